From an optimization exercise on the open Yosys and OpenROAD flow, aimed at small area, a short achievable clock period and few clock cycles per item; shortcuts taken in it are not production practice.
The RTL was checked by simulation tests, not by an equivalence proof against the original design.
Order is by start time. A run may have started before the one above it ended, and the first run may already hold edits.
Not every run is shown, and edits may drop behaviour that the tests do not exercise.
No activity file was given, so power comes from the tool's default toggle rates.

$ cat design/flow/config.mk
export PLATFORM = sky130hd
export DESIGN_NAME = rle_led_frame_decoder
export DESIGN_NICKNAME = rle_led_frame_decoder
export VERILOG_FILES = /design/flow/design.v
export SDC_FILE = /design/flow/constraint.sdc
export NUM_CORES = 4
export LEC_CHECK = 0
export CAP_MARGIN = 20
export CORE_MARGIN = 2
export CORE_UTILIZATION = 40
export SLEW_MARGIN = 20
export SYNTH_MEMORY_MAX_BITS = 8192
$ cat design/flow/constraint.sdc
create_clock -name core_clock -period 6.0 [get_ports {clk}]
set_input_delay 1.2000 -clock core_clock [delete_from_list [all_inputs] [get_ports {clk}]]
set_output_delay 1.2000 -clock core_clock [all_outputs]
set_load 0.01 [all_outputs]
$ cat design/flow/design.v
package rled_pkg;
	typedef enum logic [1:0] {
		CMD_RUN    = 2'd0,
		CMD_COMMIT = 2'd1,
		CMD_READ   = 2'd2,
		CMD_NONE   = 2'd3
	} cmd_code_t;
	typedef enum logic [2:0] {
		ST_CLEAR,
		ST_IDLE,
		ST_RUN,
		ST_COPY,
		ST_DRAIN,
		ST_READ,
		ST_DONE
	} state_t;
	typedef struct packed {
		logic load;
		logic clear_en;
		logic run_en;
		logic copy_en;
		logic read_en;
	} ctrl_cmd_t;
	typedef struct packed {
		logic run_go;
		logic run_last;
		logic ptr_last;
	} dp_stat_t;
endpackage
module rled_ctrl
(
	input  logic       clk,
	input  logic       arst_n,
	input  logic       start,
	input  rled_pkg::cmd_code_t  cmd_code,
	input  rled_pkg::dp_stat_t   stat,
	output rled_pkg::ctrl_cmd_t  ctl,
	output logic       busy,
	output logic       done
);
	rled_pkg::state_t state_q;
	rled_pkg::state_t state_d;
	always_ff @(posedge clk or negedge arst_n) begin
		if (!arst_n) begin
			state_q <= rled_pkg::ST_CLEAR;
		end else begin
			state_q <= state_d;
		end
	end
	always_comb begin
		state_d = state_q;
		ctl     = '0;
		busy    = 1'b1;
		done    = 1'b0;
		case (state_q)
			rled_pkg::ST_CLEAR: begin
				ctl.clear_en = 1'b1;
				if (stat.ptr_last) begin
					state_d = rled_pkg::ST_IDLE;
				end
			end
			rled_pkg::ST_IDLE: begin
				busy = 1'b0;
				if (start) begin
					ctl.load = 1'b1;
					case (cmd_code)
						rled_pkg::CMD_RUN:    state_d = stat.run_go ? rled_pkg::ST_RUN : rled_pkg::ST_DONE;
						rled_pkg::CMD_COMMIT: state_d = rled_pkg::ST_COPY;
						rled_pkg::CMD_READ:   state_d = rled_pkg::ST_READ;
						default:    state_d = rled_pkg::ST_DONE;
					endcase
				end
			end
			rled_pkg::ST_RUN: begin
				ctl.run_en = 1'b1;
				if (stat.run_last) begin
					state_d = rled_pkg::ST_DONE;
				end
			end
			rled_pkg::ST_COPY: begin
				ctl.copy_en = 1'b1;
				if (stat.ptr_last) begin
					state_d = rled_pkg::ST_DRAIN;
				end
			end
			rled_pkg::ST_DRAIN: begin
				state_d = rled_pkg::ST_DONE;
			end
			rled_pkg::ST_READ: begin
				ctl.read_en = 1'b1;
				state_d     = rled_pkg::ST_DONE;
			end
			rled_pkg::ST_DONE: begin
				done    = 1'b1;
				state_d = rled_pkg::ST_IDLE;
			end
			default: begin
				state_d = rled_pkg::ST_IDLE;
			end
		endcase
	end
endmodule
module rled_dp
#(
	parameter int PIXEL_COUNT = 90
) (
	input  logic       clk,
	input  logic       arst_n,
	input  rled_pkg::ctrl_cmd_t  ctl,
	output rled_pkg::dp_stat_t   stat,
	input  rled_pkg::cmd_code_t  cmd_code,
	input  logic [7:0] run_length,
	input  logic [7:0] red_in,
	input  logic [7:0] green_in,
	input  logic [7:0] blue_in,
	input  logic       last_record,
	input  logic [6:0] read_index,
	output logic [7:0] red_out,
	output logic [7:0] green_out,
	output logic [7:0] blue_out,
	output logic [6:0] fill_position,
	output logic       overflow
);
	localparam int AW = (PIXEL_COUNT > 1) ? $clog2(PIXEL_COUNT) : 1;
	localparam int PW = $clog2(PIXEL_COUNT + 1);
	localparam logic [AW-1:0] PTR_LAST = AW'(PIXEL_COUNT - 1);
	localparam logic [PW-1:0] WP_END   = PW'(PIXEL_COUNT);
	logic [23:0]   stg_mem [PIXEL_COUNT];
	logic [23:0]   disp_mem [PIXEL_COUNT];
	logic [PW-1:0] wp_q;
	logic          ovf_q;
	logic          stop_q;
	logic [7:0]    cnt_q;
	logic [23:0]   color_q;
	logic [AW-1:0] ptr_q;
	logic [6:0]    idx_q;
	logic          rd_sel_q;
	logic          cp_v_s1;
	logic [AW-1:0] cp_addr_s1;
	logic [23:0]   stg_rd_s1;
	logic [23:0]   disp_rd_q;
	logic          wp_end;
	logic          stg_we;
	logic [AW-1:0] stg_wa;
	logic [23:0]   stg_wd;
	logic          disp_we;
	logic [AW-1:0] disp_wa;
	logic [23:0]   disp_wd;
	assign wp_end        = (wp_q == WP_END);
	assign stat.run_go   = !stop_q && (run_length != 8'd0);
	assign stat.run_last = (cnt_q == 8'd1) || wp_end;
	assign stat.ptr_last = (ptr_q == PTR_LAST);
	always_ff @(posedge clk or negedge arst_n) begin
		if (!arst_n) begin
			wp_q     <= '0;
			ovf_q    <= 1'b0;
			stop_q   <= 1'b0;
			cnt_q    <= '0;
			ptr_q    <= '0;
			rd_sel_q <= 1'b0;
			cp_v_s1  <= 1'b0;
		end else begin
			cp_v_s1 <= ctl.copy_en;
			if (ctl.load) begin
				ptr_q    <= '0;
				rd_sel_q <= (cmd_code == rled_pkg::CMD_READ) &&
				            (32'(read_index) < 32'(PIXEL_COUNT));
				case (cmd_code)
					rled_pkg::CMD_RUN: begin
						cnt_q <= run_length;
						if (stop_q) begin
							if (last_record) begin
								stop_q <= 1'b0;
							end
						end else if (run_length == 8'd0) begin
							stop_q <= !last_record;
						end
					end
					rled_pkg::CMD_COMMIT: begin
						wp_q   <= '0;
						ovf_q  <= 1'b0;
						stop_q <= 1'b0;
					end
					default: begin
					end
				endcase
			end
			if (ctl.clear_en || ctl.copy_en) begin
				ptr_q <= ptr_q + AW'(1);
			end
			if (ctl.run_en) begin
				if (wp_end) begin
					ovf_q <= 1'b1;
				end else begin
					wp_q  <= wp_q + PW'(1);
					cnt_q <= cnt_q - 8'd1;
				end
			end
		end
	end
	always_ff @(posedge clk) begin
		if (ctl.load) begin
			color_q <= {red_in, green_in, blue_in};
			idx_q   <= read_index;
		end
		cp_addr_s1 <= ptr_q;
	end
	assign stg_we  = ctl.clear_en || (ctl.run_en && !wp_end);
	assign stg_wa  = ctl.clear_en ? ptr_q : wp_q[AW-1:0];
	assign stg_wd  = ctl.clear_en ? 24'd0 : color_q;
	assign disp_we = ctl.clear_en || cp_v_s1;
	assign disp_wa = ctl.clear_en ? ptr_q : cp_addr_s1;
	assign disp_wd = ctl.clear_en ? 24'd0 : stg_rd_s1;
	always_ff @(posedge clk) begin
		if (stg_we) begin
			stg_mem[stg_wa] <= stg_wd;
		end
		if (ctl.copy_en) begin
			stg_rd_s1 <= stg_mem[ptr_q];
		end
	end
	always_ff @(posedge clk) begin
		if (disp_we) begin
			disp_mem[disp_wa] <= disp_wd;
		end
		if (ctl.read_en && rd_sel_q) begin
			disp_rd_q <= disp_mem[AW'(idx_q)];
		end
	end
	assign red_out       = rd_sel_q ? disp_rd_q[23:16] : 8'd0;
	assign green_out     = rd_sel_q ? disp_rd_q[15:8]  : 8'd0;
	assign blue_out      = rd_sel_q ? disp_rd_q[7:0]   : 8'd0;
	assign fill_position = 7'(wp_q);
	assign overflow      = ovf_q;
endmodule
module rle_led_frame_decoder
#(
	parameter int PIXEL_COUNT = 90
) (
	input  logic       clk,
	input  logic       arst_n,
	input  logic       start,
	output logic       busy,
	input  logic [1:0] cmd,
	input  logic [7:0] run_length,
	input  logic [7:0] red_in,
	input  logic [7:0] green_in,
	input  logic [7:0] blue_in,
	input  logic       last_record,
	input  logic [6:0] read_index,
	output logic       done,
	output logic [7:0] red_out,
	output logic [7:0] green_out,
	output logic [7:0] blue_out,
	output logic [6:0] fill_position,
	output logic       overflow
);
	rled_pkg::ctrl_cmd_t ctl;
	rled_pkg::dp_stat_t  stat;
	rled_pkg::cmd_code_t cmd_code;
	assign cmd_code = rled_pkg::cmd_code_t'(cmd);
	rled_ctrl u_ctrl (
		.clk      (clk),
		.arst_n   (arst_n),
		.start    (start),
		.cmd_code (cmd_code),
		.stat     (stat),
		.ctl      (ctl),
		.busy     (busy),
		.done     (done)
	);
	rled_dp #(
		.PIXEL_COUNT (PIXEL_COUNT)
	) u_dp (
		.clk           (clk),
		.arst_n        (arst_n),
		.ctl           (ctl),
		.stat          (stat),
		.cmd_code      (cmd_code),
		.run_length    (run_length),
		.red_in        (red_in),
		.green_in      (green_in),
		.blue_in       (blue_in),
		.last_record   (last_record),
		.read_index    (read_index),
		.red_out       (red_out),
		.green_out     (green_out),
		.blue_out      (blue_out),
		.fill_position (fill_position),
		.overflow      (overflow)
	);
endmodule
$ cat design/flow/run.sh
#!/bin/bash
# synth_recipe.tcl (not shown) runs the flow's synth.tcl, then flattens the netlist and writes it again
# the make line also repeats each setting of config.mk as NAME=value (left out here)
make -C /OpenROAD-flow-scripts/flow DESIGN_CONFIG=/design/flow/config.mk WORK_HOME=/design/flow/orfs CLKGATE_MAP_FILE= SYNTH_SCRIPT=/design/flow/synth_recipe.tcl finish
==> results of run 1 <==
metrics by stage:
stage                     power (mW)  utilization
after detailed placement        58.9        0.424
after CTS                       85.4        0.457
final                           85.1        0.458
after floorplan                 50.7            -
after global placement          58.4        0.424
after global routing            87.5        0.458
sequential cells by signal (all words and copies together), names as in the netlist, 3 cells and up:
name,flops
u_ctrl.state_q,3
u_dp.cnt_q,8
u_dp.color_q,24
u_dp.cp_addr_s1,7
u_dp.disp_mem,2160
u_dp.disp_rd_q,24
u_dp.idx_q,7
u_dp.ptr_q,7
u_dp.stg_mem,2160
u_dp.stg_rd_s1,24
u_dp.wp_q,7
critical path, delay by kind of cell, from the launching register on:
family                 cells  cell delay (ps)
buffers and inverters      1              430
AND/OR/NAND/NOR            2             1080
flip-flops                 1             1170
AO/OA/AOI/OAI              1              240
multiplexers               2              960
final cells by class:
type / count / area [sq um]
Inverter: 21 / 82.6
Clock buffer: 541 / 11400
Sequential cell: 4435 / 133000
Antenna cell: 8 / 20.0
Fill cell: 35100 / 230000
Multi-Input combinational cell: 2820 / 35900
Clock inverter: 237 / 2410
Timing Repair Buffer: 442 / 4160
Tap cell: 5663 / 7090
how the worst max path moves through the flow:
stage / start / endpoint
floorplan: u_ctrl.state_q[0] / u_dp.stg_mem[2][0]
global placement: u_dp.ptr_q[0] / u_dp.stg_rd_s1[21]
detailed placement: u_dp.ptr_q[0] / u_dp.stg_rd_s1[11]
CTS: u_dp.ptr_q[0] / u_dp.stg_rd_s1[11]
global route: u_dp.ptr_q[0] / u_dp.stg_rd_s1[8]
finish: u_dp.ptr_q[0] / u_dp.stg_rd_s1[17]
power by group:
part / total [mW] / switching [mW] / internal (mW)
Clock: 26.7 / 11.5 / 15.2
Sequential: 39.4 / 0.593 / 38.8
Combinational: 18.9 / 12.9 / 6.05
logic make-up after synthesis:
group | count (synthesis)
buf+inv | 428
xor+xnor | 3
fa+ha+maj | 11
flops | 4435
mux | 1345
simple gates | 838
compound gates | 623
metal layers:
layer / share of wire / GRT usage / vias up
met5: 0.00013 / 0 / -
met2: 0.48 / 0.342 / 4394
met3: 0.087 / 0.0326 / 717
li1: - / - / 33500
met1: 0.40 / 0.300 / 45600
met4: 0.040 / 0.0785 / 10
synth_stat cells, types with 13 or more instances:
cell and count:
a2111oi_0 15, a211oi_1 54, a21oi_1 93, a221oi_1 14, a22oi_1 92, a31oi_1 24, a32oi_1 24, and2_1 80
and3_1 13, buf_1 34, buf_2 111, buf_4 69, buf_6 19, clkbuf_1 172, dfrtp_1 29, edfxtp_1 4399
inv_1 17, mux2_2 56, mux2i_1 230, mux4_2 1057, nand2_1 248, nand2b_1 22, nand3_1 73, nand3b_1 13
nor2_1 252, nor2b_1 45, nor3_1 27, nor4_1 13, o211ai_1 31, o21ai_0 58, o221ai_1 21, o22ai_1 98
o31ai_1 14
==> results.ini, run 1 <==
[outcome]
outcome = complete, no violations

[logic_synthesis]
synthArstFlopShare = 0.00654
synth_compound_area_frac = 0.0255
synth_ff_type = edfxtp_1
syn_nets = 7739
synth_area_sq_um = 170000
synth.area.mux_share = 0.157
syn-instance-count = 7683
syn_area_per_cell_sq_um = 22.2
yosysSeqAreaShare = 0.780
synth_comb_area_leader = multiplexers
synth.top_cell.area_share = 0.775
ys_types = 73
synthXorXnorAreaFrac = 0.000154
synth_top_cell_by_area = edfxtp_1
ys_seq_elements = 4435
synth_edf_count = 4399
yosys_warnings = 2
yosys.area_share.simple = 0.0231
synthTopCellsByArea = edfxtp_1 (78%), mux4_2 (14%), mux2i_1 (1.4%)
synth_adder_area_share = 0.000808

[worst_setup_path]
path_cells = buf_12, mux4_2, mux2i_1, o22ai_1, nor4_1, nand3_1
start_kind = register
worstPathRequired_ps = 6700
arrival_ps = 4950
timing.rr.end = u_dp.stg_rd_s1[17]
critPathCaptureType = register
max_stage_delay_ps = 1170
timing.rr.start = u_dp.ptr_q[0]
cpMaxStageDelayCell = dfrtp_4
crit_fanout = 47
reg2reg_slack_ps = 1750
critical_path_class = reg -> reg
r2r_cells = 6

[timing]
setup_viol = 0
finalClockSkew_ps = 48.3
period_share = 0.708
maxSlewHeadroom = 0.0607
fin_setup_tns_ps = 0
clock.fmax_ghz = 0.235
rsz0062_at_grt = no
maxSlewViolCount = 0
finalCriticalPeriod_ps = 4250
hold_violations = 0
worstMarginPinSlew_ps = 1410
holdWs_ps = 378
fin_ws_ps = 1750

[cts]
cts-resized-gates = 0
cts_tree = done
h-tree-depth = 5
cts-buffers-inserted = 432
root_buffer = clkbuf_16
cts_setup_buffers = 0
clock_path_buffers = 4
clock-sinks = 4435
holdBufCountCts = 0
insertion_delay_ps = 990
clk_pin_slew_worst_paths_ps = 70

[place]
routabilityCongestion = 0.863
dp.cells = 13400
post-dp-hpwl_microns = 278000
dp_slack_ps = 1760
placed_cell_area_sq_um = 180000
port_buffers = 78

[drt]
post-route-drc-count = 0
vias = 84200
routedWlPerCell_microns = 33.3
via_per_inst = 5.94
antenna_left = 0
wirelength_microns = 472000
dr.first_iter.drc_count = 11100
firstDrtPassIters = 6

[run]
max-cap-violations = 0

[floorplanning]
dieWidth_microns = 657
die-area_sq_um = 431000
fp-row-count = 239
io_pins = 79
initial_core_util = 0.402
core_sq_um = 424000
die_height_microns = 657

[final_layout]
final_cell_mix = edfxtp_1 (4,399), mux4_2 (1,057), clkbuf_16 (438)
syn_to_final_growth_pct = 13.9
layoutNonFillerInstCount = 14200
design_area_sq_um = 194000
drive_gt1_frac = 0.274
nets = 8208
final_common_cell = edfxtp_1

[global_routing]
grtUsageTotal = 0.214
overflow = 0
first_global_vias = 83400
grt_pass1_wl_microns = 658000
grt_max_degree = 100
antenna_found_initial = 20

[power]
leakage_nw = 60.0
ir_drop_mv = 0.302
cellPowerDensity_nw_per_um2 = 438

[worst_hold_path]
hold_class = in -> async

Testbench counts, summed over its fixed seeds: cycles 319,281, items 24,000.
==> inputs of run 2 (changes only) <==
==> design/flow/design.v (replaced) <==
package rled_pkg;
	typedef enum logic [1:0] {
		CMD_RUN    = 2'd0,
		CMD_COMMIT = 2'd1,
		CMD_READ   = 2'd2,
		CMD_NONE   = 2'd3
	} cmd_code_t;
	typedef struct packed {
		logic        wr;       
		logic [6:0]  lo;
		logic [6:0]  hi;
		logic [23:0] color;
		logic        copy;     
		logic        rd;       
		logic [6:0]  idx;
	} apply_t;
endpackage
module rled_ctrl
#(
	parameter int PIXEL_COUNT = 90
) (
	input  logic       clk,
	input  logic       arst_n,
	input  logic       start,
	output logic       busy,
	input  logic [1:0] cmd,
	input  logic [7:0] run_length,
	input  logic [7:0] red_in,
	input  logic [7:0] green_in,
	input  logic [7:0] blue_in,
	input  logic       last_record,
	input  logic [6:0] read_index,
	output rled_pkg::apply_t op,
	output logic       op_v,
	output logic       clr_disp,
	output logic [6:0] fp,
	output logic       ovf
);
	localparam logic [8:0] FP_END = 9'(PIXEL_COUNT);
	logic       busy_q;
	logic       v1;
	logic [1:0] cmd1;
	logic [7:0] len1;
	logic [23:0] col1;
	logic       lst1;
	logic [6:0] idx1;
	logic [6:0] fp_q;
	logic       ovf_q;
	logic       stop_q;
	logic       clr2_q;
	logic       clr3_q;
	logic [8:0] sum;
	logic       is_run;
	logic       go;
	logic       over;
	logic [6:0] hi;
	assign busy = busy_q;
	always_ff @(posedge clk or negedge arst_n) begin
		if (!arst_n) begin
			busy_q <= 1'b1;
			v1     <= 1'b0;
		end else begin
			busy_q <= 1'b0;
			v1     <= start && !busy_q;
		end
	end
	always_ff @(posedge clk) begin
		cmd1 <= cmd;
		len1 <= run_length;
		col1 <= {red_in, green_in, blue_in};
		lst1 <= last_record;
		idx1 <= read_index;
	end
	assign sum    = 9'(fp_q) + 9'(len1);
	assign is_run = v1 && (cmd1 == rled_pkg::CMD_RUN);
	assign go     = is_run && !stop_q && (len1 != 8'd0);
	assign over   = (sum > FP_END);
	assign hi     = over ? 7'(PIXEL_COUNT) : sum[6:0];
	always_ff @(posedge clk or negedge arst_n) begin
		if (!arst_n) begin
			fp_q   <= '0;
			ovf_q  <= 1'b0;
			stop_q <= 1'b0;
		end else if (v1) begin
			case (cmd1)
				rled_pkg::CMD_RUN: begin
					if (stop_q) begin
						if (lst1) begin
							stop_q <= 1'b0;
						end
					end else if (len1 == 8'd0) begin
						stop_q <= !lst1;
					end else begin
						fp_q <= hi;
						if (over) begin
							ovf_q <= 1'b1;
						end
					end
				end
				rled_pkg::CMD_COMMIT: begin
					fp_q   <= '0;
					ovf_q  <= 1'b0;
					stop_q <= 1'b0;
				end
				default: begin
				end
			endcase
		end
	end
	always_ff @(posedge clk or negedge arst_n) begin
		if (!arst_n) begin
			op.wr    <= 1'b1;
			op.lo    <= '0;
			op.hi    <= 7'(PIXEL_COUNT);
			op.color <= '0;
			op.copy  <= 1'b0;
			op.rd    <= 1'b0;
			op_v     <= 1'b0;
			clr2_q   <= 1'b1;
			clr3_q   <= 1'b0;
		end else begin
			op.wr    <= go;
			op.lo    <= fp_q;
			op.hi    <= hi;
			op.color <= col1;
			op.copy  <= v1 && (cmd1 == rled_pkg::CMD_COMMIT);
			op.rd    <= v1 && (cmd1 == rled_pkg::CMD_READ);
			op_v     <= v1;
			clr2_q   <= 1'b0;
			clr3_q   <= clr2_q;
		end
	end
	always_ff @(posedge clk) begin
		op.idx <= idx1;
	end
	assign clr_disp = clr3_q;
	assign fp       = fp_q;
	assign ovf      = ovf_q;
endmodule
module rled_dp
#(
	parameter int PIXEL_COUNT = 90
) (
	input  logic       clk,
	input  logic       arst_n,
	input  rled_pkg::apply_t op,
	input  logic       op_v,
	input  logic       clr_disp,
	input  logic [6:0] fp,
	input  logic       ovf,
	output logic       done,
	output logic [7:0] red_out,
	output logic [7:0] green_out,
	output logic [7:0] blue_out,
	output logic [6:0] fill_position,
	output logic       overflow
);
	logic [23:0] stg_mem  [PIXEL_COUNT];
	logic [23:0] disp_mem [PIXEL_COUNT];
	logic        done_q;
	logic [23:0] rd_q;
	logic [6:0]  fill_q;
	logic        ovf_q;
	logic [23:0] rd_d;
	always_comb begin
		rd_d = '0;
		for (int i = 0; i < PIXEL_COUNT; i++) begin
			if (op.idx == 7'(i)) begin
				rd_d = rd_d | disp_mem[i];
			end
		end
		if (!op.rd) begin
			rd_d = '0;
		end
	end
	always_ff @(posedge clk) begin
		for (int i = 0; i < PIXEL_COUNT; i++) begin
			if (op.wr && (7'(i) >= op.lo) && (7'(i) < op.hi)) begin
				stg_mem[i] <= op.color;
			end
			if (op.copy || clr_disp) begin
				disp_mem[i] <= stg_mem[i];
			end
		end
		rd_q   <= rd_d;
		fill_q <= fp;
		ovf_q  <= ovf;
	end
	always_ff @(posedge clk or negedge arst_n) begin
		if (!arst_n) begin
			done_q <= 1'b0;
		end else begin
			done_q <= op_v;
		end
	end
	assign done          = done_q;
	assign red_out       = rd_q[23:16];
	assign green_out     = rd_q[15:8];
	assign blue_out      = rd_q[7:0];
	assign fill_position = fill_q;
	assign overflow      = ovf_q;
endmodule
module rle_led_frame_decoder
#(
	parameter int PIXEL_COUNT = 90
) (
	input  logic       clk,
	input  logic       arst_n,
	input  logic       start,
	output logic       busy,
	input  logic [1:0] cmd,
	input  logic [7:0] run_length,
	input  logic [7:0] red_in,
	input  logic [7:0] green_in,
	input  logic [7:0] blue_in,
	input  logic       last_record,
	input  logic [6:0] read_index,
	output logic       done,
	output logic [7:0] red_out,
	output logic [7:0] green_out,
	output logic [7:0] blue_out,
	output logic [6:0] fill_position,
	output logic       overflow
);
	rled_pkg::apply_t op;
	logic             op_v;
	logic             clr_disp;
	logic [6:0]       fp;
	logic             ovf;
	rled_ctrl #(
		.PIXEL_COUNT (PIXEL_COUNT)
	) u_ctrl (
		.clk         (clk),
		.arst_n      (arst_n),
		.start       (start),
		.busy        (busy),
		.cmd         (cmd),
		.run_length  (run_length),
		.red_in      (red_in),
		.green_in    (green_in),
		.blue_in     (blue_in),
		.last_record (last_record),
		.read_index  (read_index),
		.op          (op),
		.op_v        (op_v),
		.clr_disp    (clr_disp),
		.fp          (fp),
		.ovf         (ovf)
	);
	rled_dp #(
		.PIXEL_COUNT (PIXEL_COUNT)
	) u_dp (
		.clk           (clk),
		.arst_n        (arst_n),
		.op            (op),
		.op_v          (op_v),
		.clr_disp      (clr_disp),
		.fp            (fp),
		.ovf           (ovf),
		.done          (done),
		.red_out       (red_out),
		.green_out     (green_out),
		.blue_out      (blue_out),
		.fill_position (fill_position),
		.overflow      (overflow)
	);
endmodule
==> results.ini, run 2 <==
[cts]
cts-resized-gates = 0
clk_pin_slew_worst_paths_ps = 60
clock_path_buffers = 4
clock-sinks = 4456
cts-buffers-inserted = 429
insertion_delay_ps = 990
cts_setup_buffers = 0
h-tree-depth = 5
root_buffer = clkbuf_16
holdBufCountCts = 0
cts_tree = done

[drt]
via_per_inst = 6.53
vias = 84300
firstDrtPassIters = 7
post-route-drc-count = 0
dr.first_iter.drc_count = 22000
antenna_left = 0
wirelength_microns = 572000
routedWlPerCell_microns = 44.3

[global_routing]
antenna_found_initial = 81
overflow = 0
grt_pass1_wl_microns = 735000
grt_max_degree = 187
grtUsageTotal = 0.294
first_global_vias = 76200

[final_layout]
nets = 7571
syn_to_final_growth_pct = 16.6
design_area_sq_um = 174000
drive_gt1_frac = 0.155
final_cell_mix = edfxtp_1 (4,320), a22oi_1 (639), clkbuf_16 (437)
final_common_cell = edfxtp_1
top_regs = u_dp.disp_mem (2160), u_dp.stg_mem (2160), u_ctrl.op (48)

[timing]
clock.fmax_ghz = 0.219
finalCriticalPeriod_ps = 4560
worstMarginPinSlew_ps = 1300
maxSlewHeadroom = 0.136
fin_setup_tns_ps = 0
hold_violations = 0
period_share = 0.761
rsz0062_at_grt = no
finalClockSkew_ps = 65.2
holdWs_ps = 154
maxSlewViolCount = 0
fin_ws_ps = 1440
setup_viol = 0

[worst_setup_path]
start_kind = register
critPathCaptureType = register
critical_path_class = reg -> reg
worstPathRequired_ps = 6810
crit_fanout = 43
arrival_ps = 5380

[place]
post-dp-hpwl_microns = 321000
dp_slack_ps = 1540
routabilityCongestion = 0.920
port_buffers = 78
placed_cell_area_sq_um = 160000

[floorplanning]
fp-row-count = 224
die-area_sq_um = 377000
die_height_microns = 614
initial_core_util = 0.401
core_sq_um = 372000
io_pins = 79
dieWidth_microns = 614

[power]
cellPowerDensity_nw_per_um2 = 378
leakage_nw = 55.8
ir_drop_mv = 0.311
p_total_mw = 65.7

[logic_synthesis]
synthTopCellsByArea = edfxtp_1 (87%), a22oi_1 (3.2%), dfxtp_1 (1.1%)
synth_area_sq_um = 149000
syn-instance-count = 6941
synthArstFlopShare = 0.0123
synth_ff_type = edfxtp_1
ys_seq_elements = 4456
syn_area_per_cell_sq_um = 21.5
yosysSeqAreaShare = 0.891
ys_types = 80
synth_top_cell_by_area = edfxtp_1
syn_nets = 6994
synth.top_cell.area_share = 0.870
yosys_warnings = 4
synth_edf_count = 4320
synth_common_cells = edfxtp_1 (4,320), a22oi_1 (639), clkbuf_1 (181), nor2_1 (160), and3_1 (132)
synth_most_common_cell = edfxtp_1

[run]
max-cap-violations = 0

[outcome]
outcome = complete, no violations

[worst_hold_path]
hold_class = in -> async

## run 2: cell count changes in the layout (fill, tap and decap cells not counted), sizes merged, moves of 79 or more
cell    before   now
and3        13   132
edfxtp    4399  4320
nand2      248   106
a222oi       0    84
mux4      1059     0
mux2i      230     4
nor2       252   161
a22oi       92   639
## run 2: layer usage
layer / wire, microns / share of wire / track usage / up-vias
met5: 165 / 0.00029 / 0 / -
met4: 38700 / 0.068 / 0.163 / 30
met3: 96200 / 0.17 / 0.0922 / 1634
met2: 246000 / 0.43 / 0.428 / 9008
met1: 191000 / 0.33 / 0.394 / 43400
li1: - / - / - / 30300
## run 2: path summary, 6_finish.rpt
| check | from | end | slack, ps | cells after the start |
|---|---|---|---|---|
| setup / recovery | u_ctrl.op[2] | u_dp.rd_q[22] | 1440 | 7 |
| hold / removal | arst_n | u_ctrl.op[7] | 150 | 1 |
| setup reg to reg | u_ctrl.op[2] | u_dp.rd_q[22] | 1440 | 7 |
| hold reg to reg | u_ctrl.col1[14] | u_ctrl.op[23] | 320 | 0 |
| max in group asynchronous | arst_n | u_ctrl.op[32] | 4780 | 2 |
| min in group core_clock | u_ctrl.col1[14] | u_ctrl.op[23] | 320 | 0 |
## run 2: cell type report
cell class	instances	area (sq um)
fill	30500	198000
sequential	4456	133000
multi-input combinational	2170	16600
clock buffer	574	11600
tap	4972	6220
timing repair buffer	454	4350
clock inverter	224	2000
antenna	54	135
inverter	7	26.3
## run 2: stage by stage
stage / util / cells
2_1_floorplan: - / 6941
3_3_place_gp: 0.430 / 12000
3_5_place_dp: 0.430 / 12100
4_1_cts: 0.467 / 12900
5_1_grt: 0.467 / 12900
6_report: 0.468 / 12900
## run 2: where the power goes
group / total, mW / internal [mW] / leakage, nW / switching, mW
clock: 26.4 / 14.7 / 6.61 / 11.7
sequential: 36.0 / 35.5 / 42.1 / 0.493
combinational: 3.31 / 0.549 / 7.06 / 2.76
total: 65.7 / 50.7 / 55.8 / 15.0
## run 2: worst max-delay path: stages (launching register included)
cell and delay, ps:
dfxtp_2 980, nand4bb_4 500, buf_4 510, nor2_4 340, a2111oi_1 1030, nand3_1 410
nor4_1 390, a41oi_1 170
## run 2: logic make-up after synthesis
group           count (synthesis)  share of synthesized area
flops                        4456                      0.891
compound gates               1331                     0.0686
simple gates                  818                     0.0302
other cells                     1                  0.0000252
mux                             9                   0.000646
fa+ha+maj                       8                   0.000722
buf+inv                       315                    0.00895
xor+xnor                        3                   0.000176
Testbench counts for the RTL of run 2, summed over its fixed seeds: cycles 24,024, items 24,000.
==> inputs of run 3 (changes only) <==
--- a/design/flow/design.v
+++ b/design/flow/design.v
@@ -12,6 +12,5 @@
 		logic [23:0] color;
 		logic        copy;     
-		logic        rd;       
-		logic [6:0]  idx;
+		logic [89:0] rd_sel;   
 	} apply_t;
 endpackage
@@ -38,5 +37,5 @@
 );
 	localparam logic [8:0] FP_END = 9'(PIXEL_COUNT);
-	logic       busy_q;
+	logic       ready_q;
 	logic       v1;
 	logic [1:0] cmd1;
@@ -55,12 +54,12 @@
 	logic       over;
 	logic [6:0] hi;
-	assign busy = busy_q;
-	always_ff @(posedge clk or negedge arst_n) begin
-		if (!arst_n) begin
-			busy_q <= 1'b1;
-			v1     <= 1'b0;
+	assign busy = !ready_q;
+	always_ff @(posedge clk or negedge arst_n) begin
+		if (!arst_n) begin
+			ready_q <= 1'b0;
+			v1      <= 1'b0;
 		end else begin
-			busy_q <= 1'b0;
-			v1     <= start && !busy_q;
+			ready_q <= 1'b1;
+			v1      <= start && ready_q;
 		end
 	end
@@ -115,5 +114,4 @@
 			op.color <= '0;
 			op.copy  <= 1'b0;
-			op.rd    <= 1'b0;
 			op_v     <= 1'b0;
 			clr2_q   <= 1'b1;
@@ -125,5 +123,4 @@
 			op.color <= col1;
 			op.copy  <= v1 && (cmd1 == rled_pkg::CMD_COMMIT);
-			op.rd    <= v1 && (cmd1 == rled_pkg::CMD_READ);
 			op_v     <= v1;
 			clr2_q   <= 1'b0;
@@ -132,5 +129,7 @@
 	end
 	always_ff @(posedge clk) begin
-		op.idx <= idx1;
+		for (int i = 0; i < PIXEL_COUNT; i++) begin
+			op.rd_sel[i] <= v1 && (cmd1 == rled_pkg::CMD_READ) && (idx1 == 7'(i));
+		end
 	end
 	assign clr_disp = clr3_q;
@@ -166,10 +165,5 @@
 		rd_d = '0;
 		for (int i = 0; i < PIXEL_COUNT; i++) begin
-			if (op.idx == 7'(i)) begin
-				rd_d = rd_d | disp_mem[i];
-			end
-		end
-		if (!op.rd) begin
-			rd_d = '0;
+			rd_d = rd_d | ({24{op.rd_sel[i]}} & disp_mem[i]);
 		end
 	end
--- a/design/flow/config.mk
+++ b/design/flow/config.mk
@@ -8,5 +8,8 @@
 export CAP_MARGIN = 20
 export CORE_MARGIN = 2
-export CORE_UTILIZATION = 40
+export CORE_UTILIZATION = 60
+export CTS_CLUSTER_DIAMETER = 150
+export CTS_CLUSTER_SIZE = 30
+export SETUP_SLACK_MARGIN = 3.5
 export SLEW_MARGIN = 20
 export SYNTH_MEMORY_MAX_BITS = 8192
==> results.ini, run 3 <==
[worst_setup_path]
path_cells = buf_6
start_kind = register
critPathTopFamily = flip-flops
critical_path_class = reg -> out
cpMaxStageDelayCell = dfxtp_4
max_stage_delay_ps = 460
crit_fanout = 1
arrival_ps = 1470
cp_num_buf_inv = 1
worstPathRequired_ps = 4800
critPathCaptureType = output port

[final_layout]
final_cell_mix = edfxtp_1 (4,320), a22oi_1 (870), buf_4 (303)
nets = 7256
top_regs = u_dp.disp_mem (2160), u_dp.stg_mem (2160), u_ctrl.op (130)
drive_gt1_frac = 0.151
final_core_util = 0.673
syn_to_final_growth_pct = 11.6
nFillCells = 15700
final_common_cell = edfxtp_1

[logic_synthesis]
syn-instance-count = 6653
synth_common_cells = edfxtp_1 (4,320), a22oi_1 (891), clkbuf_1 (205), nand4_1 (193), dfxtp_1 (164)
synth_compound_area_frac = 0.0633
syn_nets = 6706
synthXorXnorAreaFrac = 0.000236
synth.area.mux_share = 0
ys_types = 62
yosys_warnings = 4
synth_adder_area_share = 0.000726
synthTopCellsByArea = edfxtp_1 (88%), a22oi_1 (4.5%), dfxtp_1 (2.2%)
synth_comb_area_leader = compound AO/OA/AOI/OAI gates
synth_area_sq_um = 148000
synthArstFlopShare = 0.0121
syn_area_per_cell_sq_um = 22.3
synth_most_common_cell = edfxtp_1
yosys.area_share.simple = 0.0232
ys_seq_elements = 4539
synth_top_cell_by_area = edfxtp_1
yosysSeqAreaShare = 0.907
synth_ff_type = edfxtp_1
synth_edf_count = 4320
synth.top_cell.area_share = 0.875

[cts]
clock-sinks = 4539
clock_path_buffers = 3
insertion_delay_ps = 900
cts_tree = done
clk_pin_slew_worst_paths_ps = 110
holdBufCountCts = 0
cts-buffers-inserted = 169
root_buffer = clkbuf_16
h-tree-depth = 4

[power]
p_int_mw = 42.3
p_clk_frac = 0.270
p_total_mw = 54.6
pwr-share-seq = 0.672
p_sw_mw = 12.3
cellPowerDensity_nw_per_um2 = 330
combPwrFrac = 0.059
leakage_nw = 52.8
ir_drop_mv = 0.322
switching_share = 0.225

[drt]
dr.first_iter.drc_count = 20000
vias = 80000
via_per_inst = 7.53
firstDrtPassIters = 9
routedWlPerCell_microns = 53.1
antenna_left = 0
wirelength_microns = 565000
post-route-drc-count = 0

[timing]
setup_viol = 0
maxSlewHeadroom = 0.126
maxSlewViolCount = 0
hold_violations = 0
rsz0062_at_grt = yes
period_share = 0.444
worstMarginPinSlew_ps = 1310
finalCriticalPeriod_ps = 2670
clock.fmax_ghz = 0.375
fin_setup_tns_ps = 0
finalClockSkew_ps = 46.5

[place]
port_buffers = 78
post-dp-hpwl_microns = 332000
routabilityCongestion = 0.915

[floorplanning]
initial_core_util = 0.603
die_height_microns = 501
dieWidth_microns = 501
fp-row-count = 182
io_pins = 79
core_sq_um = 246000
die-area_sq_um = 251000

[global_routing]
grt_max_degree = 177
first_global_vias = 70200
grtUsageTotal = 0.448
overflow = 0
grt_pass1_wl_microns = 711000
antenna_found_initial = 73

[outcome]
outcome = complete, no violations

[worst_hold_path]
hold_class = reg -> reg

[run]
max-cap-violations = 0

## run 3: stage by stage
| step | instances | instance area (sq um) | setup WS, ps | hold slack, ps |
|---|---|---|---|---|
| floorplan | 6653 | 148000 | -10420 | 316 |
| global placement | 10100 | 156000 | 2150 | 314 |
| detailed placement | 10100 | 157000 | 2300 | 316 |
| CTS | 10500 | 164000 | 3280 | 331 |
| global route | 10600 | 165000 | 3290 | 333 |
| finish | 10600 | 165000 | 3330 | 329 |
## run 3: routing by layer
| metal | up-vias | global-route usage | wire, microns |
|---|---|---|---|
| met5 | - | 0 | 344 |
| met4 | 46 | 0.200 | 30700 |
| met3 | 1303 | 0.174 | 104000 |
| met2 | 8542 | 0.620 | 239000 |
| met1 | 41400 | 0.638 | 191000 |
| li1 | 28700 | - | - |
## run 3: final cells by class
type	count	area (sq um)	area share
Sequential cell	4539	135000	0.814
Multi-Input combinational cell	1893	14900	0.0903
Timing Repair Buffer	589	6660	0.0403
Clock buffer	280	4690	0.0283
Tap cell	3220	4030	0.0244
Clock inverter	15	223	0.00135
Antenna cell	79	198	0.00119
Inverter	11	41.3	0.000250
## run 3: path summary, 6_finish.rpt
kind / endpoint / start / depth (start not counted) / slack (ps)
setup / recovery: blue_out[0] / u_dp.rd_q[0] / 1 / 3330
hold / removal: u_ctrl.op[109] / u_ctrl.col1[18] / 0 / 330
setup reg to reg: u_dp.rd_q[14] / u_ctrl.op[72] / 5 / 3380
hold reg to reg: u_ctrl.op[109] / u_ctrl.col1[18] / 0 / 330
max in group asynchronous: u_ctrl.op[105] / arst_n / 1 / 4910
min in group asynchronous: u_ctrl.op[102] / arst_n / 1 / 340
## run 3: timing repair
item                                     CTS  global route
endpoints found under the setup margin  2447           851
cloned                                    14             6
setup buffers                            114            25
endpoints found under the hold margin      0             0
gates resized for setup                  533            94
pin swaps                                 56            22
## run 3: cells by family after synthesis
| logic type | after synthesis |
|---|---|
| compound gates | 1222 |
| xor+xnor | 4 |
| fa+ha+maj | 8 |
| buf+inv | 223 |
| flops | 4539 |
| other cells | 2 |
| simple gates | 655 |
## run 3: power groups by stage
stage	logic [mW]	clock network (mW)	registers, mW
after floorplan	0.885	0	37.6
after global placement	2.62	0	37.3
after detailed placement	2.64	0	37.4
after CTS	3.00	14.6	36.6
after global routing	3.21	15.6	36.7
final	3.20	14.7	36.7
Testbench counts for the RTL of run 3, summed over its fixed seeds: cycles 24,024, items 24,000.
==> inputs of run 4 (changes only) <==
--- a/design/flow/design.v
+++ b/design/flow/design.v
@@ -7,7 +7,5 @@
 	} cmd_code_t;
 	typedef struct packed {
-		logic        wr;       
-		logic [6:0]  lo;
-		logic [6:0]  hi;
+		logic [89:0] wr;       
 		logic [23:0] color;
 		logic        copy;     
@@ -37,43 +35,38 @@
 );
 	localparam logic [8:0] FP_END = 9'(PIXEL_COUNT);
-	logic       ready_q;
-	logic       v1;
-	logic [1:0] cmd1;
-	logic [7:0] len1;
+	logic        ready_q;
+	logic        take;
+	logic [6:0]  fp_q;
+	logic        ovf_q;
+	logic        stop_q;
+	logic        v1;
+	logic        go1;
+	logic        copy1;
+	logic        rd1;
+	logic [6:0]  lo1;
+	logic [6:0]  hi1;
 	logic [23:0] col1;
-	logic       lst1;
-	logic [6:0] idx1;
-	logic [6:0] fp_q;
-	logic       ovf_q;
-	logic       stop_q;
-	logic       clr2_q;
-	logic       clr3_q;
-	logic [8:0] sum;
-	logic       is_run;
-	logic       go;
-	logic       over;
-	logic [6:0] hi;
+	logic [6:0]  idx1;
+	logic [6:0]  fp2;
+	logic        ovf2;
+	logic        clr_q;
+	logic        clr_disp_q;
+	logic [8:0]  sum;
+	logic        go;
+	logic        over;
+	logic [6:0]  hi;
 	assign busy = !ready_q;
+	assign take = start && ready_q;
 	always_ff @(posedge clk or negedge arst_n) begin
 		if (!arst_n) begin
 			ready_q <= 1'b0;
-			v1      <= 1'b0;
 		end else begin
 			ready_q <= 1'b1;
-			v1      <= start && ready_q;
-		end
-	end
-	always_ff @(posedge clk) begin
-		cmd1 <= cmd;
-		len1 <= run_length;
-		col1 <= {red_in, green_in, blue_in};
-		lst1 <= last_record;
-		idx1 <= read_index;
-	end
-	assign sum    = 9'(fp_q) + 9'(len1);
-	assign is_run = v1 && (cmd1 == rled_pkg::CMD_RUN);
-	assign go     = is_run && !stop_q && (len1 != 8'd0);
-	assign over   = (sum > FP_END);
-	assign hi     = over ? 7'(PIXEL_COUNT) : sum[6:0];
+		end
+	end
+	assign sum  = 9'(fp_q) + 9'(run_length);
+	assign go   = take && (cmd == rled_pkg::CMD_RUN) && !stop_q && (run_length != 8'd0);
+	assign over = (sum > FP_END);
+	assign hi   = over ? 7'(PIXEL_COUNT) : sum[6:0];
 	always_ff @(posedge clk or negedge arst_n) begin
 		if (!arst_n) begin
@@ -81,13 +74,13 @@
 			ovf_q  <= 1'b0;
 			stop_q <= 1'b0;
-		end else if (v1) begin
-			case (cmd1)
+		end else if (take) begin
+			case (cmd)
 				rled_pkg::CMD_RUN: begin
 					if (stop_q) begin
-						if (lst1) begin
+						if (last_record) begin
 							stop_q <= 1'b0;
 						end
-					end else if (len1 == 8'd0) begin
-						stop_q <= !lst1;
+					end else if (run_length == 8'd0) begin
+						stop_q <= !last_record;
 					end else begin
 						fp_q <= hi;
@@ -109,31 +102,50 @@
 	always_ff @(posedge clk or negedge arst_n) begin
 		if (!arst_n) begin
-			op.wr    <= 1'b1;
-			op.lo    <= '0;
-			op.hi    <= 7'(PIXEL_COUNT);
-			op.color <= '0;
-			op.copy  <= 1'b0;
-			op_v     <= 1'b0;
-			clr2_q   <= 1'b1;
-			clr3_q   <= 1'b0;
-		end else begin
-			op.wr    <= go;
-			op.lo    <= fp_q;
-			op.hi    <= hi;
-			op.color <= col1;
-			op.copy  <= v1 && (cmd1 == rled_pkg::CMD_COMMIT);
-			op_v     <= v1;
-			clr2_q   <= 1'b0;
-			clr3_q   <= clr2_q;
+			v1    <= 1'b0;
+			go1   <= 1'b0;
+			copy1 <= 1'b0;
+			rd1   <= 1'b0;
+		end else begin
+			v1    <= take;
+			go1   <= go;
+			copy1 <= take && (cmd == rled_pkg::CMD_COMMIT);
+			rd1   <= take && (cmd == rled_pkg::CMD_READ);
+		end
+	end
+	always_ff @(posedge clk) begin
+		lo1  <= fp_q;
+		hi1  <= hi;
+		col1 <= {red_in, green_in, blue_in};
+		idx1 <= read_index;
+	end
+	always_ff @(posedge clk or negedge arst_n) begin
+		if (!arst_n) begin
+			op.wr      <= '1;
+			op.color   <= '0;
+			op.copy    <= 1'b0;
+			op_v       <= 1'b0;
+			clr_q      <= 1'b1;
+			clr_disp_q <= 1'b0;
+		end else begin
+			for (int i = 0; i < PIXEL_COUNT; i++) begin
+				op.wr[i] <= go1 && (7'(i) >= lo1) && (7'(i) < hi1);
+			end
+			op.color   <= col1;
+			op.copy    <= copy1;
+			op_v       <= v1;
+			clr_q      <= 1'b0;
+			clr_disp_q <= clr_q;
 		end
 	end
 	always_ff @(posedge clk) begin
 		for (int i = 0; i < PIXEL_COUNT; i++) begin
-			op.rd_sel[i] <= v1 && (cmd1 == rled_pkg::CMD_READ) && (idx1 == 7'(i));
-		end
-	end
-	assign clr_disp = clr3_q;
-	assign fp       = fp_q;
-	assign ovf      = ovf_q;
+			op.rd_sel[i] <= rd1 && (idx1 == 7'(i));
+		end
+		fp2  <= fp_q;
+		ovf2 <= ovf_q;
+	end
+	assign clr_disp = clr_disp_q;
+	assign fp       = fp2;
+	assign ovf      = ovf2;
 endmodule
 module rled_dp
@@ -170,5 +182,5 @@
 	always_ff @(posedge clk) begin
 		for (int i = 0; i < PIXEL_COUNT; i++) begin
-			if (op.wr && (7'(i) >= op.lo) && (7'(i) < op.hi)) begin
+			if (op.wr[i]) begin
 				stg_mem[i] <= op.color;
 			end
==> design/flow/flow/run.sh (new file) <==
#!/bin/bash
# The standard layout, except that the input and output ports are
# buffered with buf_4 cells instead of the delay cells buffer_ports picks
# on its own (a delay cell on every output adds ~0.2 ns to each output path).
set -euo pipefail
bash standard.sh "BUFFER_PORTS_ARGS=-buffer_cell sky130_fd_sc_hd__buf_4" finish > standard.log 2>&1
==> design/flow/standard.sh (new file) <==
#!/bin/bash
# synth_recipe.tcl (not shown) runs the flow's synth.tcl, then flattens the netlist and writes it again
# the make line also repeats each setting of config.mk as NAME=value (left out here)
make -C /OpenROAD-flow-scripts/flow DESIGN_CONFIG=/design/flow/config.mk WORK_HOME=/design/flow/orfs CLKGATE_MAP_FILE= SYNTH_SCRIPT=/design/flow/synth_recipe.tcl "${@:-finish}"
--- a/design/flow/config.mk
+++ b/design/flow/config.mk
@@ -8,8 +8,8 @@
 export CAP_MARGIN = 20
 export CORE_MARGIN = 2
-export CORE_UTILIZATION = 60
-export CTS_CLUSTER_DIAMETER = 150
-export CTS_CLUSTER_SIZE = 30
-export SETUP_SLACK_MARGIN = 3.5
+export CORE_UTILIZATION = 70
+export CTS_CLUSTER_DIAMETER = 100
+export CTS_CLUSTER_SIZE = 25
+export SETUP_SLACK_MARGIN = 3.4
 export SLEW_MARGIN = 20
 export SYNTH_MEMORY_MAX_BITS = 8192
removed: design/flow/run.sh
==> results.ini, run 4 <==
[power]
leakage_nw = 52.1
cellPowerDensity_nw_per_um2 = 341
ir_drop_mv = 0.340

[worst_setup_path]
path_cells = buf_4, a22oi_1, nand4_1, nor4_1, nand3_1
arrival_ps = 3490
start_kind = register
cpMaxStageDelayCell = nor4_1
max_stage_delay_ps = 750
worstPathRequired_ps = 6740
critical_path_class = reg -> reg
critPathCaptureType = register
crit_fanout = 15

[logic_synthesis]
synth_top_cell_by_area = edfxtp_1
syn-instance-count = 6751
synth_area_sq_um = 150000
synth.top_cell.area_share = 0.862
synthArstFlopShare = 0.0288
synthTopCellsByArea = edfxtp_1 (86%), a22oi_1 (4.4%), dfxtp_1 (2.2%)
synth_common_cells = edfxtp_1 (4,320), a22oi_1 (890), clkbuf_1 (211), nand4_1 (192), dfxtp_1 (168)
synth_ff_type = edfxtp_1
yosys_warnings = 4
ys_types = 55
syn_area_per_cell_sq_um = 22.3
synth_most_common_cell = edfxtp_1
syn_nets = 6804
synth_edf_count = 4320
ys_seq_elements = 4621
yosysSeqAreaShare = 0.908

[cts]
clock-sinks = 4621
clk_pin_slew_worst_paths_ps = 100
insertion_delay_ps = 920
root_buffer = clkbuf_16
cts_tree = done
clock_path_buffers = 3
h-tree-depth = 4
cts-buffers-inserted = 204
cts_setup_buffers = 0
holdBufCountCts = 0

[global_routing]
grt_max_degree = 185
grt_pass1_wl_microns = 661000
first_global_vias = 70200
overflow = 0
grtUsageTotal = 0.478
antenna_found_initial = 49

[floorplanning]
die-area_sq_um = 219000
initial_core_util = 0.702
core_sq_um = 214000
dieWidth_microns = 468
io_pins = 79
fp-row-count = 170
die_height_microns = 468

[final_layout]
design_area_sq_um = 163000
top_regs = u_dp.disp_mem (2160), u_dp.stg_mem (2160), u_ctrl.op (205)
syn_to_final_growth_pct = 8.10
drive_gt1_frac = 0.116
final_common_cell = edfxtp_1
final_cell_mix = edfxtp_1 (4,320), a22oi_1 (890), buf_4 (316)
nets = 7156

[timing]
clock.fmax_ghz = 0.363
maxSlewHeadroom = 0.121
rsz0062_at_grt = yes
maxSlewViolCount = 0
setup_viol = 0
worstMarginPinSlew_ps = 1320
finalClockSkew_ps = 40.5
period_share = 0.459
finalCriticalPeriod_ps = 2750
fin_setup_tns_ps = 0
hold_violations = 0

[drt]
via_per_inst = 7.80
routedWlPerCell_microns = 51.1
dr.first_iter.drc_count = 21500
vias = 79100
firstDrtPassIters = 9
post-route-drc-count = 0
wirelength_microns = 518000
antenna_left = 0

[worst_hold_path]
hold_class = in -> async

[outcome]
outcome = complete, no violations

[place]
port_buffers = 78
placed_cell_area_sq_um = 156000
routabilityCongestion = 0.890
post-dp-hpwl_microns = 277000

[run]
max-cap-violations = 0

-- run 4: cell types whose count changed after synthesis, sizes merged, moves of 4 or more --
cell | previous run | this run
clkbuf | 205 | 211
a211oi | 19 | 23
nor4 | 48 | 53
dfxtp | 164 | 168
nand2b | 11 | 21
a21oi | 25 | 29
dfrtp | 49 | 42
o211ai | 1 | 5
nor3 | 39 | 45
dfstp | 6 | 91
nand2 | 57 | 50
and3 | 3 | 7
-- run 4: critical path, delay by kind of cell, from the launching register on --
family / cells / cell delay [ps]
compound gates: 1 / 470
buf+inv: 1 / 450
flops: 1 / 540
simple gates: 3 / 1040
-- run 4: logic make-up (layout without fill, tap and decap cells) --
| logic type | after synthesis | count (layout) | synth area share |
|---|---|---|---|
| xor+xnor | 1 | 1 | 0.0000582 |
| other cells | 2 | 41 | 0.0000499 |
| compound gates | 1228 | 1228 | 0.0625 |
| fa+ha+maj | 8 | 8 | 0.000715 |
| simple gates | 667 | 669 | 0.0234 |
| flops | 4621 | 4621 | 0.908 |
| buf+inv | 224 | 739 | 0.00561 |
-- run 4: area by class of cell --
class                   instances  area (sq um)
clock inverters                11           173
multi-input cells            1908         13200
diodes                         39          97.6
well taps                    2838          3550
inverters                       8          30.0
clock buffers                 360          5800
flip-flops and latches       4621        137000
repair buffers                360          3040
fillers                     11400         51600
-- run 4: metrics by stage --
| stage | power, mW | instances | util | setup slack [ps] | hold WS (ps) |
|---|---|---|---|---|---|
| floorplan | 38.9 | 6751 | - | -10420 | 310 |
| detailed placement | 39.9 | 9732 | 0.729 | 2400 | 316 |
| finish | 55.4 | 10100 | 0.759 | 3250 | 134 |
| global placement | 39.8 | 9732 | 0.729 | 2350 | 315 |
| CTS | 55.1 | 10100 | 0.758 | 3270 | 97.0 |
| global route | 56.4 | 10100 | 0.759 | 3280 | 109 |
-- run 4: worst paths after layout --
check | start | end | slack (ps) | cells past startpoint
max in group asynchronous | arst_n | u_ctrl.op[94] | 4820 | 2
max reg2reg | u_ctrl.op[62] | u_dp.rd_q[18] | 3250 | 5
min reg2reg | u_ctrl.col1[19] | u_ctrl.op[110] | 330 | 0
min in group core_clock | u_ctrl.col1[19] | u_ctrl.op[110] | 330 | 0
max | u_ctrl.op[62] | u_dp.rd_q[18] | 3250 | 5
min | arst_n | u_ctrl.op[105] | 130 | 1
-- run 4: layer usage --
| metal | wire length, microns | track usage |
|---|---|---|
| met2 | 221000 | 0.674 |
| met5 | 220 | 0 |
| met4 | 36800 | 0.259 |
| met3 | 101000 | 0.168 |
| met1 | 159000 | 0.671 |
-- run 4: repair_timing --
item                                    CTS  global route
gates cloned                              2             0
gates resized for setup                  72            13
endpoints found under the setup margin  491           206
pin swaps                                 2             2
-- run 4: power by group --
group / total (mW) / internal, mW / switching (mW)
logic: 2.14 / 0.296 / 1.84
clock network: 16.1 / 6.68 / 9.43
registers: 37.2 / 36.6 / 0.582
total: 55.4 / 43.6 / 11.9
Testbench counts for the RTL of run 4, summed over its fixed seeds: cycles 24,024, items 24,000.
==> inputs of run 5 (changes only) <==
--- a/design/flow/design.v
+++ b/design/flow/design.v
@@ -30,5 +30,4 @@
 	output rled_pkg::apply_t op,
 	output logic       op_v,
-	output logic       clr_disp,
 	output logic [6:0] fp,
 	output logic       ovf
@@ -50,6 +49,6 @@
 	logic [6:0]  fp2;
 	logic        ovf2;
-	logic        clr_q;
-	logic        clr_disp_q;
+	logic        clr_a;
+	logic        clr_b;
 	logic [8:0]  sum;
 	logic        go;
@@ -103,7 +102,12 @@
 		if (!arst_n) begin
 			v1    <= 1'b0;
-			go1   <= 1'b0;
+			go1   <= 1'b1;
 			copy1 <= 1'b0;
 			rd1   <= 1'b0;
+			lo1   <= '0;
+			hi1   <= 7'(PIXEL_COUNT);
+			col1  <= '0;
+			clr_a <= 1'b1;
+			clr_b <= 1'b0;
 		end else begin
 			v1    <= take;
@@ -111,30 +115,28 @@
 			copy1 <= take && (cmd == rled_pkg::CMD_COMMIT);
 			rd1   <= take && (cmd == rled_pkg::CMD_READ);
-		end
-	end
-	always_ff @(posedge clk) begin
-		lo1  <= fp_q;
-		hi1  <= hi;
-		col1 <= {red_in, green_in, blue_in};
+			lo1   <= fp_q;
+			hi1   <= hi;
+			col1  <= {red_in, green_in, blue_in};
+			clr_a <= 1'b0;
+			clr_b <= clr_a;
+		end
+	end
+	always_ff @(posedge clk) begin
 		idx1 <= read_index;
 	end
 	always_ff @(posedge clk or negedge arst_n) begin
 		if (!arst_n) begin
-			op.wr      <= '1;
-			op.color   <= '0;
-			op.copy    <= 1'b0;
-			op_v       <= 1'b0;
-			clr_q      <= 1'b1;
-			clr_disp_q <= 1'b0;
-		end else begin
-			for (int i = 0; i < PIXEL_COUNT; i++) begin
-				op.wr[i] <= go1 && (7'(i) >= lo1) && (7'(i) < hi1);
-			end
-			op.color   <= col1;
-			op.copy    <= copy1;
-			op_v       <= v1;
-			clr_q      <= 1'b0;
-			clr_disp_q <= clr_q;
-		end
+			op.copy <= 1'b0;
+			op_v    <= 1'b0;
+		end else begin
+			op.copy <= copy1 || clr_b;
+			op_v    <= v1;
+		end
+	end
+	always_ff @(posedge clk) begin
+		for (int i = 0; i < PIXEL_COUNT; i++) begin
+			op.wr[i] <= go1 && (7'(i) >= lo1) && (7'(i) < hi1);
+		end
+		op.color <= col1;
 	end
 	always_ff @(posedge clk) begin
@@ -145,5 +147,4 @@
 		ovf2 <= ovf_q;
 	end
-	assign clr_disp = clr_disp_q;
 	assign fp       = fp2;
 	assign ovf      = ovf2;
@@ -157,5 +158,4 @@
 	input  rled_pkg::apply_t op,
 	input  logic       op_v,
-	input  logic       clr_disp,
 	input  logic [6:0] fp,
 	input  logic       ovf,
@@ -169,13 +169,28 @@
 	logic [23:0] stg_mem  [PIXEL_COUNT];
 	logic [23:0] disp_mem [PIXEL_COUNT];
+	localparam int GROUPS = 3;
+	localparam int GSIZE  = (PIXEL_COUNT + GROUPS - 1) / GROUPS;
 	logic        done_q;
+	logic        done_s;
+	logic [GROUPS-1:0][23:0] rd_part;
+	logic [GROUPS-1:0][23:0] rd_part_d;
 	logic [23:0] rd_q;
+	logic [6:0]  fill_s;
+	logic        ovf_s;
 	logic [6:0]  fill_q;
 	logic        ovf_q;
 	logic [23:0] rd_d;
 	always_comb begin
+		for (int g = 0; g < GROUPS; g++) begin
+			rd_part_d[g] = '0;
+			for (int i = g * GSIZE; i < (g + 1) * GSIZE && i < PIXEL_COUNT; i++) begin
+				rd_part_d[g] = rd_part_d[g] | ({24{op.rd_sel[i]}} & disp_mem[i]);
+			end
+		end
+	end
+	always_comb begin
 		rd_d = '0;
-		for (int i = 0; i < PIXEL_COUNT; i++) begin
-			rd_d = rd_d | ({24{op.rd_sel[i]}} & disp_mem[i]);
+		for (int g = 0; g < GROUPS; g++) begin
+			rd_d = rd_d | rd_part[g];
 		end
 	end
@@ -185,17 +200,22 @@
 				stg_mem[i] <= op.color;
 			end
-			if (op.copy || clr_disp) begin
+			if (op.copy) begin
 				disp_mem[i] <= stg_mem[i];
 			end
 		end
-		rd_q   <= rd_d;
-		fill_q <= fp;
-		ovf_q  <= ovf;
-	end
-	always_ff @(posedge clk or negedge arst_n) begin
-		if (!arst_n) begin
+		rd_part <= rd_part_d;
+		fill_s  <= fp;
+		ovf_s   <= ovf;
+		rd_q    <= rd_d;
+		fill_q  <= fill_s;
+		ovf_q   <= ovf_s;
+	end
+	always_ff @(posedge clk or negedge arst_n) begin
+		if (!arst_n) begin
+			done_s <= 1'b0;
 			done_q <= 1'b0;
 		end else begin
-			done_q <= op_v;
+			done_s <= op_v;
+			done_q <= done_s;
 		end
 	end
@@ -231,5 +251,4 @@
 	rled_pkg::apply_t op;
 	logic             op_v;
-	logic             clr_disp;
 	logic [6:0]       fp;
 	logic             ovf;
@@ -250,5 +269,4 @@
 		.op          (op),
 		.op_v        (op_v),
-		.clr_disp    (clr_disp),
 		.fp          (fp),
 		.ovf         (ovf)
@@ -261,5 +279,4 @@
 		.op            (op),
 		.op_v          (op_v),
-		.clr_disp      (clr_disp),
 		.fp            (fp),
 		.ovf           (ovf),
==> results.ini, run 5 <==
[drt]
routedWlPerCell_microns = 38.8
firstDrtPassIters = 8
vias = 72200
antenna_left = 0
wirelength_microns = 399000
post-route-drc-count = 0
via_per_inst = 7.02
dr.first_iter.drc_count = 13100

[worst_setup_path]
max_stage_delay_ps = 410
path_cells = buf_6
cpMaxStageDelayCell = dfxtp_4
arrival_ps = 1420
critPathCaptureType = output port
worstPathRequired_ps = 4800
timing.rr.start = u_ctrl.fp_q[0]
cp_num_buf_inv = 1
critical_path_class = reg -> out
crit_path_start = u_dp.rd_q[10]
start_kind = register
critPathTopFamily = flip-flops
crit_fanout = 1

[power]
cellPowerDensity_nw_per_um2 = 340
p_total_mw = 55.7
leakage_nw = 53.0
ir_drop_mv = 0.365

[timing]
finalCriticalPeriod_ps = 2620
period_share = 0.436
hold_violations = 0
finalClockSkew_ps = 40.8
worstMarginPinSlew_ps = 1230
clock.fmax_ghz = 0.382
maxSlewViolCount = 0
fin_setup_tns_ps = 0
maxSlewHeadroom = 0.181
rsz0062_at_grt = yes
setup_viol = 0

[cts]
clock-sinks = 4709
clk_pin_slew_worst_paths_ps = 90
insertion_delay_ps = 900
clock_path_buffers = 3
holdBufCountCts = 0
h-tree-depth = 4
cts_tree = done
cts-buffers-inserted = 207
root_buffer = clkbuf_16

[place]
port_buffers = 78
post-dp-hpwl_microns = 203000
routabilityCongestion = 0.870

[logic_synthesis]
syn-instance-count = 6905
synth_most_common_cell = edfxtp_1
synthArstFlopShare = 0.0123
ys_types = 64
synth_ff_type = edfxtp_1
syn_area_per_cell_sq_um = 22.0
yosys_warnings = 4
synth.top_cell.area_share = 0.854
synth_edf_count = 4320
synth_area_sq_um = 152000
synth_common_cells = edfxtp_1 (4,320), a22oi_1 (933), dfxtp_1 (331), clkbuf_1 (210), nor2_1 (170)
synth_top_cell_by_area = edfxtp_1
ys_seq_elements = 4709
yosysSeqAreaShare = 0.907
syn_nets = 6958
synthTopCellsByArea = edfxtp_1 (85%), a22oi_1 (4.6%), dfxtp_1 (4.4%)

[floorplanning]
fp-row-count = 171
core_sq_um = 217000
initial_core_util = 0.702
dieWidth_microns = 470
die-area_sq_um = 221000
io_pins = 79
die_height_microns = 470

[outcome]
outcome = complete, no violations

[worst_hold_path]
hold_class = in -> async

[final_layout]
syn_to_final_growth_pct = 7.79
nets = 7244
final_cell_mix = edfxtp_1 (4,320), a22oi_1 (933), buf_4 (258)
top_regs = u_dp.disp_mem (2160), u_dp.stg_mem (2160), u_ctrl.op (205)
final_common_cell = edfxtp_1
drive_gt1_frac = 0.0999

[global_routing]
first_global_vias = 68000
antenna_found_initial = 34
overflow = 0
grt_max_degree = 171
grtUsageTotal = 0.362
grt_pass1_wl_microns = 538000

[run]
max-cap-violations = 0

-- run 5: cell count changes in the layout (fill, tap and decap cells not counted), sizes merged, moves of 43 or more --
cell | before | now
dfxtp | 168 | 331
dfstp | 91 | 6
or4 | 2 | 73
buf | 360 | 297
nand4 | 192 | 143
nand3 | 108 | 156
nor4 | 53 | 5
a22oi | 890 | 933
-- run 5: final timing paths --
kind,endpoint,slack (ps),cells after the start
worst max-delay path,green_out[2],3380,1
worst min-delay path,u_ctrl.col1[13],140,1
min in group core_clock,u_dp.fill_s[3],340,0
worst max register to register,u_ctrl.ovf_q,3430,8
max in group asynchronous,u_ctrl.op[90],4800,2
worst min register to register,u_dp.fill_s[3],340,0
-- run 5: repair_timing --
| item | CTS | global route |
|---|---|---|
| setup buffers | 1 | 2 |
| gates cloned | 0 | 0 |
| endpoints found under the setup margin | 35 | 65 |
| gates resized for setup | 55 | 6 |
| pin swaps | 1 | 1 |
-- run 5: stage by stage --
step	hold slack, ps	util	setup slack (ps)	std cells	instance area (sq um)
after floorplan	310	-	-9280	6905	152000
after global placement	312	0.727	2230	9832	157000
after detailed placement	312	0.727	2320	9832	157000
after CTS	84.7	0.756	3250	10200	164000
after global routing	131	0.756	3340	10300	164000
final	144	0.757	3380	10300	164000
-- run 5: report_power, final --
group          leakage (nW)  total, mW  internal (mW)  switching, mW
clock                  2.88       16.1           6.74           9.32
combinational          5.89       1.78          0.331           1.45
sequential             44.3       37.9           37.1          0.776
-- run 5: final cells by class --
| type | count | area, sq um |
|---|---|---|
| Inverter | 14 | 52.6 |
| Fill cell | 11500 | 52700 |
| Timing Repair Buffer | 297 | 2510 |
| Tap cell | 2854 | 3570 |
| Multi-Input combinational cell | 1962 | 13300 |
| Antenna cell | 55 | 138 |
| Clock buffer | 374 | 5890 |
| Clock inverter | 14 | 194 |
| Sequential cell | 4709 | 138000 |
-- run 5: per-layer routing --
layer | global-route usage | up-vias | routed length, microns
met5 | 0 | - | 37
met4 | 0.121 | 6 | 14600
met3 | 0.0767 | 693 | 54300
li1 | - | 28900 | -
met2 | 0.558 | 5462 | 186000
met1 | 0.533 | 37100 | 144000
-- run 5: logic make-up after synthesis --
group                      after synthesis  share of synthesized area
DFF                                   4709                      0.907
buffers and inverters                  234                    0.00581
xor gates and xnor gates                 4                   0.000231
AOI/OAI and AO/OA                     1225                     0.0612
adders and majority gates                8                   0.000708
and+or+nand+nor                        723                     0.0252
other                                    2                  0.0000494
Testbench counts for the RTL of run 5, summed over its fixed seeds: cycles 24,032, items 24,000.
==> inputs of run 6 (changes only) <==
--- a/design/flow/config.mk
+++ b/design/flow/config.mk
@@ -8,5 +8,5 @@
 export CAP_MARGIN = 20
 export CORE_MARGIN = 2
-export CORE_UTILIZATION = 70
+export CORE_UTILIZATION = 74
 export CTS_CLUSTER_DIAMETER = 100
 export CTS_CLUSTER_SIZE = 25
==> results.ini, run 6 <==
[worst_setup_path]
cp_num_buf_inv = 1
critical_path_class = reg -> out
max_stage_delay_ps = 410
critPathCaptureType = output port
crit_fanout = 1
path_cells = buf_6
critPathTopFamily = flip-flops
worstPathRequired_ps = 4800
start_kind = register
arrival_ps = 1450
cpMaxStageDelayCell = dfxtp_4

[global_routing]
first_global_vias = 70200
antenna_found_initial = 40
grt_max_degree = 175
grtUsageTotal = 0.395
grt_pass1_wl_microns = 553000
overflow = 0

[logic_synthesis]
synthArstFlopShare = 0.0123
yosys_warnings = 4
synth_common_cells = edfxtp_1 (4,320), a22oi_1 (933), dfxtp_1 (331), clkbuf_1 (210), nor2_1 (170)
synth_top_cell_by_area = edfxtp_1
syn-instance-count = 6905
synth_most_common_cell = edfxtp_1
synthTopCellsByArea = edfxtp_1 (85%), a22oi_1 (4.6%), dfxtp_1 (4.4%)
ys_seq_elements = 4709
syn_nets = 6958
yosysSeqAreaShare = 0.907
synth.top_cell.area_share = 0.854
synth_edf_count = 4320
syn_area_per_cell_sq_um = 22.0
synth_ff_type = edfxtp_1
synth_area_sq_um = 152000
ys_types = 64

[place]
routabilityCongestion = 0.897
dp.cells = 9661
post-dp-hpwl_microns = 205000
placed_cell_area_sq_um = 157000
port_buffers = 78
dp_slack_ps = 2280

[final_layout]
syn_to_final_growth_pct = 7.67
drive_gt1_frac = 0.0956
final_core_util = 0.801
nets = 7241
final_common_cell = edfxtp_1
layoutNonFillerInstCount = 10100
final_cell_mix = edfxtp_1 (4,320), a22oi_1 (933), buf_4 (253)
design_area_sq_um = 164000
top_regs = u_dp.disp_mem (2160), u_dp.stg_mem (2160), u_ctrl.op (205)

[timing]
finalClockSkew_ps = 38.2
fin_ws_ps = 3350
clock.fmax_ghz = 0.377
worstMarginPinSlew_ps = 1230
hold_violations = 0
maxSlewHeadroom = 0.183
period_share = 0.442
rsz0062_at_grt = yes
fin_setup_tns_ps = 0
holdWs_ps = 321
setup_viol = 0
maxSlewViolCount = 0
finalCriticalPeriod_ps = 2650

[power]
ir_drop_mv = 0.373
leakage_nw = 53.0
p_total_mw = 55.9
cellPowerDensity_nw_per_um2 = 341

[cts]
root_buffer = clkbuf_16
cts-buffers-inserted = 206
clk_pin_slew_worst_paths_ps = 100
holdBufCountCts = 0
clock-sinks = 4709
insertion_delay_ps = 920
h-tree-depth = 4
clock_path_buffers = 3
cts_tree = done

[floorplanning]
core_sq_um = 204000
initial_core_util = 0.744
dieWidth_microns = 457
fp-row-count = 166
io_pins = 79
die-area_sq_um = 209000
die_height_microns = 457

[drt]
post-route-drc-count = 0
vias = 74300
routedWlPerCell_microns = 40.6
antenna_left = 0
via_per_inst = 7.34
dr.first_iter.drc_count = 15200
firstDrtPassIters = 6
wirelength_microns = 411000

[outcome]
outcome = complete, no violations

[run]
max-cap-violations = 0

[worst_hold_path]
hold_class = reg -> reg

## run 6: cell counts after synthesis
Identical to the previous run, type by type.
## run 6: worst register-to-register path, delay by kind of cell, from the launching register on
family          cells  cell delay (ps)
flops               1              430
compound gates      4             1050
xor+xnor            1              240
fa+ha+maj           2              640
buf+inv             1              100
## run 6: routing by layer
| metal | global-route usage | share of wire | vias up |
|---|---|---|---|
| met5 | 0 | 0.00016 | - |
| met4 | 0.162 | 0.047 | 8 |
| met3 | 0.0849 | 0.15 | 972 |
| met2 | 0.608 | 0.47 | 6806 |
| met1 | 0.568 | 0.34 | 37600 |
| li1 | - | - | 28900 |
## run 6: worst paths after layout
path | start | end | slack, ps | cells after the start
worst max-delay path | u_dp.rd_q[6] | blue_out[6] | 3350 | 1
worst min-delay path | u_dp.fill_s[4] | u_dp.fill_q[4] | 320 | 0
worst max register to register | u_ctrl.fp_q[0] | u_ctrl.ovf_q | 3430 | 8
worst min register to register | u_dp.fill_s[4] | u_dp.fill_q[4] | 320 | 0
max in group asynchronous | arst_n | u_ctrl.op[90] | 4880 | 1
min in group asynchronous | arst_n | u_ctrl.col1[11] | 360 | 1
## run 6: kinds of logic after synthesis
kind of cell | count (synthesis) | share of synthesized area
AND/OR/NAND/NOR | 723 | 0.0252
flip-flops | 4709 | 0.907
other | 2 | 0.0000494
XOR/XNOR | 4 | 0.000231
adder cells (fa/ha/maj) | 8 | 0.000708
buffers and inverters | 234 | 0.00581
AO/OA/AOI/OAI | 1225 | 0.0612
## run 6: final cells by class
type	instances	area [sq um]
flip-flops and latches	4709	138000
fillers	9410	40800
multi-input cells	1962	13400
clock buffers	371	5860
well taps	2688	3360
repair buffers	295	2550
diodes	70	175
clock inverters	13	168
inverters	14	52.6
## run 6: power breakdown
group / switching [mW] / internal, mW
clock network: 9.40 / 6.70
registers: 0.803 / 37.1
logic: 1.49 / 0.349
total: 11.7 / 44.2
## run 6: repair_timing
item | in CTS | in global routing
setup buffers | 1 | 3
hold endpoints to repair | 0 | 0
gates resized for setup | 54 | 15
pin swaps | 1 | 5
endpoints found under the setup margin | 32 | 249
==> inputs of run 7 (changes only) <==
--- a/design/flow/config.mk
+++ b/design/flow/config.mk
@@ -9,6 +9,6 @@
 export CORE_MARGIN = 2
 export CORE_UTILIZATION = 74
-export CTS_CLUSTER_DIAMETER = 100
-export CTS_CLUSTER_SIZE = 25
+export CTS_CLUSTER_DIAMETER = 90
+export CTS_CLUSTER_SIZE = 22
 export SETUP_SLACK_MARGIN = 3.4
 export SLEW_MARGIN = 20
==> results.ini, run 7 <==
[worst_setup_path]
cpMaxStageDelayCell = dfxtp_4
max_stage_delay_ps = 400
cp_num_buf_inv = 1
critPathTopFamily = flip-flops
arrival_ps = 1470
timing.rr.start = u_ctrl.fp_q[0]
r2r_cells = 8
timing.rr.end = u_ctrl.ovf_q
start_kind = register
critPathCaptureType = output port
reg2reg_slack_ps = 3440
path_cells = buf_6
critical_path_class = reg -> out
worstPathRequired_ps = 4800
crit_fanout = 1

[logic_synthesis]
syn-instance-count = 6905
synth_common_cells = edfxtp_1 (4,320), a22oi_1 (933), dfxtp_1 (331), clkbuf_1 (210), nor2_1 (170)
synth_ff_type = edfxtp_1
synth_most_common_cell = edfxtp_1
synth_area_sq_um = 152000
synth_edf_count = 4320
synthTopCellsByArea = edfxtp_1 (85%), a22oi_1 (4.6%), dfxtp_1 (4.4%)
synthArstFlopShare = 0.0123
yosysSeqAreaShare = 0.907
synth_top_cell_by_area = edfxtp_1
yosys_warnings = 4
syn_area_per_cell_sq_um = 22.0
syn_nets = 6958
synth.top_cell.area_share = 0.854
ys_seq_elements = 4709
ys_types = 64

[power]
switching_share = 0.210
p_total_mw = 56.9
p_sw_mw = 12.0
p_int_mw = 44.9
ir_drop_mv = 0.374
pwr-share-seq = 0.667
leakage_nw = 53.4
combPwrFrac = 0.032
cellPowerDensity_nw_per_um2 = 346
p_clk_frac = 0.301

[cts]
clk_pin_slew_worst_paths_ps = 90
cts-buffers-inserted = 232
cts_tree = done
clock-sinks = 4709
clock_path_buffers = 3
h-tree-depth = 4
root_buffer = clkbuf_16
insertion_delay_ps = 930

[timing]
clock.fmax_ghz = 0.375
worstMarginPinSlew_ps = 1280
fin_ws_ps = 3330
setup_viol = 0
fin_setup_tns_ps = 0
period_share = 0.444
finalClockSkew_ps = 50.6
maxSlewHeadroom = 0.150
finalCriticalPeriod_ps = 2670
hold_violations = 0
maxSlewViolCount = 0
rsz0062_at_grt = yes

[drt]
wl_met3_microns = 61600
post-route-drc-count = 0
firstDrtPassIters = 9
vias = 74400
antenna_left = 0
routedWlPerCell_microns = 40.7
top_layer_used = met5
wirelength_microns = 414000
wl_met1_microns = 139000
met2WireLength_microns = 192000
via_per_inst = 7.32
dr.first_iter.drc_count = 15800

[worst_hold_path]
hold_depth = 0
hp-start = u_dp.fill_s[4]
hold_class = reg -> reg
holdPathEnd = u_dp.fill_q[4]

[floorplanning]
io_pins = 79
initial_core_util = 0.744
core_sq_um = 204000
die-area_sq_um = 209000
die_height_microns = 457
dieWidth_microns = 457
fp-row-count = 166

[final_layout]
drive_gt1_frac = 0.0999
syn_to_final_growth_pct = 8.18
top_regs = u_dp.disp_mem (2160), u_dp.stg_mem (2160), u_ctrl.op (205)
nets = 7267
nFillCells = 9325
layoutNonFillerInstCount = 10200
final_core_util = 0.804
final_cell_mix = edfxtp_1 (4,320), a22oi_1 (933), buf_4 (243)
final_common_cell = edfxtp_1

[place]
port_buffers = 78
routabilityCongestion = 0.897
post-dp-hpwl_microns = 205000
dp_slack_ps = 2280
dp.cells = 9661

[global_routing]
grt_pass1_wl_microns = 555000
grtUsageTotal = 0.396
antenna_found_initial = 37
grt_max_degree = 175
first_global_vias = 70600
overflow = 0

[run]
max-cap-violations = 0

[outcome]
outcome = complete, no violations

==> run 7: cell counts after synthesis <==
No cell type changed its count.
==> run 7: area by class of cell <==
class	instances	area, sq um	share of cell area
sequential	4709	138000	0.840
tap	2688	3360	0.0205
multi-input combinational	1962	13400	0.0813
clock inverter	16	196	0.00119
antenna	69	173	0.00105
inverter	14	52.6	0.000320
timing repair buffer	295	2590	0.0158
clock buffer	418	6570	0.0399
==> run 7: per-stage QoR <==
step | hold WS (ps) | cell area (sq um)
after floorplan | 310 | 152000
after global routing | 333 | 164000
after CTS | 320 | 164000
after global placement | 312 | 157000
final | 308 | 164000
after detailed placement | 312 | 157000
==> run 7: how the worst max path moves through the flow <==
| stage | startpoint | end | slack, ps | depth (start not counted) |
|---|---|---|---|---|
| final | u_dp.rd_q[6] | blue_out[6] | 3330 | 1 |
| after global routing | u_ctrl.ready_q | busy | 3300 | 2 |
| after CTS | u_dp.rd_q[6] | blue_out[6] | 3280 | 1 |
| after detailed placement | run_length[0] | u_ctrl.ovf_q | 2280 | 9 |
| after global placement | run_length[0] | u_ctrl.ovf_q | 2160 | 9 |
| after floorplan | u_ctrl.op[90] | u_dp.disp_mem[0][0] | -9280 | 0 |
==> run 7: power by group through the flow <==
stage / Clock (mW) / Combinational (mW) / Sequential, mW
after floorplan: 0 / 0.528 / 39.1
after global placement: 0 / 1.71 / 38.5
after detailed placement: 0 / 1.71 / 38.6
after CTS: 17.1 / 1.75 / 37.9
after global routing: 18.1 / 1.90 / 38.0
final: 17.1 / 1.85 / 37.9
==> run 7: metal layers <==
metal | vias up | track usage
met3 | 1031 | 0.0898
met5 | - | 0
met4 | 12 | 0.170
met1 | 37500 | 0.569
met2 | 6913 | 0.604
li1 | 29000 | -
==> run 7: timing repair <==
action                     CTS  global route
setup buffers                2             2
pin swaps                    1             5
hold buffers                 0             0
setup endpoints to repair   42           228
gates resized for setup     72            15
==> run 7: cell families after synthesis <==
group | count (synthesis) | share of synthesized area
buffers and inverters | 234 | 0.00581
DFF | 4709 | 0.907
adders and majority gates | 8 | 0.000708
xor gates and xnor gates | 4 | 0.000231
AOI/OAI and AO/OA | 1225 | 0.0612
other | 2 | 0.0000494
and+or+nand+nor | 723 | 0.0252
==> run 7: worst reg2reg max path, stage by stage, from the launching register on <==
cell and delay [ps]:
dfrtp_1 430, ha_4 200, fa_2 440, a21oi_4 190
o21bai_2 110, xor2_1 180, a31o_1 220, a211o_4 380
o41a_1 320
==> inputs of run 8 (changes only) <==
--- a/design/flow/config.mk
+++ b/design/flow/config.mk
@@ -8,8 +8,8 @@
 export CAP_MARGIN = 20
 export CORE_MARGIN = 2
-export CORE_UTILIZATION = 74
+export CORE_UTILIZATION = 76
 export CTS_CLUSTER_DIAMETER = 90
 export CTS_CLUSTER_SIZE = 22
-export SETUP_SLACK_MARGIN = 3.4
+export SETUP_SLACK_MARGIN = 3.5
 export SLEW_MARGIN = 20
 export SYNTH_MEMORY_MAX_BITS = 8192
==> results.ini, run 8 <==
[timing]
clock.fmax_ghz = 0.373
rsz0062_at_grt = yes
finalClockSkew_ps = 42.8
maxSlewHeadroom = 0.142
period_share = 0.447
setup_viol = 0
worstMarginPinSlew_ps = 1290
fin_setup_tns_ps = 0
finalCriticalPeriod_ps = 2680
holdWs_ps = 109
hold_violations = 0
fin_ws_ps = 3320
maxSlewViolCount = 0

[drt]
vias = 78800
firstDrtPassIters = 12
antenna_left = 0
dr.first_iter.drc_count = 18600
via_per_inst = 7.76
routedWlPerCell_microns = 44.6
wirelength_microns = 453000
post-route-drc-count = 0

[logic_synthesis]
synth_area_sq_um = 152000
synth_edf_count = 4320
ys_seq_elements = 4709
ys_types = 64
synthTopCellsByArea = edfxtp_1 (85%), a22oi_1 (4.6%), dfxtp_1 (4.4%)
syn_nets = 6958
synth.top_cell.area_share = 0.854
syn_area_per_cell_sq_um = 22.0
synth_top_cell_by_area = edfxtp_1
synth_common_cells = edfxtp_1 (4,320), a22oi_1 (933), dfxtp_1 (331), clkbuf_1 (210), nor2_1 (170)
yosysSeqAreaShare = 0.907
synth_most_common_cell = edfxtp_1
yosys_warnings = 4
synthArstFlopShare = 0.0123
syn-instance-count = 6905
synth_ff_type = edfxtp_1

[global_routing]
first_global_vias = 75900
grt_max_degree = 218
grt_pass1_wl_microns = 603000
grtUsageTotal = 0.443
overflow = 0
antenna_found_initial = 38

[power]
leakage_nw = 53.5
cellPowerDensity_nw_per_um2 = 351
ir_drop_mv = 0.446

[worst_setup_path]
worstPathRequired_ps = 4800
critPathCaptureType = output port
arrival_ps = 1480
cpMaxStageDelayCell = dfxtp_4
max_stage_delay_ps = 440
cp_num_buf_inv = 1
critPathTopFamily = flip-flops
crit_fanout = 1
critical_path_class = reg -> out
path_cells = buf_6
start_kind = register

[floorplanning]
io_pins = 79
dieWidth_microns = 451
core_sq_um = 199000
die-area_sq_um = 204000
initial_core_util = 0.763
fp-row-count = 164
die_height_microns = 451

[final_layout]
final_cell_mix = edfxtp_1 (4,320), a22oi_1 (933), buf_4 (249)
final_core_util = 0.827
drive_gt1_frac = 0.102
final_common_cell = edfxtp_1
design_area_sq_um = 165000
nets = 7281
top_regs = u_dp.disp_mem (2160), u_dp.stg_mem (2160), u_ctrl.op (205)
syn_to_final_growth_pct = 8.38

[cts]
root_buffer = clkbuf_16
insertion_delay_ps = 930
cts_tree = done
cts-buffers-inserted = 233
clock-sinks = 4709
clk_pin_slew_worst_paths_ps = 90
h-tree-depth = 4
clock_path_buffers = 3

[outcome]
outcome = complete, no violations

[place]
routabilityCongestion = 0.910
placed_cell_area_sq_um = 157000
dp_slack_ps = 2280
post-dp-hpwl_microns = 212000
port_buffers = 78

[worst_hold_path]
hold_class = in -> async

[run]
max-cap-violations = 0

## run 8: final timing paths
check,slack (ps),from,cells past startpoint,to
worst max-delay path,3320,u_dp.rd_q[20],1,red_out[4]
worst min-delay path,110,arst_n,1,u_ctrl.col1[19]
worst max register to register,3440,u_ctrl.fp_q[0],8,u_ctrl.ovf_q
worst min register to register,300,u_dp.ovf_s,0,u_dp.ovf_q
max in group asynchronous,4660,arst_n,2,u_ctrl.op[90]
min in group core_clock,300,u_dp.ovf_s,0,u_dp.ovf_q
## run 8: kinds of logic (layout without fill, tap and decap cells)
group | after synthesis | count (layout) | share of synthesized area
AO/OA/AOI/OAI | 1225 | 1225 | 0.0612
XOR/XNOR | 4 | 4 | 0.000231
adder cells (fa/ha/maj) | 8 | 8 | 0.000708
buffers and inverters | 234 | 763 | 0.00581
flip-flops | 4709 | 4709 | 0.907
other | 2 | 63 | 0.0000494
AND/OR/NAND/NOR | 723 | 723 | 0.0252
## run 8: cell type report
cell class	instances	area, sq um
Antenna cell	61	153
Clock buffer	430	6660
Clock inverter	11	145
Fill cell	7949	34500
Inverter	14	52.6
Multi-Input combinational cell	1962	13500
Sequential cell	4709	138000
Tap cell	2656	3320
Timing Repair Buffer	308	2770
## run 8: power by group
group	leakage (nW)	switching, mW	internal [mW]
registers	44.2	0.898	37.1
clock network	3.22	10.2	7.55
logic	6.04	1.56	0.402
total	53.5	12.6	45.1
## run 8: timing repair
item / 4_1_cts / 5_1_grt
pin swaps: 5 / 7
setup buffers: 7 / 7
setup endpoints to repair: 819 / 176
hold buffers: 0 / 0
hold endpoints to repair: 0 / 0
resized for setup: 84 / 34
## run 8: through the flow
stage / power (mW) / std cells
2_1_floorplan: 39.6 / 6905
3_3_place_gp: 40.2 / 9629
3_5_place_dp: 40.4 / 9629
4_1_cts: 57.2 / 10100
5_1_grt: 58.6 / 10100
6_report: 57.7 / 10200
## run 8: metal layers
layer  up-vias  share of wire  global-route usage
met3      1587           0.16               0.113
met1     39200           0.31               0.600
met4        14          0.065               0.243
met5         -        0.00019                   0
met2      8995           0.47               0.677
li1      29000              -                   -

[separate check: timing with driven ports]
Ports are ideal in the flow. The routed layouts listed here were re-timed in OpenROAD. Step 1 sets driving cells, clkbuf_16 on the clock port and buf_2 on the other inputs (assumed; they add their load-dependent delay and slew). Step 2 moves the port delays by t, midway between the first and last clock arrival at a register: inputs arrive t later, outputs are due t later. That takes back most of the time a late clock gives input paths. Slacks: ideal ports / drivers / drivers and shift; pairs: ideal ports / drivers.
run | shift t [ns] | setup WS [ns] | slew at the worst register clock pin (ns) | worst slew at a driven data input, ns
run 1 | 1.079 | 1.749 / 1.749 / 1.749 | 0.07 / 0.07 | 0.25
run 2 | 1.063 | 1.435 / 1.435 / 1.435 | 0.07 / 0.07 | 0.09
run 3 | 0.973 | 3.335 / 3.234 / 3.381 | 0.12 / 0.12 | 0.10
run 4 | 0.999 | 3.248 / 3.218 / 2.525 | 0.10 / 0.10 | 0.05
run 5 | 0.982 | 3.385 / 3.288 / 2.499 | 0.11 / 0.11 | 0.04
run 6 | 1.000 | 3.346 / 3.246 / 2.513 | 0.13 / 0.13 | 0.11
run 7 | 1.012 | 3.334 / 3.232 / 2.514 | 0.10 / 0.10 | 0.12
run 8 | 1.016 | 3.321 / 3.222 / 2.529 | 0.12 / 0.12 | 0.06
After both steps setup and hold are still met in every run listed. For run 5, which loses most, drivers alone change the setup slack by -0.097 ns; drivers and shift together by -0.886 ns.
